Context: an optimization exercise on an open-source flow, tuned for small area. The choices shown serve that exercise and are no tape-out recipe. The RTL was checked by simulation tests, not by an equivalence proof against the original design. The runs stand in the order in which they began. Some may have run side by side, so a run need not build on the results above it, and the first need not be the original design. The series may have gaps, and a smaller design here may also do less where the tests do not look.

**design.v**
```verilog
`default_nettype none
package tx_mux_pkg;
    localparam int N_PORTS        = 4;
    localparam int PORT_W         = 2;
    localparam int FIFO_DEPTH     = 8;
    localparam int CNT_W          = 4;
    localparam int ALMFULL_THRESH = 6;
    localparam int ADDR_W = 24;
    localparam int TAG_W  = 8;
    localparam int DATA_W = 8;
    localparam int REQ_W  = 32;
    localparam logic KIND_RD = 1'b0;
    localparam logic KIND_WR = 1'b1;
    localparam int UPPER_LSB = ADDR_W;
endpackage
`default_nettype wire
`timescale 1ns/1ps
`default_nettype none
import tx_mux_pkg::*;
module req_enqueue
(
    input  logic              clk,
    input  logic              reset_q,
    input  logic              src_valid,
    input  logic              src_is_write,
    input  logic [ADDR_W-1:0] src_addr,
    input  logic [TAG_W-1:0]  src_tag,
    input  logic [DATA_W-1:0] src_data,
    input  logic              full,
    output logic              push,
    output logic              push_kind,
    output logic [REQ_W-1:0]  push_word
);
    logic [REQ_W-1:0] packed_word;
    logic      valid_q;
    logic      kind_q;
    logic [REQ_W-1:0] word_q;
    always_comb
    begin
        if (src_is_write)
        begin
            packed_word = {src_data, src_addr};
        end
        else
        begin
            packed_word = {src_tag, src_addr};
        end
    end
    always_ff @(posedge clk)
    begin
        if (reset_q)
        begin
            valid_q <= 1'b0;
        end
        else
        begin
            valid_q <= src_valid;
        end
    end
    always_ff @(posedge clk)
    begin
        if (src_valid)
        begin
            kind_q <= src_is_write ? KIND_WR : KIND_RD;
            word_q <= packed_word;
        end
    end
    assign push      = valid_q && !full;
    assign push_kind = kind_q;
    assign push_word = word_q;
endmodule
`default_nettype wire
`timescale 1ns/1ps
`default_nettype none
import tx_mux_pkg::*;
module req_fifo
(
    input  logic      clk,
    input  logic      reset_q,
    input  logic      push,
    input  logic      push_kind,
    input  logic [REQ_W-1:0] push_word,
    input  logic      pop,
    output logic [REQ_W-1:0] head_word,
    output logic      head_kind,
    output logic      not_empty,
    output logic      full,
    output logic      almost_full
);
    logic [REQ_W-1:0]              word_mem [FIFO_DEPTH];
    logic [FIFO_DEPTH-1:0]         kind_mem;
    logic [$clog2(FIFO_DEPTH)-1:0] wr_ptr;
    logic [$clog2(FIFO_DEPTH)-1:0] rd_ptr;
    logic [CNT_W-1:0]              count;
    always_ff @(posedge clk)
    begin
        if (push)
        begin
            word_mem[wr_ptr] <= push_word;
            kind_mem[wr_ptr] <= push_kind;
        end
    end
    always_ff @(posedge clk)
    begin
        if (reset_q)
        begin
            wr_ptr <= '0;
            rd_ptr <= '0;
        end
        else
        begin
            if (push)
            begin
                wr_ptr <= wr_ptr + 1'b1;
            end
            if (pop)
            begin
                rd_ptr <= rd_ptr + 1'b1;
            end
        end
    end
    always_ff @(posedge clk)
    begin
        if (reset_q)
        begin
            count <= '0;
        end
        else
        begin
            case ({push, pop})
                2'b10:   count <= count + 1'b1;
                2'b01:   count <= count - 1'b1;
                default: count <= count;
            endcase
        end
    end
    assign head_word   = word_mem[rd_ptr];
    assign head_kind   = kind_mem[rd_ptr];
    assign not_empty   = (count != '0);
    assign full        = (count == CNT_W'(FIFO_DEPTH));
    assign almost_full = (count >= CNT_W'(ALMFULL_THRESH));
endmodule
`default_nettype wire
`timescale 1ns/1ps
`default_nettype none
import tx_mux_pkg::*;
module rr_dequeue
(
    input  logic                    clk,
    input  logic                    reset_q,
    input  logic                    rd_almfull,
    input  logic                    wr_almfull,
    input  logic [N_PORTS-1:0][REQ_W-1:0] head_word,
    input  logic [N_PORTS-1:0]      head_kind,
    input  logic [N_PORTS-1:0]      not_empty,
    output logic [N_PORTS-1:0]      pop,
    output logic                    rd_valid,
    output logic [ADDR_W-1:0]       rd_addr,
    output logic [TAG_W-1:0]        rd_tag,
    output logic [PORT_W-1:0]       rd_port,
    output logic                    wr_valid,
    output logic [ADDR_W-1:0]       wr_addr,
    output logic [DATA_W-1:0]       wr_data,
    output logic [PORT_W-1:0]       wr_port
);
    logic [PORT_W-1:0]  slot_q;
    logic               rd_almfull_q;
    logic               wr_almfull_q;
    logic               slot_blocked;
    logic [N_PORTS-1:0] pop_next;
    logic [N_PORTS-1:0] pop_q;
    logic [PORT_W-1:0]  pop_port_q;
    logic               pop_any;
    logic [REQ_W-1:0]          pop_word;
    logic               pop_kind;
    always_comb
    begin
        slot_blocked = (head_kind[slot_q] == KIND_WR) ? wr_almfull_q : rd_almfull_q;
        pop_next     = '0;
        if (not_empty[slot_q] && !slot_blocked)
        begin
            pop_next[slot_q] = 1'b1;
        end
    end
    always_ff @(posedge clk)
    begin
        if (reset_q)
        begin
            slot_q       <= '0;
            rd_almfull_q <= 1'b0;
            wr_almfull_q <= 1'b0;
            pop_q        <= '0;
        end
        else
        begin
            slot_q       <= slot_q + 1'b1;
            rd_almfull_q <= rd_almfull;
            wr_almfull_q <= wr_almfull;
            pop_q        <= pop_next;
        end
    end
    always_ff @(posedge clk)
    begin
        pop_port_q <= slot_q;
    end
    assign pop_any  = |pop_q;
    assign pop_word = head_word[pop_port_q];
    assign pop_kind = head_kind[pop_port_q];
    always_ff @(posedge clk)
    begin
        if (reset_q)
        begin
            rd_valid <= 1'b0;
            wr_valid <= 1'b0;
        end
        else
        begin
            rd_valid <= pop_any && (pop_kind == KIND_RD);
            wr_valid <= pop_any && (pop_kind == KIND_WR);
        end
    end
    always_ff @(posedge clk)
    begin
        if (pop_any)
        begin
            if (pop_kind == KIND_WR)
            begin
                wr_addr <= pop_word[ADDR_W-1:0];
                wr_data <= pop_word[UPPER_LSB +: DATA_W];
                wr_port <= pop_port_q;
            end
            else
            begin
                rd_addr <= pop_word[ADDR_W-1:0];
                rd_tag  <= pop_word[UPPER_LSB +: TAG_W];
                rd_port <= pop_port_q;
            end
        end
    end
    assign pop = pop_q;
endmodule
`default_nettype wire
`timescale 1ns/1ps
`default_nettype none
import tx_mux_pkg::*;
module tx_mux_top
(
    input  logic                           clk,
    input  logic                           reset_q,
    input  logic [N_PORTS-1:0]             src_valid,
    input  logic [N_PORTS-1:0]             src_is_write,
    input  logic [N_PORTS-1:0][ADDR_W-1:0] src_addr,
    input  logic [N_PORTS-1:0][TAG_W-1:0]  src_tag,
    input  logic [N_PORTS-1:0][DATA_W-1:0] src_data,
    output logic [N_PORTS-1:0]             src_almfull,
    input  logic                           rd_almfull,
    input  logic                           wr_almfull,
    output logic                           rd_valid,
    output logic [ADDR_W-1:0]              rd_addr,
    output logic [TAG_W-1:0]               rd_tag,
    output logic [PORT_W-1:0]              rd_port,
    output logic                           wr_valid,
    output logic [ADDR_W-1:0]              wr_addr,
    output logic [DATA_W-1:0]              wr_data,
    output logic [PORT_W-1:0]              wr_port
);
    logic [N_PORTS-1:0]      push;
    logic [N_PORTS-1:0]      push_kind;
    logic [N_PORTS-1:0][REQ_W-1:0] push_word;
    logic [N_PORTS-1:0]      full;
    logic [N_PORTS-1:0][REQ_W-1:0] head_word;
    logic [N_PORTS-1:0]      head_kind;
    logic [N_PORTS-1:0]      not_empty;
    logic [N_PORTS-1:0]      pop;
    generate
        for (genvar i = 0; i < N_PORTS; i++)
        begin : g_port
            req_enqueue u_enq (
                .clk          (clk),
                .reset_q      (reset_q),
                .src_valid    (src_valid[i]),
                .src_is_write (src_is_write[i]),
                .src_addr     (src_addr[i]),
                .src_tag      (src_tag[i]),
                .src_data     (src_data[i]),
                .full         (full[i]),
                .push         (push[i]),
                .push_kind    (push_kind[i]),
                .push_word    (push_word[i])
            );
            req_fifo u_fifo (
                .clk          (clk),
                .reset_q      (reset_q),
                .push         (push[i]),
                .push_kind    (push_kind[i]),
                .push_word    (push_word[i]),
                .pop          (pop[i]),
                .head_word    (head_word[i]),
                .head_kind    (head_kind[i]),
                .not_empty    (not_empty[i]),
                .full         (full[i]),
                .almost_full  (src_almfull[i])
            );
        end
    endgenerate
    rr_dequeue u_deq (
        .clk        (clk),
        .reset_q    (reset_q),
        .rd_almfull (rd_almfull),
        .wr_almfull (wr_almfull),
        .head_word  (head_word),
        .head_kind  (head_kind),
        .not_empty  (not_empty),
        .pop        (pop),
        .rd_valid   (rd_valid),
        .rd_addr    (rd_addr),
        .rd_tag     (rd_tag),
        .rd_port    (rd_port),
        .wr_valid   (wr_valid),
        .wr_addr    (wr_addr),
        .wr_data    (wr_data),
        .wr_port    (wr_port)
    );
endmodule
`default_nettype wire
```
**run.sh**
```bash
#!/bin/bash
# synth_recipe.tcl (not shown) runs the flow's synth.tcl, then flattens the netlist and writes it again
# the make line also repeats each setting of config.mk as NAME=value (left out here)
make -C /OpenROAD-flow-scripts/flow DESIGN_CONFIG=/design/flow/config.mk WORK_HOME=/design/flow/orfs CLKGATE_MAP_FILE= SYNTH_SCRIPT=/design/flow/synth_recipe.tcl finish
```
**config.mk**
```make
export PLATFORM = sky130hd
export DESIGN_NAME = tx_mux_top
export DESIGN_NICKNAME = tx_mux_top
export VERILOG_FILES = /design/flow/design.v
export SDC_FILE = /design/flow/constraint.sdc
export NUM_CORES = 4
export LEC_CHECK = 0
export CAP_MARGIN = 20
export CORE_MARGIN = 2
export CORE_UTILIZATION = 40
export PLACE_DENSITY = 0.6
export SLEW_MARGIN = 20
```
**constraint.sdc**
```tcl
create_clock -name core_clock -period 4.0 [get_ports {clk}]
set_input_delay 0.8000 -clock core_clock [delete_from_list [all_inputs] [get_ports {clk}]]
set_output_delay 0.8000 -clock core_clock [all_outputs]
set_load 0.01 [all_outputs]
```
==> key figures, run 1 <==
Synthesis
  • Post-synthesis net count: 2,521
  • Post-Synthesis Cells: 2,312
  • FFs w/ async S/R, synth: 0%
  • Sequential area share after synthesis: just under 80%
  • Count of warnings emitted by yosys: 3
  • Top post-synthesis cells by count: 1,256 x sky130_fd_sc_hd__edfxtp_1, 291 x sky130_fd_sc_hd__mux4_2, 140 x sky130_fd_sc_hd__mux2i_1
  • Number of flops mapped to enable cells by yosys: 1,256
  • Most numerous cell in the Yosys netlist: sky130_fd_sc_hd__edfxtp_1
  • Summed instance area of the synthesized netlist: 50,500 um2
  • Synthesis-stage register bit count: 1,324
  • Top post-synthesis cells by area: sky130_fd_sc_hd__edfxtp_1 75%, sky130_fd_sc_hd__mux4_2 13%, sky130_fd_sc_hd__mux2i_1 2.8%
  • Biggest area consumer among synthesized cells: sky130_fd_sc_hd__edfxtp_1
  • Area share of the largest cell type after synthesis: about 75%
  • Mean instance size in the synthesized netlist: 21.8 um2
  • Main flop type after synthesis: sky130_fd_sc_hd__edfxtp_1
  • Unique masters post-synth: 37

Placement
  • HPWL after DPL: approximately 74 mm
  • Count of input and output buffers: 245
  • Placer Congestion: 0.783
  • Instance area after placement: 55,400 um2

Routing
  • Via count: between 20,000 and 25,000
  • Drc violations: 0
  • First-pass iteration count of the detailed router: 5
  • Drt initial violations: roughly 2,200
  • Routed length per instance: 26.7 um
  • Overall routed net length: 119 mm
  • Number of routed nets with antenna violations: 0
  • Via-to-Cell Ratio: about 5.3

GRT
  • Global-route wire length before repair: 172 mm
  • Number of global-route vias before repair: 24,900
  • Total Routing Usage GR: 18.4%
  • Largest net degree at the start of global routing: 65
  • Remaining Overflow, GRT: 0
  • Initial antenna violation count: 10

Critical path
  • Critical Path Fanout Max: 25
  • CP Capture Point: u_deq.wr_addr[22]
  • Worst r2r path cells: 5
  • CP Launch Type: register
  • Most numerous cell on the critical path: sky130_fd_sc_hd__mux4_2
  • Sort of element at the end of the critical path: register
  • Data arrival time of the worst path: 3420 ps
  • Worst reg2reg path endpoint: u_deq.wr_addr[22]
  • Required time at the worst-slack endpoint: 4480 ps
  • Cells along the critical path: buf_12 -> mux4_2 -> mux2i_1 -> mux4_2 -> inv_1
  • Delay contributed by the slowest stage of the critical path: 710 ps
  • Slowest CP cell: sky130_fd_sc_hd__mux2i_1
  • Worst reg-to-reg setup slack: 1050 ps
  • Worst setup path class: register to register

STA
  • Largest clock skew in the final design: 25.8 ps
  • Actual transition at the worst max-transition pin: 1000 ps
  • Fmax: 0.339 GHz
  • Unrepaired setup endpoints after global routing: no
  • Post-route setup TNS: 0 ps
  • Slew margin rel.: 33.1%
  • Pins Over Slew Limit: 0
  • Final hold violation count: 0
  • Min cycle time layout: about 2900 ps
  • Tcrit/Tclk final: 73.7%
  • Number of endpoints failing setup at the final stage: 0

Min path
  • Cell depth of the worst hold path: 0
  • Path category of the worst min-delay check: register to register

Floorplanning
  • Initial Utilization: 40.3%
  • Die ar.: 129,000 um2
  • Row Count: 130
  • Std-Cell Core Area: around 130,000 um2
  • Die Height: 359 um
  • Die W: 359 um
  • I/O pin count: 246

Finish
  • Fraction of layout instances using a drive strength above 1: approximately a quarter
  • Number of fillers in the final layout: roughly 10,000
  • Area growth syn-to-layout: 19.0%
  • Fraction of the core area covered by cells at the end of the flow: 47.9%
  • Area of all placed cells without fillers: ~60,000 um2
  • Final nets: 2,877

Clock tree
  • Maximum clock path buffer count: 3
  • Buffer type at the clock tree root: sky130_fd_sc_hd__clkbuf_16
  • Clock Sinks: ~1,300
  • CTS tree: built
  • CTS buffer count: 140
  • Clock latency on the worst-skew pair: roughly 740 ps
  • Post-CTS setup buffer count: 0
  • CTS clk-pin slew, worst paths: 60 ps
  • H-tree lvl count: 4
  • Number of hold-repair buffers added at the cts stage: 0
  • Post-CTS sizing: 0

Run
  • Max_cap viols: 0

Run status
  • Outcome: finished clean
-- through the flow --
stage          instances  hold WS (ps)  worst slack, ps
2_1_floorplan       2312           382              104
3_3_place_gp        4176           433             1120
3_5_place_dp        4176           433             1040
4_1_cts             4429           449             1040
5_1_grt             4429           477              928
6_report            4434           453             1050
-- area by class of cell --
class / instances / area, um2 / share of cell area [%]
antenna: 5 / 12.5 / 0.0208
clock buffer: 163 / 3660 / 6.09
clock inverter: 90 / 982 / 1.63
inverter: 49 / 184 / 0.306
multi-input combinational: 833 / 11000 / 18.3
sequential: 1324 / 39100 / 65.1
tap: 1650 / 2060 / 3.43
timing repair buffer: 320 / 3110 / 5.17
-- cell families after synthesis --
| group | count (synthesis) | synth area share, % |
|---|---|---|
| adders and majority gates | 37 | 0.916 |
| xor gates and xnor gates | 36 | 0.624 |
| and+or+nand+nor | 208 | 1.91 |
| buffers and inverters | 155 | 1.25 |
| AOI/OAI and AO/OA | 64 | 0.741 |
| muxes | 488 | 17.2 |
| DFF | 1324 | 77.4 |
-- metal layers --
metal / routed length, um / share of wire, % / GRT usage, %
met1: 50300 / 42 / 25.0
met2: 58500 / 49 / 30.4
met3: 7850 / 6.6 / 3.87
met4: 1990 / 1.7 / 4.48
met5: 0 / 0 / 0
-- layout by cell type, fill, tap and decap left out, types with 9 or more instances in the layout --
master and count:
sky130_fd_sc_hd__bufinv_16 16, sky130_fd_sc_hd__edfxtp_1 1256, sky130_fd_sc_hd__clkinv_1 23, sky130_fd_sc_hd__o21ai_0 26, sky130_fd_sc_hd__nor2b_1 9, sky130_fd_sc_hd__buf_12 9, sky130_fd_sc_hd__mux4_2 291, sky130_fd_sc_hd__dfxtp_1 54
sky130_fd_sc_hd__a21oi_1 20, sky130_fd_sc_hd__dfxtp_2 10, sky130_fd_sc_hd__nand2_1 70, sky130_fd_sc_hd__mux2_2 51, sky130_fd_sc_hd__mux2i_1 139, sky130_fd_sc_hd__ha_1 37, sky130_fd_sc_hd__clkbuf_16 142, sky130_fd_sc_hd__buf_4 67
sky130_fd_sc_hd__xor2_1 25, sky130_fd_sc_hd__nor3_2 14, sky130_fd_sc_hd__inv_1 46, sky130_fd_sc_hd__clkdlybuf4s50_1 240, sky130_fd_sc_hd__clkinv_2 30, sky130_fd_sc_hd__xnor2_1 11, sky130_fd_sc_hd__nor2_1 49, sky130_fd_sc_hd__clkbuf_1 18
-- worst max-delay path: cells and delay by family, from the launching register on --
kind                   cells  cell delay (ps)
muxes                      3             1630
DFF                        1              670
buffers and inverters      2              340
-- worst min path at each step --
| stage | startpoint | endpoint |
|---|---|---|
| after floorplan | u_deq.slot_q[1] | u_deq.pop_port_q[1] |
| after global placement | u_deq.slot_q[1] | u_deq.pop_port_q[1] |
| after detailed placement | u_deq.slot_q[1] | u_deq.pop_port_q[1] |
| after CTS | u_deq.slot_q[1] | u_deq.pop_port_q[1] |
| after global routing | u_deq.slot_q[1] | u_deq.pop_port_q[1] |
| final | u_deq.slot_q[1] | u_deq.pop_port_q[1] |
-- sequential cells by signal (all words and copies together), names as in the netlist, 4 cells and up, named ones only --
name                    count
u_deq.rd_addr              24
g_port.u_enq.valid_q        4
g_port.u_enq.kind_q         4
g_port.u_fifo.kind_mem     32
u_deq.wr_data               8
g_port.u_fifo.count        16
u_deq.pop_q                 4
u_deq.rd_tag                8
u_deq.wr_addr              24
g_port.u_enq.word_q       128
g_port.u_fifo.word_mem   1024
g_port.u_fifo.rd_ptr       12
g_port.u_fifo.wr_ptr       12
Power of run 1 is not shown: the default activity estimate is doubtful for this run.
==> run 2, diff against run 1 <==
==> design.v (replaced) <==
`default_nettype none
package tx_mux_pkg;
    localparam int N_PORTS        = 4;
    localparam int PORT_W         = 2;
    localparam int FIFO_DEPTH     = 8;
    localparam int CNT_W          = 4;
    localparam int ALMFULL_THRESH = 6;
    localparam int ADDR_W = 24;
    localparam int TAG_W  = 8;
    localparam int DATA_W = 8;
    localparam int REQ_W  = 32;
    localparam logic KIND_RD = 1'b0;
    localparam logic KIND_WR = 1'b1;
    localparam int UPPER_LSB = ADDR_W;
endpackage
`default_nettype wire
`timescale 1ns/1ps
`default_nettype none
import tx_mux_pkg::*;
module tx_mux_top
(
    input  logic                           clk,
    input  logic                           reset_q,
    input  logic [N_PORTS-1:0]             src_valid,
    input  logic [N_PORTS-1:0]             src_is_write,
    input  logic [N_PORTS-1:0][ADDR_W-1:0] src_addr,
    input  logic [N_PORTS-1:0][TAG_W-1:0]  src_tag,
    input  logic [N_PORTS-1:0][DATA_W-1:0] src_data,
    output logic [N_PORTS-1:0]             src_almfull,
    input  logic                           rd_almfull,
    input  logic                           wr_almfull,
    output logic                           rd_valid,
    output logic [ADDR_W-1:0]              rd_addr,
    output logic [TAG_W-1:0]               rd_tag,
    output logic [PORT_W-1:0]              rd_port,
    output logic                           wr_valid,
    output logic [ADDR_W-1:0]              wr_addr,
    output logic [DATA_W-1:0]              wr_data,
    output logic [PORT_W-1:0]              wr_port
);
    localparam int PTR_W = $clog2(FIFO_DEPTH);
    logic [REQ_W:0]     mem [N_PORTS][FIFO_DEPTH];
    logic [PTR_W-1:0]   wr_ptr [N_PORTS];
    logic [PTR_W-1:0]   rd_ptr [N_PORTS];
    logic [CNT_W-1:0]   count  [N_PORTS];
    logic [CNT_W-1:0]   count_nx [N_PORTS];
    logic [N_PORTS-1:0] pend_q;      
    logic [N_PORTS-1:0] take;        
    logic [N_PORTS-1:0] pop;
    logic [N_PORTS-1:0] head_kind;
    logic [PORT_W-1:0]  slot_q;
    logic [PORT_W-1:0]  pop_port;
    logic               rd_almfull_q;
    logic               wr_almfull_q;
    logic               pop_q;
    logic               sel;
    logic [REQ_W:0]     pop_word;
    logic [REQ_W-1:0]   out_q;
    assign pop_port = slot_q - 1'b1;
    always_comb
    begin
        for (int i = 0; i < N_PORTS; i++)
        begin
            pop[i]       = pop_q && (pop_port == PORT_W'(i));
            count_nx[i]  = count[i] + CNT_W'(pend_q[i]) - CNT_W'(pop[i]);
            take[i]      = src_valid[i] && (count_nx[i] != CNT_W'(FIFO_DEPTH));
            head_kind[i] = mem[i][rd_ptr[i]][REQ_W];
            src_almfull[i] = (count[i] >= CNT_W'(ALMFULL_THRESH));
        end
    end
    always_ff @(posedge clk)
    begin
        for (int i = 0; i < N_PORTS; i++)
        begin
            if (take[i])
            begin
                mem[i][wr_ptr[i]] <= {src_is_write[i],
                                      src_is_write[i] ? src_data[i] : src_tag[i],
                                      src_addr[i]};
            end
        end
    end
    always_ff @(posedge clk)
    begin
        for (int i = 0; i < N_PORTS; i++)
        begin
            if (reset_q)
            begin
                wr_ptr[i] <= '0;
                rd_ptr[i] <= '0;
                count[i]  <= '0;
                pend_q[i] <= 1'b0;
            end
            else
            begin
                if (take[i])
                begin
                    wr_ptr[i] <= wr_ptr[i] + 1'b1;
                end
                if (pop[i])
                begin
                    rd_ptr[i] <= rd_ptr[i] + 1'b1;
                end
                count[i]  <= count_nx[i];
                pend_q[i] <= take[i];
            end
        end
    end
    always_comb
    begin
        sel = (count[slot_q] != '0) &&
              !(head_kind[slot_q] ? wr_almfull_q : rd_almfull_q);
    end
    always_ff @(posedge clk)
    begin
        if (reset_q)
        begin
            slot_q       <= '0;
            rd_almfull_q <= 1'b0;
            wr_almfull_q <= 1'b0;
            pop_q        <= 1'b0;
            rd_valid     <= 1'b0;
            wr_valid     <= 1'b0;
        end
        else
        begin
            slot_q       <= slot_q + 1'b1;
            rd_almfull_q <= rd_almfull;
            wr_almfull_q <= wr_almfull;
            pop_q        <= sel;
            rd_valid     <= pop_q && !pop_word[REQ_W];
            wr_valid     <= pop_q && pop_word[REQ_W];
        end
    end
    assign pop_word = mem[pop_port][rd_ptr[pop_port]];
    always_ff @(posedge clk)
    begin
        out_q <= pop_word[REQ_W-1:0];
    end
    assign rd_addr = out_q[ADDR_W-1:0];
    assign wr_addr = out_q[ADDR_W-1:0];
    assign rd_tag  = out_q[UPPER_LSB +: TAG_W];
    assign wr_data = out_q[UPPER_LSB +: DATA_W];
    assign rd_port = slot_q - 2'd2;
    assign wr_port = slot_q - 2'd2;
endmodule
`default_nettype wire
==> key figures, run 2 <==
Run status
  • Outcome: finished clean

STA
  • Largest clock skew in the final design: 28.0 ps
  • Unrepaired setup endpoints after global routing: no
  • Slew margin rel.: a little over a quarter
  • Fmax: approximately 0.26 GHz
  • Min cycle time layout: 3890 ps
  • Actual transition at the worst max-transition pin: 1100 ps
  • Pins Over Slew Limit: 0
  • Tcrit/Tclk final: a little over nine tenths
  • Final hold violation count: 0
  • Number of endpoints failing setup at the final stage: 0
  • Post-route setup TNS: 0 ps

Clock tree
  • CTS clk-pin slew, worst paths: ~70 ps
  • H-tree lvl count: 3
  • CTS buffer count: 113
  • Clock latency on the worst-skew pair: about 700 ps
  • Number of hold-repair buffers added at the cts stage: 0
  • CTS tree: built
  • Buffer type at the clock tree root: sky130_fd_sc_hd__clkbuf_16
  • Clock Sinks: 1,142
  • Maximum clock path buffer count: 3

Routing
  • Via count: 25,100
  • Number of routed nets with antenna violations: 0
  • Via-to-Cell Ratio: 5.35
  • Drc violations: 0
  • Routed length per instance: about 25 um
  • First-pass iteration count of the detailed router: 7
  • Overall routed net length: 116 mm
  • Drt initial violations: 2,295

Synthesis
  • FFs w/ async S/R, synth: 0%
  • Biggest area consumer among synthesized cells: sky130_fd_sc_hd__edfxtp_1
  • Mean instance size in the synthesized netlist: 16.6 um2
  • Most numerous cell in the Yosys netlist: sky130_fd_sc_hd__edfxtp_1
  • Sequential area share after synthesis: 72.7%
  • Top post-synthesis cells by area: sky130_fd_sc_hd__edfxtp_1 69%, sky130_fd_sc_hd__mux2i_1 11%, sky130_fd_sc_hd__dfxtp_1 3.7%
  • Unique masters post-synth: 55
  • Post-Synthesis Cells: 2,771
  • Main flop type after synthesis: sky130_fd_sc_hd__edfxtp_1
  • Number of flops mapped to enable cells by yosys: ~1,100
  • Top post-synthesis cells by count: 1,056 x sky130_fd_sc_hd__edfxtp_1, 491 x sky130_fd_sc_hd__mux2i_1, 295 x sky130_fd_sc_hd__nand2_1
  • Summed instance area of the synthesized netlist: around 46,000 um2
  • Synthesis-stage register bit count: 1,142
  • Area share of the largest cell type after synthesis: 68.9%
  • Post-synthesis net count: 3,000
  • Count of warnings emitted by yosys: 5

Critical path
  • Critical Path Fanout Max: 37
  • CP Launch Type: register
  • Worst setup path class: register to register
  • Data arrival time of the worst path: 4410 ps
  • Required time at the worst-slack endpoint: ~4500 ps
  • Sort of element at the end of the critical path: register

Placement
  • Count of input and output buffers: 245
  • HPWL after DPL: between 70 and 80 mm
  • Placer Congestion: ~0.83

Run
  • Max_cap viols: 0

Finish
  • Area taken by multi-input logic gates: 11,200 um2
  • Final nets: 3,311
  • Fraction of layout instances using a drive strength above 1: 13.6%
  • Flip-flop count of the largest register, all copies and words added: roughly 1,100
  • Sequential cell area: approximately 33,000 um2
  • Most common cell after layout, fill and taps aside: sky130_fd_sc_hd__edfxtp_1
  • Number of fillers in the final layout: around 9,600
  • Commonest cells after routing, fill and taps aside: 1,056 x sky130_fd_sc_hd__edfxtp_1, 491 x sky130_fd_sc_hd__mux2i_1, 295 x sky130_fd_sc_hd__nand2_1
  • Area growth syn-to-layout: 18.8%

GRT
  • Number of global-route vias before repair: ~26,000
  • Largest net degree at the start of global routing: 99
  • Remaining Overflow, GRT: 0
  • Global-route wire length before repair: 169 mm
  • Initial antenna violation count: 15
  • Total Routing Usage GR: 19.6%

Floorplanning
  • Die ar.: 118,000 um2
  • Std-Cell Core Area: roughly 110,000 um2
  • Die Height: 343 um
  • I/O pin count: about 250
  • Row Count: around 120
  • Initial Utilization: 40.3%
  • Die W: 343 um

Min path
  • Path category of the worst min-delay check: register to register
==> run 2: cell types whose count changed in the layout (fill, tap and decap cells not counted), moves of 31 or more <==
cell	previous run	this run
sky130_fd_sc_hd__a21oi_1	20	83
sky130_fd_sc_hd__nand2_1	70	295
sky130_fd_sc_hd__o22ai_1	0	64
sky130_fd_sc_hd__buf_12	9	43
sky130_fd_sc_hd__dfxtp_1	54	85
sky130_fd_sc_hd__mux4_2	291	41
sky130_fd_sc_hd__edfxtp_1	1256	1056
sky130_fd_sc_hd__nand3_1	8	72
sky130_fd_sc_hd__a32oi_1	0	34
sky130_fd_sc_hd__mux2i_1	139	491
sky130_fd_sc_hd__a211oi_1	1	32
==> run 2: per-stage QoR <==
| stage | hold slack (ps) | worst slack [ps] | instance area, um2 | utilization [%] | cells |
|---|---|---|---|---|---|
| 2_1_floorplan | 388 | 115 | 46000 | - | 2771 |
| 3_3_place_gp | 444 | -0.983 | 50700 | 44.4 | 4479 |
| 3_5_place_dp | 439 | -39.4 | 50700 | 44.4 | 4479 |
| 4_1_cts | 452 | 55.2 | 54600 | 47.8 | 4693 |
| 5_1_grt | 486 | 20.7 | 54700 | 47.9 | 4693 |
| 6_report | 445 | 110 | 54700 | 47.9 | 4697 |
==> run 2: kinds of logic (layout without fill, tap and decap cells) <==
group	count (synthesis)	after routing	synth area share, %
AOI/OAI and AO/OA	284	284	4.30
xor gates and xnor gates	20	20	0.381
adders and majority gates	57	57	1.62
buffers and inverters	232	642	3.04
DFF	1142	1142	72.7
muxes	567	567	13.6
other	0	4	0
and+or+nand+nor	469	469	4.40
==> run 2: repair_timing <==
item / CTS / global route
pin swaps: 0 / 0
setup buffers: 0 / 0
endpoints found under the setup margin: 2 / 4
endpoints found under the hold margin: 0 / 0
gates resized for setup: 2 / 4
==> run 2: layout make-up <==
class	instances	share of cell area, %
Antenna cell	4	0.0183
Tap cell	1512	3.46
Sequential cell	1142	61.2
Clock buffer	148	5.71
Inverter	46	0.316
Timing Repair Buffer	382	7.34
Clock inverter	66	1.41
Multi-Input combinational cell	1397	20.6
==> run 2: worst max-delay path, stage by stage (launching register included) <==
cell and delay, ps:
sky130_fd_sc_hd__dfxtp_1 360, sky130_fd_sc_hd__inv_1 160, sky130_fd_sc_hd__ha_1 290, sky130_fd_sc_hd__a222oi_1 570, sky130_fd_sc_hd__a21o_4 370, sky130_fd_sc_hd__buf_12 220
sky130_fd_sc_hd__buf_12 300, sky130_fd_sc_hd__buf_4 210, sky130_fd_sc_hd__mux2i_1 70, sky130_fd_sc_hd__mux2i_1 380, sky130_fd_sc_hd__o22ai_1 190, sky130_fd_sc_hd__a211oi_1 560
==> run 2: metal layers <==
| metal | share of wire, % | up-vias | global-route usage, % | wire [um] |
|---|---|---|---|---|
| met4 | 3.2 | 14 | 6.76 | 3710 |
| met3 | 6.0 | 185 | 3.16 | 7040 |
| li1 | - | 11300 | - | - |
| met5 | 0.077 | - | 0 | 90 |
| met1 | 42 | 12800 | 26.1 | 49000 |
| met2 | 49 | 806 | 32.5 | 56600 |
==> run 2: worst paths after layout <==
path	slack (ps)	start	endpoint	depth (start not counted)
max reg2reg	110	slot_q[1]	out_q[29]	11
max	110	slot_q[1]	out_q[29]	11
min	440	rd_almfull_q	pop_q	1
min reg2reg	440	rd_almfull_q	pop_q	1
Power of run 2 is not shown: the default activity estimate is doubtful for this run.
==> run 3, diff against run 2 <==
--- a/design.v
+++ b/design.v
@@ -52,11 +52,16 @@
     logic [PORT_W-1:0]  pop_port;
     logic               rd_almfull_q;
     logic               wr_almfull_q;
+    logic               sel_rd_q;    
+    logic               sel_wr_q;    
     logic               pop_q;
     logic               sel;
-    logic [REQ_W:0]     pop_word;
+    logic               sel_kind;
+    logic [N_PORTS*FIFO_DEPTH-1:0] rd_oh;
+    logic [REQ_W-1:0]   pop_word;
     logic [REQ_W-1:0]   out_q;
     assign pop_port = slot_q - 1'b1;
+    assign pop_q    = sel_rd_q || sel_wr_q;
     always_comb
     begin
         for (int i = 0; i < N_PORTS; i++)
@@ -108,8 +113,9 @@
     end
     always_comb
     begin
+        sel_kind = head_kind[slot_q];
         sel = (count[slot_q] != '0) &&
-              !(head_kind[slot_q] ? wr_almfull_q : rd_almfull_q);
+              !(sel_kind ? wr_almfull_q : rd_almfull_q);
     end
     always_ff @(posedge clk)
     begin
@@ -118,7 +124,8 @@
             slot_q       <= '0;
             rd_almfull_q <= 1'b0;
             wr_almfull_q <= 1'b0;
-            pop_q        <= 1'b0;
+            sel_rd_q     <= 1'b0;
+            sel_wr_q     <= 1'b0;
             rd_valid     <= 1'b0;
             wr_valid     <= 1'b0;
         end
@@ -127,12 +134,24 @@
             slot_q       <= slot_q + 1'b1;
             rd_almfull_q <= rd_almfull;
             wr_almfull_q <= wr_almfull;
-            pop_q        <= sel;
-            rd_valid     <= pop_q && !pop_word[REQ_W];
-            wr_valid     <= pop_q && pop_word[REQ_W];
+            sel_rd_q     <= sel && !sel_kind;
+            sel_wr_q     <= sel && sel_kind;
+            rd_valid     <= sel_rd_q;
+            wr_valid     <= sel_wr_q;
         end
     end
-    assign pop_word = mem[pop_port][rd_ptr[pop_port]];
+    always_comb
+    begin
+        pop_word = '0;
+        for (int i = 0; i < N_PORTS; i++)
+        begin
+            for (int j = 0; j < FIFO_DEPTH; j++)
+            begin
+                rd_oh[i*FIFO_DEPTH+j] = (pop_port == PORT_W'(i)) && (rd_ptr[i] == PTR_W'(j));
+                pop_word = pop_word | ({REQ_W{rd_oh[i*FIFO_DEPTH+j]}} & mem[i][j][REQ_W-1:0]);
+            end
+        end
+    end
     always_ff @(posedge clk)
     begin
         out_q <= pop_word[REQ_W-1:0];
==> key figures, run 3 <==
Run status
  • Outcome: finished clean

Routing
  • Drt initial violations: 5,017
  • First-pass iteration count of the detailed router: 6
  • Routed length per instance: 38.7 um
  • Overall routed net length: between 150 and 200 mm
  • Via count: 27,900
  • Drc violations: 0
  • Via-to-Cell Ratio: 6.44
  • Number of routed nets with antenna violations: 0

Clock tree
  • Clock latency on the worst-skew pair: slightly above 700 ps
  • Maximum clock path buffer count: 3
  • H-tree lvl count: 3
  • CTS clk-pin slew, worst paths: 60 ps
  • CTS tree: built
  • Post-CTS setup buffer count: 0
  • Buffer type at the clock tree root: sky130_fd_sc_hd__clkbuf_16
  • Post-CTS sizing: 0
  • Number of hold-repair buffers added at the cts stage: 0
  • CTS buffer count: 112
  • Clock Sinks: 1,143

Synthesis
  • Main flop type after synthesis: sky130_fd_sc_hd__edfxtp_1
  • Summed instance area of the synthesized netlist: roughly 43,000 um2
  • Top post-synthesis cells by count: 1,056 x sky130_fd_sc_hd__edfxtp_1, 241 x sky130_fd_sc_hd__a22oi_1, 97 x sky130_fd_sc_hd__clkbuf_1
  • Mean instance size in the synthesized netlist: 17.4 um2
  • Unique masters post-synth: a little over 60
  • Top post-synthesis cells by area: sky130_fd_sc_hd__edfxtp_1 74%, sky130_fd_sc_hd__a22oi_1 4.2%, sky130_fd_sc_hd__dfxtp_1 4.0%
  • Sequential area share after synthesis: 77.7%
  • Most numerous cell in the Yosys netlist: sky130_fd_sc_hd__edfxtp_1
  • Post-synthesis net count: 2,722
  • FFs w/ async S/R, synth: 0%
  • Post-Synthesis Cells: 2,473
  • Synthesis-stage register bit count: 1,143
  • Area share of the largest cell type after synthesis: between 70% and 80%
  • Count of warnings emitted by yosys: 5
  • Biggest area consumer among synthesized cells: sky130_fd_sc_hd__edfxtp_1
  • Number of flops mapped to enable cells by yosys: 1,056

GRT
  • Total Routing Usage GR: 29.8%
  • Number of global-route vias before repair: approximately 27,000
  • Initial antenna violation count: 2
  • Largest net degree at the start of global routing: 33
  • Remaining Overflow, GRT: 0
  • Global-route wire length before repair: 226 mm

Floorplanning
  • Die W: approximately 330 um
  • I/O pin count: 246
  • Std-Cell Core Area: between 100,000 and 150,000 um2
  • Die Height: 332 um
  • Die ar.: 110,000 um2
  • Row Count: 120
  • Initial Utilization: 40.3%

Finish
  • Final nets: 3,078
  • Number of fillers in the final layout: 8,842
  • Most common cell after layout, fill and taps aside: sky130_fd_sc_hd__edfxtp_1
  • Fraction of layout instances using a drive strength above 1: 15.5%
  • Flip-flop count of the largest register, all copies and words added: between 1,000 and 1,500
  • Commonest cells after routing, fill and taps aside: 1,056 x sky130_fd_sc_hd__edfxtp_1, 244 x sky130_fd_sc_hd__clkdlybuf4s50_1, 241 x sky130_fd_sc_hd__a22oi_1
  • Filler-free cell count of the finished design: 4,328
  • Fraction of the core area covered by cells at the end of the flow: between 40 and 50%
  • Area growth syn-to-layout: 20.7%

STA
  • Unrepaired setup endpoints after global routing: no
  • Fmax: 0.266 GHz
  • Slew margin rel.: 29.5%
  • Min cycle time layout: 3760 ps
  • Actual transition at the worst max-transition pin: 1060 ps
  • Largest clock skew in the final design: 32.5 ps
  • Pins Over Slew Limit: 0
  • Slack of the critical path: 235 ps
  • Final hold violation count: 0
  • Tcrit/Tclk final: 94.1%
  • Number of endpoints failing setup at the final stage: 0

Placement
  • Number of placed instances, taps included: 4,118
  • Placer Congestion: 0.936
  • Count of input and output buffers: ~250
  • HPWL after DPL: 110 mm
  • Pre-CTS setup slack: 262 ps

Critical path
  • Worst setup path class: register to register
  • Worst flop-to-flop path startpoint: slot_q[0]
  • Required time at the worst-slack endpoint: roughly 4300 ps
  • CP Launch Type: register
  • Critical Path Start: slot_q[0]
  • Critical Path Fanout Max: 21
  • Data arrival time of the worst path: 4090 ps
  • Sort of element at the end of the critical path: register

Run
  • Max_cap viols: 0

Min path
  • Path category of the worst min-delay check: register to register
  • Hold path startpoint: rd_almfull_q
run 3: changes by cell type after synthesis, moves of 56 or more:
cell | previous run | this run
sky130_fd_sc_hd__nand2_1 | 295 | 54
sky130_fd_sc_hd__o22ai_1 | 64 | 8
sky130_fd_sc_hd__a22o_1 | 1 | 78
sky130_fd_sc_hd__nand4_1 | 1 | 61
sky130_fd_sc_hd__a22oi_1 | 2 | 241
sky130_fd_sc_hd__mux2i_1 | 491 | 22
sky130_fd_sc_hd__a221oi_1 | 2 | 69
run 3: final cells by class:
cell class | instances | area, um2 | share of cell area, %
inverters | 58 | 218 | 0.419
repair buffers | 421 | 4190 | 8.08
flip-flops and latches | 1143 | 33500 | 64.4
multi-input cells | 1093 | 8520 | 16.4
clock buffers | 147 | 3100 | 5.96
well taps | 1403 | 1760 | 3.38
diodes | 2 | 5.00 | 0.00964
clock inverters | 61 | 678 | 1.31
run 3: logic make-up after synthesis:
kind of cell               Yosys count  share of synthesized area [%]
adders and majority gates           77                           2.31
and+or+nand+nor                    358                           4.42
xor gates and xnor gates            12                          0.244
muxes                               74                           2.11
DFF                               1143                           77.7
buffers and inverters              237                           2.60
AOI/OAI and AO/OA                  572                           10.6
run 3: routing by layer:
metal | global-route usage, % | wire length, um | vias up
met5 | 0 | 16 | -
met4 | 13.7 | 8780 | 2
met3 | 7.28 | 21400 | 421
met2 | 47.9 | 77900 | 2385
met1 | 38.1 | 59400 | 14300
li1 | - | - | 10800
run 3: path summary, 6_finish.rpt:
kind	cells after the start	end	slack, ps
worst max-delay path	13	mem[22][26]	240
worst min-delay path	1	sel_rd_q	410
worst max register to register	13	mem[22][26]	240
worst min register to register	1	sel_rd_q	410
run 3: through the flow:
stage	hold WS (ps)	area, um2	TNS, ps
floorplan	373	43100	-3750
global placement	387	48100	0
detailed placement	399	48100	0
CTS	409	51900	0
global route	433	51900	0
finish	409	51900	0
run 3: worst max-delay path, cell delays in order, from the launching register on:
cell,delay (ps)
sky130_fd_sc_hd__dfxtp_1,380
sky130_fd_sc_hd__buf_4,160
sky130_fd_sc_hd__ha_1,200
sky130_fd_sc_hd__nor2b_1,230
sky130_fd_sc_hd__ha_1,260
sky130_fd_sc_hd__inv_1,60
sky130_fd_sc_hd__ha_1,170
sky130_fd_sc_hd__inv_1,60
sky130_fd_sc_hd__fa_1,400
sky130_fd_sc_hd__xor2_1,170
sky130_fd_sc_hd__nand3b_1,150
sky130_fd_sc_hd__o21a_1,380
sky130_fd_sc_hd__and3_2,260
sky130_fd_sc_hd__buf_4,480
Power of run 3 is not shown: the default activity estimate is doubtful for this run.
==> run 4, diff against run 3 <==
==> flow/run.sh (new file) <==
#!/bin/bash
# standard ORFS layout with smaller port buffers, no CTS dummy loads and area recovery
bash standard.sh \
  "BUFFER_PORTS_ARGS=-buffer_cell sky130_fd_sc_hd__buf_1" \
  "CTS_ARGS=-sink_clustering_enable -repair_clock_nets -dont_use_dummy_load -buf_list {sky130_fd_sc_hd__clkbuf_4 sky130_fd_sc_hd__clkbuf_8}" \
  RECOVER_POWER=100 \
  finish > flow.log 2>&1
==> standard.sh (new file) <==
#!/bin/bash
# synth_recipe.tcl (not shown) runs the flow's synth.tcl, then flattens the netlist and writes it again
# the make line also repeats each setting of config.mk as NAME=value (left out here)
make -C /OpenROAD-flow-scripts/flow DESIGN_CONFIG=/design/flow/config.mk WORK_HOME=/design/flow/orfs CLKGATE_MAP_FILE= SYNTH_SCRIPT=/design/flow/synth_recipe.tcl "${@:-finish}"
--- a/config.mk
+++ b/config.mk
@@ -7,6 +7,7 @@
 export LEC_CHECK = 0
 export CAP_MARGIN = 20
 export CORE_MARGIN = 2
-export CORE_UTILIZATION = 40
-export PLACE_DENSITY = 0.6
+export CORE_UTILIZATION = 60
+export CTS_BUF_LIST = sky130_fd_sc_hd__clkbuf_4 sky130_fd_sc_hd__clkbuf_8
+export PLACE_DENSITY = 0.7
 export SLEW_MARGIN = 20
removed: run.sh
==> key figures, run 4 <==
STA
  • Pins Over Slew Limit: 29
  • Final hold violation count: 0
  • Min cycle time layout: 4030 ps
  • Largest clock skew in the final design: 73.1 ps
  • Post-route setup TNS: -30.8 ps
  • Actual transition at the worst max-transition pin: roughly 1600 ps
  • Fmax: around 0.25 GHz
  • Slack of the critical path: -30.8 ps
  • Unrepaired setup endpoints after global routing: no
  • Final-layout worst hold slack: 219 ps
  • Number of endpoints failing setup at the final stage: 1
  • Tcrit/Tclk final: 101%
  • Slew margin rel.: -3.83%

GRT
  • Total Routing Usage GR: 42.7%
  • Initial antenna violation count: 7
  • Largest net degree at the start of global routing: 34
  • Remaining Overflow, GRT: 0
  • Global-route wire length before repair: 213 mm
  • Number of global-route vias before repair: 27,000

Critical path
  • Worst setup path class: register to register
  • Critical Path Fanout Max: 26
  • CP Launch Type: register
  • Data arrival time of the worst path: 4710 ps
  • Required time at the worst-slack endpoint: ~4700 ps
  • Sort of element at the end of the critical path: register

Placement
  • Count of input and output buffers: 245
  • Placer Congestion: between 0.9 and 1
  • HPWL after DPL: between 100 and 150 mm

Finish
  • Area growth syn-to-layout: 11.8%
  • Flip-flop count of the largest register, all copies and words added: 1,056
  • Commonest cells after routing, fill and taps aside: 1,056 x sky130_fd_sc_hd__edfxtp_1, 241 x sky130_fd_sc_hd__a22oi_1, 173 x sky130_fd_sc_hd__clkbuf_8
  • Fraction of the core area covered by cells at the end of the flow: between 60% and 70%
  • Most common cell after layout, fill and taps aside: sky130_fd_sc_hd__edfxtp_1
  • Fraction of layout instances using a drive strength above 1: 13.4%
  • Number of fillers in the final layout: 4,845
  • Final nets: 3,134

Run status
  • Blocking Checks: max-capacitance violations, max-slew violations, negative setup slack
  • Outcome: failed layout checks

Synthesis
  • Post-Synthesis Cells: roughly 2,500
  • Synthesis-stage register bit count: between 1,000 and 1,500
  • FFs w/ async S/R, synth: 0%
  • Biggest area consumer among synthesized cells: sky130_fd_sc_hd__edfxtp_1
  • Top post-synthesis cells by count: 1,056 x sky130_fd_sc_hd__edfxtp_1, 241 x sky130_fd_sc_hd__a22oi_1, 97 x sky130_fd_sc_hd__clkbuf_1
  • Main flop type after synthesis: sky130_fd_sc_hd__edfxtp_1
  • Sequential area share after synthesis: 77.7%
  • Top post-synthesis cells by area: sky130_fd_sc_hd__edfxtp_1 74%, sky130_fd_sc_hd__a22oi_1 4.2%, sky130_fd_sc_hd__dfxtp_1 4.0%
  • Summed instance area of the synthesized netlist: 43,000 um2
  • Number of flops mapped to enable cells by yosys: 1,056
  • Unique masters post-synth: 61
  • Mean instance size in the synthesized netlist: between 15 and 20 um2
  • Most numerous cell in the Yosys netlist: sky130_fd_sc_hd__edfxtp_1
  • Count of warnings emitted by yosys: 5
  • Area share of the largest cell type after synthesis: between 70% and 80%
  • Post-synthesis net count: 2,722

Clock tree
  • Clock latency on the worst-skew pair: between 800 and 900 ps
  • CTS buffer count: 173
  • CTS tree: built
  • H-tree lvl count: 4
  • Buffer type at the clock tree root: sky130_fd_sc_hd__clkbuf_8
  • Clock Sinks: 1,143
  • CTS clk-pin slew, worst paths: 50 ps
  • Number of hold-repair buffers added at the cts stage: 0
  • Post-CTS sizing: 0
  • Post-CTS setup buffer count: 0
  • Maximum clock path buffer count: 3

Routing
  • Via-to-Cell Ratio: 7.30
  • First-pass iteration count of the detailed router: 8
  • Drt initial violations: between 5,000 and 6,000
  • Routed length per instance: 40.8 um
  • Overall routed net length: 157 mm
  • Number of routed nets with antenna violations: 0
  • Drc violations: 0
  • Via count: 28,000

Floorplanning
  • Die Height: 272 um
  • Initial Utilization: about three fifths
  • Die ar.: roughly 74,000 um2
  • I/O pin count: 246
  • Die W: 272 um
  • Std-Cell Core Area: 71,200 um2
  • Row Count: 98

Run
  • Max_cap viols: 1

Min path
  • Path category of the worst min-delay check: primary input to register
==> run 4: cell count changes in the layout (fill, tap and decap cells not counted), moves of 15 or more <==
cell | previous run | this run
sky130_fd_sc_hd__buf_1 | 0 | 145
sky130_fd_sc_hd__buf_12 | 34 | 17
sky130_fd_sc_hd__buf_4 | 142 | 106
sky130_fd_sc_hd__clkbuf_1 | 20 | 114
sky130_fd_sc_hd__clkbuf_16 | 113 | 0
sky130_fd_sc_hd__clkbuf_4 | 0 | 16
sky130_fd_sc_hd__clkbuf_8 | 14 | 173
sky130_fd_sc_hd__clkdlybuf4s50_1 | 244 | 0
sky130_fd_sc_hd__clkinv_1 | 16 | 1
sky130_fd_sc_hd__clkinv_2 | 19 | 0
sky130_fd_sc_hd__mux2_1 | 0 | 32
sky130_fd_sc_hd__mux2_2 | 43 | 11
==> run 4: final timing paths <==
path	startpoint	to	slack [ps]	cells after the start
max	slot_q[0]	out_q[23]	-30	8
max reg2reg	slot_q[0]	out_q[23]	-30	8
min reg2reg	wr_almfull_q	sel_wr_q	380	1
min	wr_almfull	wr_almfull_q	220	2
==> run 4: cell type report <==
| class | count | area, um2 | share of cell area, % |
|---|---|---|---|
| Antenna cell | 6 | 15.0 | 0.0312 |
| Clock buffer | 173 | 2380 | 4.95 |
| Sequential cell | 1143 | 33500 | 69.5 |
| Tap cell | 950 | 1190 | 2.47 |
| Multi-Input combinational cell | 1093 | 8500 | 17.7 |
| Inverter | 58 | 218 | 0.453 |
| Timing Repair Buffer | 416 | 2340 | 4.87 |
==> run 4: kinds of logic after synthesis <==
kind of cell / Yosys count / share of synthesized area, %
compound gates: 572 / 10.6
xor+xnor: 12 / 0.244
fa+ha+maj: 77 / 2.31
buf+inv: 237 / 2.60
flops: 1143 / 77.7
mux: 74 / 2.11
simple gates: 358 / 4.42
==> run 4: per-stage QoR <==
stage | setup slack (ps) | cell area [um2] | std cells
3_3_place_gp | 386 | 46000 | 3660
3_5_place_dp | 313 | 46000 | 3660
4_1_cts | 287 | 48400 | 3833
2_1_floorplan | -22.7 | 43100 | 2473
5_1_grt | 14.0 | 48100 | 3835
6_report | -30.8 | 48100 | 3839
==> run 4: metal layers <==
| layer | global-route usage [%] | share of wire, % |
|---|---|---|
| met3 | 15.4 | 17 |
| met4 | 22.1 | 6.2 |
| met5 | 0 | 0.015 |
| met1 | 56.6 | 33 |
| met2 | 62.7 | 44 |
==> run 4: critical path, stage by stage (launching register included) <==
cell and delay, ps:
sky130_fd_sc_hd__dfxtp_1 390, sky130_fd_sc_hd__ha_1 240, sky130_fd_sc_hd__clkbuf_2 710, sky130_fd_sc_hd__and3b_1 920
sky130_fd_sc_hd__buf_4 420, sky130_fd_sc_hd__a22o_1 250, sky130_fd_sc_hd__a221oi_1 270, sky130_fd_sc_hd__nand4_1 260
sky130_fd_sc_hd__or3_1 430
Power of run 4 is not shown: the default activity estimate is doubtful for this run.
==> run 5, diff against run 4 <==
--- a/design.v
+++ b/design.v
@@ -40,10 +40,10 @@
 );
     localparam int PTR_W = $clog2(FIFO_DEPTH);
     logic [REQ_W:0]     mem [N_PORTS][FIFO_DEPTH];
-    logic [PTR_W-1:0]   wr_ptr [N_PORTS];
-    logic [PTR_W-1:0]   rd_ptr [N_PORTS];
-    logic [CNT_W-1:0]   count  [N_PORTS];
-    logic [CNT_W-1:0]   count_nx [N_PORTS];
+    logic [PTR_W:0]     wr_ptr [N_PORTS];
+    logic [PTR_W:0]     rd_ptr [N_PORTS];
+    logic [PTR_W:0]     used   [N_PORTS];
+    logic [N_PORTS-1:0] not_empty;
     logic [N_PORTS-1:0] pend_q;      
     logic [N_PORTS-1:0] take;        
     logic [N_PORTS-1:0] pop;
@@ -67,10 +67,12 @@
         for (int i = 0; i < N_PORTS; i++)
         begin
             pop[i]       = pop_q && (pop_port == PORT_W'(i));
-            count_nx[i]  = count[i] + CNT_W'(pend_q[i]) - CNT_W'(pop[i]);
-            take[i]      = src_valid[i] && (count_nx[i] != CNT_W'(FIFO_DEPTH));
-            head_kind[i] = mem[i][rd_ptr[i]][REQ_W];
-            src_almfull[i] = (count[i] >= CNT_W'(ALMFULL_THRESH));
+            used[i]      = wr_ptr[i] - rd_ptr[i];
+            take[i]      = src_valid[i] && !(used[i][PTR_W] && !pop[i]);
+            head_kind[i] = mem[i][rd_ptr[i][PTR_W-1:0]][REQ_W];
+            not_empty[i] = (used[i] != '0) && !(used[i] == (PTR_W+1)'(1) && pend_q[i]);
+            src_almfull[i] = (used[i] >= (PTR_W+1)'(ALMFULL_THRESH + 1)) ||
+                             (used[i] == (PTR_W+1)'(ALMFULL_THRESH) && !pend_q[i]);
         end
     end
     always_ff @(posedge clk)
@@ -79,7 +81,7 @@
         begin
             if (take[i])
             begin
-                mem[i][wr_ptr[i]] <= {src_is_write[i],
+                mem[i][wr_ptr[i][PTR_W-1:0]] <= {src_is_write[i],
                                       src_is_write[i] ? src_data[i] : src_tag[i],
                                       src_addr[i]};
             end
@@ -93,7 +95,6 @@
             begin
                 wr_ptr[i] <= '0;
                 rd_ptr[i] <= '0;
-                count[i]  <= '0;
                 pend_q[i] <= 1'b0;
             end
             else
@@ -106,7 +107,6 @@
                 begin
                     rd_ptr[i] <= rd_ptr[i] + 1'b1;
                 end
-                count[i]  <= count_nx[i];
                 pend_q[i] <= take[i];
             end
         end
@@ -114,7 +114,7 @@
     always_comb
     begin
         sel_kind = head_kind[slot_q];
-        sel = (count[slot_q] != '0) &&
+        sel = not_empty[slot_q] &&
               !(sel_kind ? wr_almfull_q : rd_almfull_q);
     end
     always_ff @(posedge clk)
@@ -147,7 +147,7 @@
         begin
             for (int j = 0; j < FIFO_DEPTH; j++)
             begin
-                rd_oh[i*FIFO_DEPTH+j] = (pop_port == PORT_W'(i)) && (rd_ptr[i] == PTR_W'(j));
+                rd_oh[i*FIFO_DEPTH+j] = (pop_port == PORT_W'(i)) && (rd_ptr[i][PTR_W-1:0] == PTR_W'(j));
                 pop_word = pop_word | ({REQ_W{rd_oh[i*FIFO_DEPTH+j]}} & mem[i][j][REQ_W-1:0]);
             end
         end
==> flow/run.sh (replaced) <==
#!/bin/bash
bash standard.sh \
  "BUFFER_PORTS_ARGS=-buffer_cell sky130_fd_sc_hd__buf_1" \
  "CTS_ARGS=-sink_clustering_enable -repair_clock_nets -dont_use_dummy_load -sink_clustering_size 30 -sink_clustering_max_diameter 60 -buf_list {sky130_fd_sc_hd__clkbuf_8 sky130_fd_sc_hd__clkbuf_16}" \
  RECOVER_POWER=100 \
  finish > flow.log 2>&1
==> key figures, run 5 <==
Synthesis
  • Area share of the largest cell type after synthesis: 73.8%
  • Post-Synthesis Cells: 2,486
  • Count of warnings emitted by yosys: 4
  • Post-synthesis net count: 2,726
  • Mean instance size in the synthesized netlist: 17.3 um2
  • Main flop type after synthesis: sky130_fd_sc_hd__edfxtp_1
  • Biggest area consumer among synthesized cells: sky130_fd_sc_hd__edfxtp_1
  • Synthesis-stage register bit count: roughly 1,100
  • Most numerous cell in the Yosys netlist: sky130_fd_sc_hd__edfxtp_1
  • Sequential area share after synthesis: 77.5%
  • Top post-synthesis cells by area: sky130_fd_sc_hd__edfxtp_1 74%, sky130_fd_sc_hd__a22oi_1 3.8%, sky130_fd_sc_hd__dfxtp_1 3.7%
  • Unique masters post-synth: 58
  • FFs w/ async S/R, synth: 0%
  • Number of flops mapped to enable cells by yosys: 1,056
  • Top post-synthesis cells by count: 1,056 x sky130_fd_sc_hd__edfxtp_1, 218 x sky130_fd_sc_hd__a22oi_1, 92 x sky130_fd_sc_hd__a22o_1
  • Summed instance area of the synthesized netlist: 43,000 um2

STA
  • Fmax: 0.269 GHz
  • Slew margin rel.: -66.8%
  • Pins Over Slew Limit: 339
  • Number of endpoints failing setup at the final stage: 0
  • Unrepaired setup endpoints after global routing: no
  • Tcrit/Tclk final: between 90% and 100%
  • Post-route setup TNS: 0 ps
  • Min cycle time layout: 3720 ps
  • Largest clock skew in the final design: approximately 74 ps
  • Actual transition at the worst max-transition pin: approximately 2500 ps
  • Final hold violation count: 0

Routing
  • Drc violations: 0
  • Number of routed nets with antenna violations: 0
  • First-pass iteration count of the detailed router: 6
  • Routed length per instance: 41.7 um
  • Via-to-Cell Ratio: 7.49
  • Via count: 27,800
  • Overall routed net length: between 150 and 200 mm
  • Drt initial violations: 5,622

Clock tree
  • CTS clk-pin slew, worst paths: 100 ps
  • Post-CTS setup buffer count: 0
  • Clock latency on the worst-skew pair: 650 ps
  • Buffer type at the clock tree root: sky130_fd_sc_hd__clkbuf_16
  • CTS tree: built
  • Clock Sinks: 1,135
  • Maximum clock path buffer count: 3
  • CTS buffer count: 68
  • H-tree lvl count: 3
  • Number of hold-repair buffers added at the cts stage: 0
  • Post-CTS sizing: 0

Placement
  • Placer Congestion: 0.958
  • HPWL after DPL: 93.7 mm
  • Count of input and output buffers: 245

Finish
  • Most common cell after layout, fill and taps aside: sky130_fd_sc_hd__edfxtp_1
  • Fraction of layout instances using a drive strength above 1: 9.57%
  • Final nets: 3,000
  • Commonest cells after routing, fill and taps aside: 1,056 x sky130_fd_sc_hd__edfxtp_1, 218 x sky130_fd_sc_hd__a22oi_1, 145 x sky130_fd_sc_hd__buf_1
  • Area growth syn-to-layout: 9.40%
  • Flip-flop count of the largest register, all copies and words added: 1,056

Critical path
  • Worst flop-to-flop path startpoint: slot_q[0]
  • Data arrival time of the worst path: 4290 ps
  • CP Launch Type: register
  • Required time at the worst-slack endpoint: 4570 ps
  • Worst setup path class: register to register
  • Worst reg-to-reg setup slack: 280 ps
  • Sort of element at the end of the critical path: register
  • Critical Path Fanout Max: 10
  • Worst reg2reg path endpoint: out_q[27]
  • CP Capture Point: out_q[27]
  • Critical Path Start: slot_q[0]
  • Worst r2r path cells: 9

Run status
  • Outcome: failed layout checks
  • Blocking Checks: max-capacitance violations, max-slew violations

Floorplanning
  • I/O pin count: 246
  • Die Height: 272 um
  • Std-Cell Core Area: 71,200 um2
  • Die ar.: ~74,000 um2
  • Initial Utilization: 60.3%
  • Row Count: 98
  • Die W: 272 um

Min path
  • Hold path startpoint: rd_almfull
  • Path category of the worst min-delay check: primary input to register

GRT
  • Largest net degree at the start of global routing: 42
  • Initial antenna violation count: 7
  • Total Routing Usage GR: 41.7%
  • Remaining Overflow, GRT: 0
  • Global-route wire length before repair: 209 mm
  • Number of global-route vias before repair: 26,200

Run
  • Max_cap viols: 12
[run 5: changes by cell type after synthesis, sizes merged, moves of 9 or more]
cell	change
clkbuf	-13
mux2i	-11
a221oi	+11
o21ai	+27
buf	+16
a22oi	-23
inv	-26
nand2	+34
nor2	-28
ha	-9
nand3	+16
a22o	+14
[run 5: kinds of logic (layout without fill, tap and decap cells)]
kind of cell / count (synthesis) / after routing / synth area share, %
AND/OR/NAND/NOR: 383 / 383 / 4.73
AO/OA/AOI/OAI: 597 / 597 / 11.0
multiplexers: 66 / 66 / 1.91
flip-flops: 1135 / 1135 / 77.5
adder cells (fa/ha/maj): 68 / 68 / 2.05
buffers and inverters: 213 / 485 / 2.40
XOR/XNOR: 24 / 24 / 0.489
other: 0 / 6 / 0
[run 5: final cells by class]
| cell class | count | area [um2] |
|---|---|---|
| diodes | 6 | 15.0 |
| clock buffers | 68 | 1700 |
| fillers | 4834 | 24200 |
| inverters | 31 | 116 |
| multi-input cells | 1138 | 8690 |
| flip-flops and latches | 1135 | 33300 |
| well taps | 950 | 1190 |
| repair buffers | 386 | 2000 |
[run 5: layer usage]
metal | up-vias | wire (um) | GRT usage, %
li1 | 10600 | - | -
met1 | 13700 | 51300 | 57.2
met2 | 2997 | 66200 | 60.2
met3 | 518 | 27400 | 14.2
met4 | 4 | 10000 | 20.9
met5 | - | 33 | 0
[run 5: per-stage QoR]
stage	hold WS, ps	utilization, %	cell area, um2	instances	setup slack (ps)
after floorplan	373	-	43000	2486	610
after global placement	388	64.1	45600	3640	751
after detailed placement	389	64.1	45600	3640	690
after CTS	388	66.5	47300	3708	654
after global routing	413	66.0	47000	3708	236
final	392	66.0	47000	3714	280
[run 5: worst min path at each step]
| stage | endpoint | slack, ps | depth (start not counted) |
|---|---|---|---|
| after floorplan | sel_wr_q | 370 | 1 |
| after global placement | sel_wr_q | 390 | 1 |
| after detailed placement | sel_rd_q | 390 | 1 |
| after CTS | rd_almfull_q | 390 | 2 |
| after global routing | sel_wr_q | 410 | 1 |
| final | rd_almfull_q | 390 | 2 |
[run 5: worst max-delay path, stage by stage (launching register included)]
cell                       delay [ps]
sky130_fd_sc_hd__dfxtp_1          430
sky130_fd_sc_hd__clkbuf_1         320
sky130_fd_sc_hd__ha_1             450
sky130_fd_sc_hd__clkbuf_1         730
sky130_fd_sc_hd__and2_0           770
sky130_fd_sc_hd__buf_4            340
sky130_fd_sc_hd__a222oi_1         110
sky130_fd_sc_hd__nand3_1          210
sky130_fd_sc_hd__a221oi_1          80
sky130_fd_sc_hd__nand4_1          210
Power of run 5 is not shown: the default activity estimate is doubtful for this run.
==> run 6, diff against run 5 <==
==> flow/run.sh (replaced) <==
#!/bin/bash
bash standard.sh \
  "BUFFER_PORTS_ARGS=-buffer_cell sky130_fd_sc_hd__buf_1" \
  "CTS_ARGS=-sink_clustering_enable -repair_clock_nets -dont_use_dummy_load -sink_clustering_size 20 -sink_clustering_max_diameter 50 -buf_list {sky130_fd_sc_hd__clkbuf_4 sky130_fd_sc_hd__clkbuf_8}" \
  finish > flow.log 2>&1
==> key figures, run 6 <==
Clock tree
  • Maximum clock path buffer count: 3
  • Post-CTS setup buffer count: 0
  • CTS clk-pin slew, worst paths: 70 ps
  • Clock latency on the worst-skew pair: approximately 770 ps
  • Post-CTS sizing: 0
  • Clock Sinks: 1,135
  • H-tree lvl count: 3
  • Number of hold-repair buffers added at the cts stage: 0
  • Buffer type at the clock tree root: sky130_fd_sc_hd__clkbuf_8
  • CTS tree: built
  • CTS buffer count: 103

Synthesis
  • Main flop type after synthesis: sky130_fd_sc_hd__edfxtp_1
  • Number of flops mapped to enable cells by yosys: 1,056
  • Most numerous cell in the Yosys netlist: sky130_fd_sc_hd__edfxtp_1
  • Summed instance area of the synthesized netlist: approximately 43,000 um2
  • Biggest area consumer among synthesized cells: sky130_fd_sc_hd__edfxtp_1
  • Post-synthesis net count: between 2,000 and 3,000
  • Top post-synthesis cells by area: sky130_fd_sc_hd__edfxtp_1 74%, sky130_fd_sc_hd__a22oi_1 3.8%, sky130_fd_sc_hd__dfxtp_1 3.7%
  • Area share of the largest cell type after synthesis: between 70% and 80%
  • Post-Synthesis Cells: approximately 2,500
  • Top post-synthesis cells by count: 1,056 x sky130_fd_sc_hd__edfxtp_1, 218 x sky130_fd_sc_hd__a22oi_1, 92 x sky130_fd_sc_hd__a22o_1
  • Sequential area share after synthesis: around 77%
  • FFs w/ async S/R, synth: 0%
  • Unique masters post-synth: 58
  • Synthesis-stage register bit count: 1,135
  • Mean instance size in the synthesized netlist: 17.3 um2
  • Count of warnings emitted by yosys: 4

STA
  • Min cycle time layout: between 3000 and 4000 ps
  • Tcrit/Tclk final: 86.3%
  • Unrepaired setup endpoints after global routing: no
  • Fmax: 0.290 GHz
  • Slack of the critical path: around 550 ps
  • Number of endpoints failing setup at the final stage: 0
  • Final hold violation count: 0
  • Post-route setup TNS: 0 ps
  • Pins Over Slew Limit: 0
  • Final-layout worst hold slack: ~320 ps
  • Largest clock skew in the final design: approximately 110 ps
  • Actual transition at the worst max-transition pin: 1140 ps
  • Slew margin rel.: 23.9%

Finish
  • Area taken by multi-input logic gates: 8700 um2
  • Final nets: 3,035
  • Commonest cells after routing, fill and taps aside: 1,056 x sky130_fd_sc_hd__edfxtp_1, 241 x sky130_fd_sc_hd__buf_1, 218 x sky130_fd_sc_hd__a22oi_1
  • Area growth syn-to-layout: 9.56%
  • Flip-flop count of the largest register, all copies and words added: between 1,000 and 1,500
  • Fraction of the core area covered by cells at the end of the flow: 66.1%
  • Fraction of layout instances using a drive strength above 1: between 10% and 20%
  • Most common cell after layout, fill and taps aside: sky130_fd_sc_hd__edfxtp_1
  • Number of fillers in the final layout: 4,827
  • Sequential cell area: around 33,000 um2

Critical path
  • Worst reg2reg path endpoint: mem[0][13]
  • Required time at the worst-slack endpoint: approximately 3200 ps
  • Critical Path Start: rd_ptr[0][1]
  • Worst flop-to-flop path startpoint: slot_q[0]
  • Worst r2r path cells: 7
  • Delay contributed by the slowest stage of the critical path: about 430 ps
  • Crit path buf inv count: 2
  • Cell class contributing the biggest share of worst-path delay: compound AO/OA/AOI/OAI gates
  • Sort of element at the end of the critical path: output port
  • Cells along the critical path: inv_1 -> ha_1 -> and3b_1 -> o21ai_0 -> nand2_1 -> a31o_2 -> buf_1
  • CP Launch Type: register
  • Worst reg-to-reg setup slack: 640 ps
  • CP Capture Point: src_almfull[0]
  • Slowest CP cell: sky130_fd_sc_hd__dfxtp_1
  • Data arrival time of the worst path: 2650 ps
  • Critical Path Fanout Max: 5
  • Depth of the critical timing path with buffers and inverters included: 7
  • Worst setup path class: register to output port

Placement
  • HPWL after DPL: 93.7 mm
  • Placer Congestion: between 0.9 and 1
  • Count of input and output buffers: ~250
  • Pre-CTS setup slack: 690 ps

Routing
  • Via count: 27,900
  • Number of routed nets with antenna violations: 0
  • Overall routed net length: 155 mm
  • First-pass iteration count of the detailed router: 8
  • Drc violations: 0
  • Via-to-Cell Ratio: approximately 7.4
  • Drt initial violations: about 5,800
  • Routed length per instance: 41.2 um

Floorplanning
  • Die W: 272 um
  • Die ar.: 73,800 um2
  • I/O pin count: 246
  • Std-Cell Core Area: around 71,000 um2
  • Row Count: 98
  • Initial Utilization: between 60% and 70%
  • Die Height: 272 um

GRT
  • Total Routing Usage GR: 41.8%
  • Global-route wire length before repair: 209 mm
  • Largest net degree at the start of global routing: 42
  • Number of global-route vias before repair: between 20,000 and 30,000
  • Initial antenna violation count: 10
  • Remaining Overflow, GRT: 0

Run
  • Max_cap viols: 0

Min path
  • Path category of the worst min-delay check: primary input to register

Run status
  • Outcome: finished clean
## run 6: kinds of logic (layout without fill, tap and decap cells)
group           Yosys count  count (layout)  share of synthesized area [%]
fa+ha+maj                68              68                           2.05
xor+xnor                 24              24                          0.489
compound gates          597             597                           11.0
other cells               0               9                              0
flops                  1135            1135                           77.5
mux                      66              66                           1.91
simple gates            383             383                           4.73
buf+inv                 213             520                           2.40
## run 6: stage by stage
step	instances	instance area [um2]
floorplan	2486	43000
global placement	3640	45600
detailed placement	3640	45600
CTS	3743	47100
global route	3744	47100
finish	3752	47100
## run 6: worst min path at each step
| stage | from | end | slack (ps) | cells past startpoint |
|---|---|---|---|---|
| final | wr_almfull | wr_almfull_q | 320 | 2 |
| after global routing | wr_almfull | wr_almfull_q | 320 | 2 |
| after CTS | wr_almfull | wr_almfull_q | 290 | 2 |
| after detailed placement | rd_almfull_q | sel_rd_q | 390 | 1 |
| after global placement | wr_almfull_q | sel_wr_q | 390 | 1 |
| after floorplan | wr_almfull_q | sel_wr_q | 370 | 1 |
## run 6: layout make-up
cell class              count  share of cell area, %
multi-input cells        1138                   18.5
flip-flops and latches   1135                   70.7
clock buffers             103                   3.01
diodes                      9                 0.0478
repair buffers            386                   4.96
well taps                 950                   2.52
inverters                  31                  0.247
## run 6: layer usage
| metal | wire length (um) | global-route usage [%] | up-vias |
|---|---|---|---|
| met3 | 26200 | 14.1 | 515 |
| met1 | 52300 | 56.8 | 13800 |
| met4 | 9650 | 22.9 | 10 |
| li1 | - | - | 10700 |
| met2 | 66600 | 59.9 | 2945 |
| met5 | 69 | 0 | - |
Power of run 6 is not shown: the default activity estimate is doubtful for this run.
==> run 7, diff against run 6 <==
--- a/design.v
+++ b/design.v
@@ -49,24 +49,20 @@
     logic [N_PORTS-1:0] pop;
     logic [N_PORTS-1:0] head_kind;
     logic [PORT_W-1:0]  slot_q;
-    logic [PORT_W-1:0]  pop_port;
     logic               rd_almfull_q;
     logic               wr_almfull_q;
-    logic               sel_rd_q;    
+    logic [N_PORTS-1:0] pop_q;       
     logic               sel_wr_q;    
-    logic               pop_q;
     logic               sel;
     logic               sel_kind;
-    logic [N_PORTS*FIFO_DEPTH-1:0] rd_oh;
+    logic [REQ_W-1:0]   head_word [N_PORTS];
     logic [REQ_W-1:0]   pop_word;
     logic [REQ_W-1:0]   out_q;
-    assign pop_port = slot_q - 1'b1;
-    assign pop_q    = sel_rd_q || sel_wr_q;
     always_comb
     begin
         for (int i = 0; i < N_PORTS; i++)
         begin
-            pop[i]       = pop_q && (pop_port == PORT_W'(i));
+            pop[i]       = pop_q[i];
             used[i]      = wr_ptr[i] - rd_ptr[i];
             take[i]      = src_valid[i] && !(used[i][PTR_W] && !pop[i]);
             head_kind[i] = mem[i][rd_ptr[i][PTR_W-1:0]][REQ_W];
@@ -124,7 +120,7 @@
             slot_q       <= '0;
             rd_almfull_q <= 1'b0;
             wr_almfull_q <= 1'b0;
-            sel_rd_q     <= 1'b0;
+            pop_q        <= '0;
             sel_wr_q     <= 1'b0;
             rd_valid     <= 1'b0;
             wr_valid     <= 1'b0;
@@ -134,9 +130,12 @@
             slot_q       <= slot_q + 1'b1;
             rd_almfull_q <= rd_almfull;
             wr_almfull_q <= wr_almfull;
-            sel_rd_q     <= sel && !sel_kind;
+            for (int i = 0; i < N_PORTS; i++)
+            begin
+                pop_q[i] <= sel && (slot_q == PORT_W'(i));
+            end
             sel_wr_q     <= sel && sel_kind;
-            rd_valid     <= sel_rd_q;
+            rd_valid     <= (|pop_q) && !sel_wr_q;
             wr_valid     <= sel_wr_q;
         end
     end
@@ -145,11 +144,12 @@
         pop_word = '0;
         for (int i = 0; i < N_PORTS; i++)
         begin
+            head_word[i] = '0;
             for (int j = 0; j < FIFO_DEPTH; j++)
             begin
-                rd_oh[i*FIFO_DEPTH+j] = (pop_port == PORT_W'(i)) && (rd_ptr[i][PTR_W-1:0] == PTR_W'(j));
-                pop_word = pop_word | ({REQ_W{rd_oh[i*FIFO_DEPTH+j]}} & mem[i][j][REQ_W-1:0]);
+                head_word[i] = head_word[i] | ({REQ_W{rd_ptr[i][PTR_W-1:0] == PTR_W'(j)}} & mem[i][j][REQ_W-1:0]);
             end
+            pop_word = pop_word | ({REQ_W{pop_q[i]}} & head_word[i]);
         end
     end
     always_ff @(posedge clk)
==> flow/run.sh (replaced) <==
#!/bin/bash
# Standard ORFS layout with: combinational logic re-mapped for area after
# floorplan, small port buffers, and a clock tree of clkbuf_8 leaves under a
# clkbuf_16 root with no dummy loads.
bash standard.sh \
  "POST_FLOORPLAN_TCL=$PWD/flow/restructure.tcl" \
  "BUFFER_PORTS_ARGS=-buffer_cell sky130_fd_sc_hd__buf_1" \
  "CTS_ARGS=-sink_clustering_enable -repair_clock_nets -dont_use_dummy_load -sink_clustering_size 20 -sink_clustering_max_diameter 50 -root_buf sky130_fd_sc_hd__clkbuf_16 -buf_list {sky130_fd_sc_hd__clkbuf_8}" \
  finish > flow.log 2>&1
==> flow/libfilter.py (new file) <==
# Write a copy of the liberty without the cells matched by the don't-use patterns.
import fnmatch, re, sys
src, dst = sys.argv[1], sys.argv[2]
pats = sys.argv[3:]
text = open(src).read()
out = []
i = 0
cell_re = re.compile(r'\n\s*cell\s*\(\s*"?([A-Za-z0-9_]+)"?\s*\)\s*\{')
while True:
    m = cell_re.search(text, i)
    if not m:
        out.append(text[i:])
        break
    name = m.group(1)
    # find the end of this cell group
    depth = 0
    j = m.end() - 1
    while True:
        c = text[j]
        if c == '{':
            depth += 1
        elif c == '}':
            depth -= 1
            if depth == 0:
                break
        j += 1
    if any(fnmatch.fnmatch(name, p) for p in pats):
        out.append(text[i:m.start()])
    else:
        out.append(text[i:j + 1])
    i = j + 1
open(dst, 'w').write(''.join(out))
==> flow/restructure.tcl (new file) <==
# POST_FLOORPLAN hook: re-map the combinational logic for area with ABC.
# Registers are left as synthesis made them.
set work [file join [file dirname $::env(FLOW_CONFIG)] rs_work]
file mkdir $work
set lib [file join $work filtered.lib]
exec python3 [file join [file dirname $::env(FLOW_CONFIG)] flow libfilter.py] \
  [lindex $::env(LIB_FILES) 0] $lib {*}$::env(DONT_USE_CELLS)
set tielo "[lindex $::env(TIELO_CELL_AND_PORT) 0]/[lindex $::env(TIELO_CELL_AND_PORT) 1]"
set tiehi "[lindex $::env(TIEHI_CELL_AND_PORT) 0]/[lindex $::env(TIEHI_CELL_AND_PORT) 1]"
report_design_area
remove_buffers
foreach pass {1 2} {
  restructure -target area -liberty_file $lib -tielo_port $tielo -tiehi_port $tiehi \
    -work_dir $work -abc_logfile [file join $work abc_$pass.log]
  report_design_area
}
--- a/config.mk
+++ b/config.mk
@@ -8,6 +8,5 @@
 export CAP_MARGIN = 20
 export CORE_MARGIN = 2
 export CORE_UTILIZATION = 60
-export CTS_BUF_LIST = sky130_fd_sc_hd__clkbuf_4 sky130_fd_sc_hd__clkbuf_8
 export PLACE_DENSITY = 0.7
 export SLEW_MARGIN = 20
==> key figures, run 7 <==
Run status
  • Outcome: finished clean

Critical path
  • Worst setup path class: register to output port
  • Cells along the critical path: buf_4 -> clkinv_1 -> nor2_1 -> clkinv_1 -> o22ai_1 -> nor2_1 -> a21oi_1 -> o21ai_0 -> o21ai_1 -> buf_1
  • Worst r2r path cells: 13
  • Cell class contributing the biggest share of worst-path delay: compound AO/OA/AOI/OAI gates
  • Required time at the worst-slack endpoint: 3200 ps
  • CP Launch Type: register
  • Depth of the critical timing path with buffers and inverters included: 10
  • Slowest CP cell: sky130_fd_sc_hd__dfxtp_1
  • Data arrival time of the worst path: 2920 ps
  • Delay contributed by the slowest stage of the critical path: 310 ps
  • Crit path buf inv count: 4
  • Sort of element at the end of the critical path: output port
  • Critical Path Fanout Max: 9

Routing
  • Drt initial violations: between 3,000 and 4,000
  • Via-to-Cell Ratio: 6.99
  • Routed length per instance: 29.5 um
  • First-pass iteration count of the detailed router: 9
  • Number of routed nets with antenna violations: 0
  • Overall routed net length: roughly 110 mm
  • Via count: 25,100
  • Drc violations: 0

Finish
  • Area growth syn-to-layout: 6.74%
  • Commonest cells after routing, fill and taps aside: 1,056 x sky130_fd_sc_hd__edfxtp_1, 275 x sky130_fd_sc_hd__a21oi_1, 256 x sky130_fd_sc_hd__a222oi_1
  • Fraction of the core area covered by cells at the end of the flow: approximately 65%
  • Sequential cell area: 33,400 um2
  • Number of fillers in the final layout: about 4,700
  • Area of all placed cells without fillers: 45,600 um2
  • Flip-flop count of the largest register, all copies and words added: 1,056
  • Area taken by multi-input logic gates: 7230 um2
  • Fraction of layout instances using a drive strength above 1: 11.1%
  • Most common cell after layout, fill and taps aside: sky130_fd_sc_hd__edfxtp_1
  • Final nets: 2,807

Synthesis
  • Summed instance area of the synthesized netlist: approximately 43,000 um2
  • Area share of the largest cell type after synthesis: approximately three quarters
  • Top post-synthesis cells by area: sky130_fd_sc_hd__edfxtp_1 74%, sky130_fd_sc_hd__a222oi_1 6.0%, sky130_fd_sc_hd__dfxtp_1 3.8%
  • Unique masters post-synth: 57
  • Sequential area share after synthesis: 78.0%
  • Synthesis-stage register bit count: 1,138
  • Mean instance size in the synthesized netlist: ~19 um2
  • Main flop type after synthesis: sky130_fd_sc_hd__edfxtp_1
  • Post-synthesis net count: 2,511
  • Post-Synthesis Cells: 2,271
  • Count of warnings emitted by yosys: 5
  • Top post-synthesis cells by count: 1,056 x sky130_fd_sc_hd__edfxtp_1, 256 x sky130_fd_sc_hd__a222oi_1, 146 x sky130_fd_sc_hd__mux2i_1
  • Number of flops mapped to enable cells by yosys: 1,056
  • Most numerous cell in the Yosys netlist: sky130_fd_sc_hd__edfxtp_1
  • FFs w/ async S/R, synth: 0%
  • Biggest area consumer among synthesized cells: sky130_fd_sc_hd__edfxtp_1

Clock tree
  • Clock latency on the worst-skew pair: 630 ps
  • H-tree lvl count: 3
  • CTS clk-pin slew, worst paths: around 70 ps
  • Clock Sinks: approximately 1,100
  • CTS tree: built
  • CTS buffer count: 96
  • Post-CTS setup buffer count: 0
  • Maximum clock path buffer count: 3
  • Number of hold-repair buffers added at the cts stage: 0
  • Buffer type at the clock tree root: sky130_fd_sc_hd__clkbuf_16
  • Post-CTS sizing: 0

Placement
  • HPWL after DPL: 64.8 mm
  • Instance area after placement: approximately 44,000 um2
  • Pre-CTS setup slack: 515 ps
  • Placer Congestion: 0.905
  • Count of input and output buffers: 245

STA
  • Final hold violation count: 0
  • Slew margin rel.: between 20% and 30%
  • Slack of the critical path: 275 ps
  • Pins Over Slew Limit: 0
  • Post-route setup TNS: 0 ps
  • Tcrit/Tclk final: 93.1%
  • Unrepaired setup endpoints after global routing: no
  • Min cycle time layout: 3720 ps
  • Fmax: approximately 0.27 GHz
  • Number of endpoints failing setup at the final stage: 0
  • Actual transition at the worst max-transition pin: 1070 ps
  • Largest clock skew in the final design: just over 70 ps

GRT
  • Global-route wire length before repair: 154 mm
  • Number of global-route vias before repair: 23,700
  • Remaining Overflow, GRT: 0
  • Largest net degree at the start of global routing: 65
  • Total Routing Usage GR: 28.2%
  • Initial antenna violation count: 14

Floorplanning
  • Die W: ~270 um
  • Die Height: approximately 270 um
  • Die ar.: 73,400 um2
  • Initial Utilization: 60.8%
  • Row Count: 97
  • Std-Cell Core Area: 70,300 um2
  • I/O pin count: 246

Run
  • Max_cap viols: 0

Min path
  • Path category of the worst min-delay check: register to register
  • Cell depth of the worst hold path: 1
-- run 7: cell count changes in the layout (fill, tap and decap cells not counted), moves of 60 or more --
cell,change
sky130_fd_sc_hd__a22oi_1,-218
sky130_fd_sc_hd__nand2_1,-76
sky130_fd_sc_hd__nand4_1,-65
sky130_fd_sc_hd__a222oi_1,+212
sky130_fd_sc_hd__ha_1,-63
sky130_fd_sc_hd__a21oi_1,+239
sky130_fd_sc_hd__a22o_1,-60
sky130_fd_sc_hd__a221oi_1,+61
-- run 7: cell type report --
cell class | instances | area share (%)
Tap cell | 940 | 2.58
Timing Repair Buffer | 390 | 4.76
Clock buffer | 96 | 3.12
Multi-Input combinational cell | 949 | 15.9
Inverter | 60 | 0.502
Antenna cell | 13 | 0.0713
Sequential cell | 1138 | 73.1
-- run 7: path summary, 6_finish.rpt --
kind / to / from / slack, ps
min reg2reg: sel_wr_q / wr_almfull_q / 430
max reg2reg: mem[9][18] / rd_ptr[1][0] / 480
min: sel_wr_q / wr_almfull_q / 430
max: src_almfull[2] / rd_ptr[2][0] / 280
-- run 7: routing by layer --
metal / GRT usage (%) / part of all wire (%)
met5: 0 / 0.022
met4: 12.4 / 4.1
met3: 5.13 / 12
met2: 43.0 / 47
met1: 40.4 / 38
-- run 7: stage by stage --
| stage | cells | hold WS [ps] |
|---|---|---|
| final | 3586 | 433 |
| after global routing | 3578 | 434 |
| after CTS | 3572 | 419 |
| after detailed placement | 3476 | 406 |
| after global placement | 3476 | 398 |
| after floorplan | 2271 | 393 |
-- run 7: cells by family (layout without fill, tap and decap cells) --
kind of cell	after synthesis	in the layout	synth area share (%)
compound gates	518	808	11.1
xor+xnor	24	2	0.492
fa+ha+maj	68	0	2.06
buf+inv	218	546	2.27
flops	1138	1138	78.0
mux	183	1	4.48
other cells	0	13	0
simple gates	122	138	1.58
Power of run 7 is not shown: the default activity estimate is doubtful for this run.
==> run 8, diff against run 7 <==
--- a/config.mk
+++ b/config.mk
@@ -7,6 +7,6 @@
 export LEC_CHECK = 0
 export CAP_MARGIN = 20
 export CORE_MARGIN = 2
-export CORE_UTILIZATION = 60
-export PLACE_DENSITY = 0.7
+export CORE_UTILIZATION = 70
+export PLACE_DENSITY = 0.8
 export SLEW_MARGIN = 20
==> key figures, run 8 <==
STA
  • Pins Over Slew Limit: 0
  • Unrepaired setup endpoints after global routing: no
  • Final hold violation count: 0
  • Post-route setup TNS: 0 ps
  • Actual transition at the worst max-transition pin: 1180 ps
  • Fmax: 0.263 GHz
  • Tcrit/Tclk final: 95.1%
  • Largest clock skew in the final design: roughly 74 ps
  • Number of endpoints failing setup at the final stage: 0
  • Slew margin rel.: 20.9%
  • Min cycle time layout: 3800 ps

Placement
  • Placer Congestion: 0.881
  • Count of input and output buffers: 245
  • HPWL after DPL: 65.8 mm

Critical path
  • Cells along the critical path: clkinvlp_4 -> nor2_1 -> clkinv_1 -> o22ai_1 -> nor2_1 -> a21oi_1 -> o21ai_0 -> o21ai_1 -> buf_1
  • Worst setup path class: register to output port
  • CP Launch Type: register
  • Crit path buf inv count: 3
  • Data arrival time of the worst path: 3000 ps
  • Most numerous cell on the critical path: sky130_fd_sc_hd__nor2_1
  • Sort of element at the end of the critical path: output port
  • Cell class contributing the biggest share of worst-path delay: compound AO/OA/AOI/OAI gates
  • Required time at the worst-slack endpoint: 3200 ps
  • Delay contributed by the slowest stage of the critical path: slightly above 600 ps
  • Critical Path Fanout Max: 8
  • Slowest CP cell: sky130_fd_sc_hd__dfxtp_1

GRT
  • Number of global-route vias before repair: about 24,000
  • Total Routing Usage GR: 32.6%
  • Largest net degree at the start of global routing: 67
  • Remaining Overflow, GRT: 0
  • Initial antenna violation count: 17
  • Global-route wire length before repair: 151 mm

Finish
  • Fraction of layout instances using a drive strength above 1: 9.76%
  • Final nets: 2,766
  • Most common cell after layout, fill and taps aside: sky130_fd_sc_hd__edfxtp_1
  • Flip-flop count of the largest register, all copies and words added: ~1,100
  • Area growth syn-to-layout: 5.28%
  • Commonest cells after routing, fill and taps aside: 1,056 x sky130_fd_sc_hd__edfxtp_1, 275 x sky130_fd_sc_hd__a21oi_1, 256 x sky130_fd_sc_hd__a222oi_1

Synthesis
  • Post-Synthesis Cells: 2,271
  • Area share of the largest cell type after synthesis: between 70% and 80%
  • Mean instance size in the synthesized netlist: about 19 um2
  • Main flop type after synthesis: sky130_fd_sc_hd__edfxtp_1
  • Top post-synthesis cells by count: 1,056 x sky130_fd_sc_hd__edfxtp_1, 256 x sky130_fd_sc_hd__a222oi_1, 146 x sky130_fd_sc_hd__mux2i_1
  • Count of warnings emitted by yosys: 5
  • Top post-synthesis cells by area: sky130_fd_sc_hd__edfxtp_1 74%, sky130_fd_sc_hd__a222oi_1 6.0%, sky130_fd_sc_hd__dfxtp_1 3.8%
  • Number of flops mapped to enable cells by yosys: ~1,100
  • Biggest area consumer among synthesized cells: sky130_fd_sc_hd__edfxtp_1
  • FFs w/ async S/R, synth: 0%
  • Unique masters post-synth: 57
  • Post-synthesis net count: ~2,500
  • Sequential area share after synthesis: around 78%
  • Summed instance area of the synthesized netlist: 42,700 um2
  • Most numerous cell in the Yosys netlist: sky130_fd_sc_hd__edfxtp_1
  • Synthesis-stage register bit count: around 1,100

Clock tree
  • Number of hold-repair buffers added at the cts stage: 0
  • Maximum clock path buffer count: 3
  • H-tree lvl count: 3
  • Clock latency on the worst-skew pair: 630 ps
  • Clock Sinks: 1,138
  • Post-CTS setup buffer count: 0
  • CTS tree: built
  • CTS clk-pin slew, worst paths: 120 ps
  • Post-CTS sizing: 2
  • CTS buffer count: between 70 and 80
  • Buffer type at the clock tree root: sky130_fd_sc_hd__clkbuf_16

Run status
  • Outcome: finished clean

Floorplanning
  • Initial Utilization: 70.8%
  • Die W: 251 um
  • Std-Cell Core Area: 60,400 um2
  • Row Count: 90
  • I/O pin count: 246
  • Die Height: 251 um
  • Die ar.: 63,000 um2

Min path
  • Path category of the worst min-delay check: register to register

Routing
  • First-pass iteration count of the detailed router: 9
  • Number of routed nets with antenna violations: 0
  • Drt initial violations: 4,696
  • Via-to-Cell Ratio: 7.46
  • Drc violations: 0
  • Routed length per instance: 30.7 um
  • Overall routed net length: about 100 mm
  • Via count: between 20,000 and 30,000

Run
  • Max_cap viols: 0
==> run 8: cell types whose count changed in the layout (fill, tap and decap cells not counted) <==
cell	change
sky130_fd_sc_hd__dfxtp_2	+1
sky130_fd_sc_hd__clkinv_2	+1
sky130_fd_sc_hd__clkinvlp_4	+1
sky130_fd_sc_hd__buf_4	-22
sky130_fd_sc_hd__dfxtp_1	-1
sky130_fd_sc_hd__buf_12	+1
sky130_fd_sc_hd__clkinv_1	-2
sky130_fd_sc_hd__diode_2	-6
sky130_fd_sc_hd__clkbuf_8	-20
==> run 8: cells by family (layout without fill, tap and decap cells) <==
group / count (synthesis) / count (layout) / share of synthesized area [%]
multiplexers: 183 / 1 / 4.48
adder cells (fa/ha/maj): 68 / 0 / 2.06
AO/OA/AOI/OAI: 518 / 808 / 11.1
AND/OR/NAND/NOR: 122 / 138 / 1.58
buffers and inverters: 218 / 505 / 2.27
other: 0 / 7 / 0
XOR/XNOR: 24 / 2 / 0.492
flip-flops: 1138 / 1138 / 78.0
==> run 8: cell type report <==
| type | instances | area, um2 |
|---|---|---|
| flip-flops and latches | 1138 | 33400 |
| fillers | 3403 | 15400 |
| multi-input cells | 949 | 7230 |
| repair buffers | 369 | 2030 |
| clock buffers | 76 | 1150 |
| well taps | 782 | 978 |
| inverters | 60 | 234 |
| diodes | 7 | 17.5 |
==> run 8: metrics by stage <==
step | utilization (%) | cell area (um2) | worst slack [ps] | instances | hold WS, ps
after floorplan | - | 42700 | 490 | 2271 | 393
after global placement | 72.6 | 43800 | 629 | 3298 | 414
after detailed placement | 72.6 | 43800 | 439 | 3298 | 423
after CTS | 74.5 | 45000 | 82.8 | 3374 | 423
after global routing | 74.5 | 45000 | 18.1 | 3378 | 438
final | 74.5 | 45000 | 197 | 3381 | 420
==> run 8: worst paths after layout <==
kind,to,start,slack [ps],cells past startpoint
min reg2reg,sel_wr_q,wr_almfull_q,420,1
max,src_almfull[1],rd_ptr[1][0],200,9
max reg2reg,mem[13][11],rd_ptr[1][0],400,13
min,sel_wr_q,wr_almfull_q,420,1
==> run 8: routing by layer <==
| metal | wire length (um) | global-route usage (%) | vias up | part of all wire [%] |
|---|---|---|---|---|
| li1 | - | - | 10500 | - |
| met1 | 36100 | 46.0 | 12500 | 35 |
| met2 | 49600 | 51.1 | 1993 | 48 |
| met3 | 13600 | 5.71 | 224 | 13 |
| met4 | 4360 | 14.0 | 8 | 4.2 |
| met5 | 46 | 0 | - | 0.044 |
Power of run 8 is not shown: the default activity estimate is doubtful for this run.
==> run 9, diff against run 8 <==
==> config.mk (replaced) <==
export PLATFORM = sky130hd
export DESIGN_NAME = tx_mux_top
export DESIGN_NICKNAME = tx_mux_top
export VERILOG_FILES = /design/flow/design.v
export SDC_FILE = /design/flow/constraint.sdc
export NUM_CORES = 4
export LEC_CHECK = 0
export CAP_MARGIN = 10
export CORE_MARGIN = 2
export CORE_UTILIZATION = 60
export PLACE_DENSITY = 0.7
export SLEW_MARGIN = 10
==> key figures, run 9 <==
Routing
  • Via count: 25,100
  • Drc violations: 0
  • Overall routed net length: approximately 110 mm
  • First-pass iteration count of the detailed router: 9
  • Via-to-Cell Ratio: 7.00
  • Number of routed nets with antenna violations: 0
  • Drt initial violations: 3,974
  • Routed length per instance: 29.5 um

Critical path
  • Delay contributed by the slowest stage of the critical path: 330 ps
  • Critical Path Start: rd_ptr[2][0]
  • Most numerous cell on the critical path: sky130_fd_sc_hd__clkinv_1
  • Depth of the critical timing path with buffers and inverters included: 10
  • Worst flop-to-flop path startpoint: rd_ptr[1][0]
  • Required time at the worst-slack endpoint: 3200 ps
  • Worst setup path class: register to output port
  • Worst reg2reg path endpoint: mem[9][12]
  • Crit path buf inv count: 5
  • CP Launch Type: register
  • Worst reg-to-reg setup slack: around 510 ps
  • Worst r2r path cells: 13
  • Cell class contributing the biggest share of worst-path delay: buffers and inverters
  • Slowest CP cell: sky130_fd_sc_hd__o21ai_1
  • Cells along the critical path: buf_4 -> clkinv_1 -> nor2_1 -> clkinv_1 -> nor2_1 -> o22a_1 -> a2bb2oi_1 -> clkinv_1 -> o21ai_1 -> buf_1
  • Data arrival time of the worst path: between 2000 and 3000 ps
  • Sort of element at the end of the critical path: output port
  • CP Capture Point: src_almfull[2]
  • Critical Path Fanout Max: 9

Finish
  • Most common cell after layout, fill and taps aside: sky130_fd_sc_hd__edfxtp_1
  • Area growth syn-to-layout: 6.69%
  • Fraction of layout instances using a drive strength above 1: 11.0%
  • Final nets: 2,806
  • Flip-flop count of the largest register, all copies and words added: 1,056
  • Commonest cells after routing, fill and taps aside: 1,056 x sky130_fd_sc_hd__edfxtp_1, 275 x sky130_fd_sc_hd__a21oi_1, 256 x sky130_fd_sc_hd__a222oi_1

GRT
  • Global-route wire length before repair: between 150 and 200 mm
  • Remaining Overflow, GRT: 0
  • Largest net degree at the start of global routing: 65
  • Total Routing Usage GR: between 20% and 30%
  • Number of global-route vias before repair: approximately 24,000
  • Initial antenna violation count: 14

Synthesis
  • Fraction of the mapped netlist area in adder cells: approximately 2%
  • Main flop type after synthesis: sky130_fd_sc_hd__edfxtp_1
  • Mean instance size in the synthesized netlist: 18.8 um2
  • Top post-synthesis cells by count: 1,056 x sky130_fd_sc_hd__edfxtp_1, 256 x sky130_fd_sc_hd__a222oi_1, 146 x sky130_fd_sc_hd__mux2i_1
  • Largest family of logic cells by synthesized area: compound AO/OA/AOI/OAI gates
  • Post-Synthesis Cells: 2,271
  • Biggest area consumer among synthesized cells: sky130_fd_sc_hd__edfxtp_1
  • Area share of and/or/nand/nor cells after synthesis: between 1.5 and 2%
  • Most numerous cell in the Yosys netlist: sky130_fd_sc_hd__edfxtp_1
  • Synthesis-stage register bit count: 1,138
  • Share of cell area taken by muxes after synthesis: 4.48%
  • Area share of the largest cell type after synthesis: between 70% and 80%
  • Number of flops mapped to enable cells by yosys: 1,056
  • Count of warnings emitted by yosys: 5
  • Post-synthesis net count: 2,511
  • FFs w/ async S/R, synth: 0%
  • Summed instance area of the synthesized netlist: about 43,000 um2
  • Area fraction in compound gates after synthesis: about 11%
  • Unique masters post-synth: 57
  • Sequential area share after synthesis: 78.0%
  • Share of the synthesized netlist area taken by xor and xnor gates: 0.492%
  • Top post-synthesis cells by area: sky130_fd_sc_hd__edfxtp_1 74%, sky130_fd_sc_hd__a222oi_1 6.0%, sky130_fd_sc_hd__dfxtp_1 3.8%

STA
  • Tcrit/Tclk final: roughly 93%
  • Largest clock skew in the final design: around 80 ps
  • Actual transition at the worst max-transition pin: between 1000 and 1500 ps
  • Post-route setup TNS: 0 ps
  • Pins Over Slew Limit: 0
  • Unrepaired setup endpoints after global routing: no
  • Final hold violation count: 0
  • Number of endpoints failing setup at the final stage: 0
  • Min cycle time layout: 3730 ps
  • Fmax: 0.268 GHz
  • Slew margin rel.: between 20% and 30%

Clock tree
  • CTS clk-pin slew, worst paths: 70 ps
  • Maximum clock path buffer count: 3
  • Clock Sinks: roughly 1,100
  • H-tree lvl count: 3
  • CTS tree: built
  • Clock latency on the worst-skew pair: 640 ps
  • CTS buffer count: 96
  • Buffer type at the clock tree root: sky130_fd_sc_hd__clkbuf_16
  • Post-CTS setup buffer count: 0

Min path
  • Path category of the worst min-delay check: register to register
  • Hold path startpoint: wr_almfull_q

Floorplanning
  • Die ar.: ~73,000 um2
  • Initial Utilization: 60.8%
  • Std-Cell Core Area: 70,300 um2
  • Die Height: about 270 um
  • Die W: 271 um
  • Row Count: 97
  • I/O pin count: 246

Placement
  • Count of input and output buffers: 245
  • Placer Congestion: 0.905
  • HPWL after DPL: between 60 and 70 mm

Run
  • Max_cap viols: 0

Run status
  • Outcome: finished clean
-- run 9: cell type report --
| cell class | instances | area [um2] |
|---|---|---|
| fill | 4688 | 24700 |
| tap | 940 | 1180 |
| inverter | 60 | 229 |
| clock buffer | 96 | 1420 |
| timing repair buffer | 389 | 2150 |
| multi-input combinational | 949 | 7230 |
| sequential | 1138 | 33400 |
| antenna | 12 | 30.0 |
-- run 9: worst min-delay path by stage --
stage,endpoint,slack (ps),cells after the start
CTS,sel_wr_q,420,1
detailed placement,sel_wr_q,410,1
global route,sel_wr_q,430,1
finish,sel_wr_q,440,1
global placement,sel_wr_q,400,1
floorplan,rd_valid,390,1
-- run 9: cells by family after synthesis --
kind of cell | count (synthesis)
flops | 1138
xor+xnor | 24
mux | 183
simple gates | 122
compound gates | 518
fa+ha+maj | 68
buf+inv | 218
-- run 9: per-stage QoR --
stage | util, % | worst slack (ps) | cells | cell area (um2) | hold slack (ps)
after global placement | 62.8 | 715 | 3476 | 44100 | 398
after global routing | 64.9 | 91.4 | 3577 | 45600 | 434
after CTS | 64.8 | 9.27 | 3572 | 45600 | 419
final | 64.9 | 272 | 3584 | 45600 | 442
after detailed placement | 62.8 | 515 | 3476 | 44100 | 406
after floorplan | - | 490 | 2271 | 42700 | 393
-- run 9: per-layer routing --
| metal | share of wire, % | track usage (%) |
|---|---|---|
| met5 | 0.022 | 0 |
| met4 | 4.1 | 12.4 |
| met3 | 11 | 5.13 |
| met2 | 46 | 43.0 |
| met1 | 38 | 40.4 |
-- run 9: repair_timing --
action / in CTS / in global routing
setup endpoints to repair: 0 / 2
hold buffers: 0 / 0
gates resized for setup: 0 / 4
Power of run 9 is not shown: the default activity estimate is doubtful for this run.
==> run 10, diff against run 9 <==
==> flow/run.sh (replaced) <==
#!/bin/bash
# Standard ORFS layout with: combinational logic re-mapped for area after
# floorplan, small port buffers, and a clock tree of clkbuf_8 leaves under a
# clkbuf_16 root with no dummy loads.
bash standard.sh \
  "POST_FLOORPLAN_TCL=$PWD/flow/restructure.tcl" \
  "BUFFER_PORTS_ARGS=-buffer_cell sky130_fd_sc_hd__buf_1" \
  "CTS_ARGS=-sink_clustering_enable -repair_clock_nets -dont_use_dummy_load -sink_clustering_size 17 -sink_clustering_max_diameter 50 -root_buf sky130_fd_sc_hd__clkbuf_16 -buf_list {sky130_fd_sc_hd__clkbuf_8}" \
  finish > flow.log 2>&1
==> config.mk (replaced) <==
export PLATFORM = sky130hd
export DESIGN_NAME = tx_mux_top
export DESIGN_NICKNAME = tx_mux_top
export VERILOG_FILES = /design/flow/design.v
export SDC_FILE = /design/flow/constraint.sdc
export NUM_CORES = 4
export LEC_CHECK = 0
export CAP_MARGIN = 20
export CORE_MARGIN = 2
export CORE_UTILIZATION = 70
export PLACE_DENSITY = 0.8
export SLEW_MARGIN = 20
==> key figures, run 10 <==
Finish
  • Area growth syn-to-layout: 5.70%
  • Commonest cells after routing, fill and taps aside: 1,056 x sky130_fd_sc_hd__edfxtp_1, 275 x sky130_fd_sc_hd__a21oi_1, 256 x sky130_fd_sc_hd__a222oi_1
  • Most common cell after layout, fill and taps aside: sky130_fd_sc_hd__edfxtp_1
  • Final nets: 2,777
  • Fraction of layout instances using a drive strength above 1: 10.1%
  • Flip-flop count of the largest register, all copies and words added: 1,056
  • Filler-free cell count of the finished design: approximately 3,400

Routing
  • Via-to-Cell Ratio: 7.44
  • Overall routed net length: between 100 and 150 mm
  • First-pass iteration count of the detailed router: 9
  • Drt initial violations: 4,830
  • Drc violations: 0
  • Via count: 25,300
  • Number of routed nets with antenna violations: 0
  • Routed length per instance: roughly 31 um

GRT
  • Remaining Overflow, GRT: 0
  • Number of global-route vias before repair: around 24,000
  • Initial antenna violation count: 16
  • Total Routing Usage GR: 32.6%
  • Largest net degree at the start of global routing: 67
  • Global-route wire length before repair: 151 mm

Synthesis
  • Unique masters post-synth: 57
  • Sequential area share after synthesis: 78.0%
  • Count of warnings emitted by yosys: 5
  • Number of flops mapped to enable cells by yosys: 1,056
  • Main flop type after synthesis: sky130_fd_sc_hd__edfxtp_1
  • FFs w/ async S/R, synth: 0%
  • Most numerous cell in the Yosys netlist: sky130_fd_sc_hd__edfxtp_1
  • Biggest area consumer among synthesized cells: sky130_fd_sc_hd__edfxtp_1
  • Post-synthesis net count: 2,511
  • Area share of the largest cell type after synthesis: 74.2%
  • Mean instance size in the synthesized netlist: 18.8 um2
  • Top post-synthesis cells by area: sky130_fd_sc_hd__edfxtp_1 74%, sky130_fd_sc_hd__a222oi_1 6.0%, sky130_fd_sc_hd__dfxtp_1 3.8%
  • Post-Synthesis Cells: between 2,000 and 2,500
  • Top post-synthesis cells by count: 1,056 x sky130_fd_sc_hd__edfxtp_1, 256 x sky130_fd_sc_hd__a222oi_1, 146 x sky130_fd_sc_hd__mux2i_1
  • Synthesis-stage register bit count: 1,138
  • Summed instance area of the synthesized netlist: between 40,000 and 50,000 um2

Clock tree
  • Number of hold-repair buffers added at the cts stage: 0
  • CTS clk-pin slew, worst paths: 100 ps
  • H-tree lvl count: 3
  • Maximum clock path buffer count: 3
  • Post-CTS setup buffer count: 0
  • Buffer type at the clock tree root: sky130_fd_sc_hd__clkbuf_16
  • Clock Sinks: 1,138
  • Post-CTS sizing: 2
  • CTS buffer count: 86
  • Clock latency on the worst-skew pair: 610 ps
  • CTS tree: built

STA
  • Final hold violation count: 0
  • Tcrit/Tclk final: 95.7%
  • Min cycle time layout: 3830 ps
  • Slack of the critical path: 171 ps
  • Unrepaired setup endpoints after global routing: no
  • Largest clock skew in the final design: 57.2 ps
  • Slew margin rel.: between 20% and 30%
  • Actual transition at the worst max-transition pin: between 1000 and 1500 ps
  • Post-route setup TNS: 0 ps
  • Pins Over Slew Limit: 0
  • Fmax: 0.261 GHz
  • Number of endpoints failing setup at the final stage: 0

Floorplanning
  • Row Count: 90
  • Std-Cell Core Area: just over 60,000 um2
  • Die ar.: 63,000 um2
  • I/O pin count: 246
  • Die Height: 251 um
  • Die W: 251 um
  • Initial Utilization: 70.8%

Critical path
  • Worst setup path class: register to output port
  • Critical Path Fanout Max: 8
  • Sort of element at the end of the critical path: output port
  • Worst flop-to-flop path startpoint: rd_ptr[1][0]
  • Worst reg-to-reg setup slack: 370 ps
  • Data arrival time of the worst path: 3030 ps
  • Critical Path Start: rd_ptr[3][0]
  • Required time at the worst-slack endpoint: 3200 ps
  • CP Launch Type: register

Placement
  • Placer Congestion: 0.881
  • Count of input and output buffers: 245
  • Number of placed instances, taps included: around 3,300
  • Pre-CTS setup slack: 439 ps
  • HPWL after DPL: between 60 and 70 mm

Run status
  • Outcome: finished clean

Min path
  • Hold path startpoint: wr_almfull_q
  • Path category of the worst min-delay check: register to register

Run
  • Max_cap viols: 0
[run 10: cell counts after synthesis]
Identical to the previous run, type by type.
[run 10: worst paths after layout]
kind | to | depth (start not counted)
worst max register to register | mem[13][6] | 13
worst min register to register | sel_wr_q | 1
worst min-delay path | sel_wr_q | 1
worst max-delay path | src_almfull[3] | 9
[run 10: worst max-delay path: stages, from the launching register on]
cell and delay [ps]:
sky130_fd_sc_hd__dfxtp_2 480, sky130_fd_sc_hd__clkinvlp_4 270, sky130_fd_sc_hd__nor2_1 250, sky130_fd_sc_hd__clkinv_1 140
sky130_fd_sc_hd__nor2_1 110, sky130_fd_sc_hd__o22a_1 190, sky130_fd_sc_hd__a2bb2oi_1 270, sky130_fd_sc_hd__clkinv_1 100
sky130_fd_sc_hd__o21ai_1 390, sky130_fd_sc_hd__buf_1 200
[run 10: final cells by class]
cell class,instances,area [um2]
Sequential cell,1138,33400
Fill cell,3356,15200
Multi-Input combinational cell,949,7230
Timing Repair Buffer,370,2050
Clock buffer,86,1280
Tap cell,782,978
Inverter,60,234
Antenna cell,14,35.0
[run 10: through the flow]
step / hold slack [ps] / util, % / instance area [um2]
6_report: 402 / 74.8 / 45200
5_1_grt: 415 / 74.8 / 45200
4_1_cts: 401 / 74.7 / 45100
3_5_place_dp: 423 / 72.6 / 43800
3_3_place_gp: 414 / 72.6 / 43800
2_1_floorplan: 393 / - / 42700
[run 10: metal layers]
| layer | wire length, um | up-vias | track usage [%] |
|---|---|---|---|
| li1 | - | 10500 | - |
| met1 | 36900 | 12600 | 46.0 |
| met2 | 49600 | 1956 | 51.1 |
| met3 | 13100 | 226 | 5.57 |
| met4 | 4600 | 4 | 14.6 |
| met5 | 23 | - | 0 |
[run 10: cell families (layout without fill, tap and decap cells)]
kind of cell	count (synthesis)	count (layout)	share of synthesized area (%)
DFF	1138	1138	78.0
muxes	183	1	4.48
xor gates and xnor gates	24	2	0.492
other	0	14	0
adders and majority gates	68	0	2.06
and+or+nand+nor	122	138	1.58
AOI/OAI and AO/OA	518	808	11.1
buffers and inverters	218	516	2.27
Power of run 10 is not shown: the default activity estimate is doubtful for this run.
==> run 11, diff against run 10 <==
--- a/config.mk
+++ b/config.mk
@@ -7,6 +7,6 @@
 export LEC_CHECK = 0
 export CAP_MARGIN = 20
 export CORE_MARGIN = 2
-export CORE_UTILIZATION = 70
-export PLACE_DENSITY = 0.8
+export CORE_UTILIZATION = 78
+export PLACE_DENSITY = 0.88
 export SLEW_MARGIN = 20
==> key figures, run 11 <==
Run status
  • Outcome: finished clean

STA
  • Tcrit/Tclk final: 97.7%
  • Min cycle time layout: slightly below 4000 ps
  • Pins Over Slew Limit: 0
  • Slew margin rel.: between 30% and 40%
  • Actual transition at the worst max-transition pin: about 1000 ps
  • Largest clock skew in the final design: approximately 76 ps
  • Number of endpoints failing setup at the final stage: 0
  • Fmax: 0.256 GHz
  • Final hold violation count: 0

Critical path
  • CP Launch Type: register
  • Worst setup path class: register to output port
  • Critical Path Fanout Max: 8
  • Data arrival time of the worst path: 3110 ps
  • Sort of element at the end of the critical path: output port
  • Cells along the critical path: clkinv_1 -> nor2_1 -> clkinv_1 -> o22ai_1 -> nor2_1 -> a21oi_1 -> o21ai_0 -> o21ai_0 -> buf_1
  • Worst r2r path cells: 13
  • Required time at the worst-slack endpoint: approximately 3200 ps
  • Delay contributed by the slowest stage of the critical path: ~470 ps
  • Slowest CP cell: sky130_fd_sc_hd__dfxtp_2

Placement
  • Instance area after placement: 43,700 um2
  • HPWL after DPL: 64.9 mm
  • Placer Congestion: 0.932
  • Count of input and output buffers: between 200 and 250
  • Number of placed instances, taps included: 3,203

GRT
  • Number of global-route vias before repair: 25,300
  • Global-route wire length before repair: ~160 mm
  • Total Routing Usage GR: 38.7%
  • Largest net degree at the start of global routing: 65
  • Initial antenna violation count: 17
  • Remaining Overflow, GRT: 0

Routing
  • Routed metal-1 wire length: about 34 mm
  • First-pass iteration count of the detailed router: 12
  • Drt initial violations: 6,173
  • Via-to-Cell Ratio: 7.99
  • Number of routed nets with antenna violations: 0
  • Overall routed net length: 110 mm
  • Drc violations: 0
  • Met2 routed wirelength: 52.3 mm
  • Routed length per instance: 33.3 um
  • Via count: ~26,000
  • Top layer reached by signal wires: met5
  • Wire length on met3: around 17 mm

Floorplanning
  • Initial Utilization: 79.1%
  • Die ar.: about 57,000 um2
  • Die W: around 240 um
  • Std-Cell Core Area: 54,000 um2
  • Die Height: 238 um
  • Row Count: 85
  • I/O pin count: 246

Synthesis
  • Synthesis-stage register bit count: 1,138
  • Sequential area share after synthesis: 78.0%
  • Mean instance size in the synthesized netlist: about 19 um2
  • Main flop type after synthesis: sky130_fd_sc_hd__edfxtp_1
  • FFs w/ async S/R, synth: 0%
  • Biggest area consumer among synthesized cells: sky130_fd_sc_hd__edfxtp_1
  • Post-synthesis net count: 2,511
  • Count of warnings emitted by yosys: 5
  • Top post-synthesis cells by count: 1,056 x sky130_fd_sc_hd__edfxtp_1, 256 x sky130_fd_sc_hd__a222oi_1, 146 x sky130_fd_sc_hd__mux2i_1
  • Area share of the largest cell type after synthesis: 74.2%
  • Unique masters post-synth: 57
  • Most numerous cell in the Yosys netlist: sky130_fd_sc_hd__edfxtp_1
  • Top post-synthesis cells by area: sky130_fd_sc_hd__edfxtp_1 74%, sky130_fd_sc_hd__a222oi_1 6.0%, sky130_fd_sc_hd__dfxtp_1 3.8%
  • Summed instance area of the synthesized netlist: 42,700 um2
  • Post-Synthesis Cells: 2,271
  • Number of flops mapped to enable cells by yosys: roughly 1,100

Finish
  • Most common cell after layout, fill and taps aside: sky130_fd_sc_hd__edfxtp_1
  • Area of all placed cells without fillers: between 40,000 and 50,000 um2
  • Flip-flop count of the largest register, all copies and words added: 1,056
  • Area growth syn-to-layout: 5.17%
  • Filler-free cell count of the finished design: 3,297
  • Number of fillers in the final layout: 2,276
  • Fraction of layout instances using a drive strength above 1: 9.69%
  • Final nets: 2,764
  • Commonest cells after routing, fill and taps aside: 1,056 x sky130_fd_sc_hd__edfxtp_1, 275 x sky130_fd_sc_hd__a21oi_1, 256 x sky130_fd_sc_hd__a222oi_1

Min path
  • Path category of the worst min-delay check: register to register
  • Cell depth of the worst hold path: 1

Clock tree
  • H-tree lvl count: 3
  • Number of hold-repair buffers added at the cts stage: 0
  • CTS buffer count: 83
  • CTS clk-pin slew, worst paths: 110 ps
  • CTS tree: built
  • Clock latency on the worst-skew pair: 650 ps
  • Maximum clock path buffer count: 3
  • Buffer type at the clock tree root: sky130_fd_sc_hd__clkbuf_16
  • Post-CTS setup buffer count: 0
  • Clock Sinks: 1,138

Run
  • Max_cap viols: 0
[run 11: cell counts after synthesis]
Identical to the previous run, type by type.
[run 11: through the flow]
| step | hold WS [ps] | setup WS (ps) | setup TNS (ps) | util (%) |
|---|---|---|---|---|
| after CTS | 424 | 8.84 | 0 | 83.1 |
| after detailed placement | 411 | 444 | 0 | 80.8 |
| after floorplan | 393 | 490 | 0 | - |
| final | 423 | 92.9 | 0 | 83.2 |
| after global routing | 435 | -36.3 | -36.3 | 83.2 |
| after global placement | 406 | 706 | 0 | 80.8 |
[run 11: critical path, delay by kind of cell, from the launching register on]
family | cells | cell delay [ps]
AOI/OAI and AO/OA | 4 | 950
buffers and inverters | 3 | 680
DFF | 1 | 470
and+or+nand+nor | 2 | 380
[run 11: logic make-up after synthesis]
group	after synthesis	synth area share, %
buffers and inverters	218	2.27
adders and majority gates	68	2.06
xor gates and xnor gates	24	0.492
DFF	1138	78.0
muxes	183	4.48
AOI/OAI and AO/OA	518	11.1
and+or+nand+nor	122	1.58
[run 11: what timing repair did]
item                       CTS  global route
hold endpoints to repair     0             0
setup endpoints to repair    1             3
resized for setup            1             6
[run 11: final timing paths]
check / endpoint / from / slack [ps]
worst max-delay path: src_almfull[1] / rd_ptr[1][0] / 90
worst min-delay path: sel_wr_q / wr_almfull_q / 420
worst max register to register: mem[13][9] / rd_ptr[1][0] / 370
worst min register to register: sel_wr_q / wr_almfull_q / 420
[run 11: metal layers]
metal	vias to the layer above	track usage, %
met1	12700	51.9
li1	10500	-
met3	433	9.30
met4	12	19.1
met5	-	0
met2	2785	61.0
[run 11: final cells by class]
class,count,area (um2),share of cell area (%)
flip-flops and latches,1138,33400,74.2
multi-input cells,949,7230,16.1
repair buffers,360,1980,4.41
clock buffers,83,1240,2.77
well taps,696,871,1.94
inverters,60,233,0.518
diodes,11,27.5,0.0612
Power of run 11 is not shown: the default activity estimate is doubtful for this run.

==> re-timing with driven ports <==
Ports are ideal in the flow. The routed layouts listed here were re-timed in OpenROAD. Step 1 assumes that a clkbuf_16 drives the clock port and a buf_2 every other input. Step 2 adds t to the input delays and takes it off the output delays; t is the mean of the earliest and latest rising clock arrival at the registers after step 1. Input paths then give back, and output paths get back, about the clock's delay inside the block. Three values: no drivers, after step 1, after step 2; two values: the first two.
run	t (ns)	slack for setup (ns)	hold slack, ns	worst slew at a driven data input, ns
run 1	0.796	1.054 / 1.032 / 1.054	0.453 / 0.453 / 0.453	0.06
run 2	0.752	0.110 / 0.110 / 0.110	0.445 / 0.445 / 0.445	0.15
run 3	0.763	0.235 / 0.235 / 0.235	0.409 / 0.409 / 0.409	0.07
run 4	0.869	-0.031 / -0.031 / -0.031	0.219 / 0.185 / 0.384	0.05
run 5	0.685	0.280 / 0.280 / 0.280	0.392 / 0.346 / 0.406	0.16
run 6	0.784	0.547 / 0.478 / 0.644	0.322 / 0.283 / 0.407	0.16
run 7	0.668	0.275 / 0.210 / 0.481	0.433 / 0.433 / 0.433	0.13
run 8	0.652	0.197 / 0.134 / 0.400	0.420 / 0.420 / 0.420	0.14
run 9	0.670	0.272 / 0.206 / 0.506	0.442 / 0.442 / 0.442	0.15
run 10	0.652	0.171 / 0.109 / 0.368	0.402 / 0.402 / 0.402	0.12
run 11	0.671	0.093 / 0.031 / 0.373	0.423 / 0.423 / 0.423	0.13
